Background: an optimization exercise with open tools, aiming at small area, a short achievable clock period and few clock cycles per item. Do not read the settings as production practice.
RTL that was checked went through simulation tests only; none was proved equivalent to the original.
Runs are listed by start time; runs that overlapped did not see each other's results, and the first one shown may already differ from the original design.
Some runs may be left out. An edit can pass the tests and still lose a function that they never use.
Only the layout flow was run in runs 2, 6 and 7; the RTL was not checked for function there.
Power figures rest on the tool's default switching activity, not on a simulated workload.

==> flow/design.v <==
module muldiv_unit #(
  parameter int WIDTH  = 64,
  parameter int REG_AW = 5
) (
  input  logic              iCLK,
  input  logic              iRST,
  input  logic              iStart,
  input  logic [2:0]        iOp,
  input  logic [WIDTH-1:0]  iOperandA,
  input  logic [WIDTH-1:0]  iOperandB,
  input  logic [REG_AW-1:0] iDestReg,
  output logic              oBusy,
  output logic              oStall,
  output logic              oDone,
  output logic              oRegWrite,
  output logic [REG_AW-1:0] oWriteRegister,
  output logic [WIDTH-1:0]  oResult
);
  localparam int CW = $clog2(WIDTH + 1);
  localparam logic [2:0] OP_MUL   = 3'd0;
  localparam logic [2:0] OP_SMULH = 3'd1;
  localparam logic [2:0] OP_UMULH = 3'd2;
  localparam logic [2:0] OP_SDIV  = 3'd3;
  localparam logic [2:0] OP_UDIV  = 3'd4;
  typedef enum logic [1:0] {
    IDLE,
    RUN,
    DONE
  } state_t;
  state_t            state_q;
  logic [CW-1:0]     cnt_q;
  logic [2:0]        op_q;
  logic              neg_q;
  logic              dz_q;
  logic              busy_q;
  logic              done_q;
  logic [WIDTH-1:0]  d_q;
  logic [WIDTH-1:0]  hi_q;
  logic [WIDTH-1:0]  lo_q;
  logic [WIDTH-1:0]  res_q;
  logic [REG_AW-1:0] wr_q;
  logic [WIDTH-1:0] a_abs;
  logic [WIDTH-1:0] b_abs;
  logic [WIDTH-1:0] cap_d;
  logic [WIDTH-1:0] cap_lo;
  logic             cap_neg;
  logic             sgn_diff;
  always_comb begin
    a_abs    = iOperandA[WIDTH-1] ? -iOperandA : iOperandA;
    b_abs    = iOperandB[WIDTH-1] ? -iOperandB : iOperandB;
    sgn_diff = iOperandA[WIDTH-1] ^ iOperandB[WIDTH-1];
    cap_d    = '0;
    cap_lo   = '0;
    cap_neg  = 1'b0;
    unique case (1'b1)
      iOp == OP_MUL,
      iOp == OP_UMULH: begin
        cap_d  = iOperandA;
        cap_lo = iOperandB;
      end
      iOp == OP_SMULH: begin
        cap_d   = a_abs;
        cap_lo  = b_abs;
        cap_neg = sgn_diff;
      end
      iOp == OP_SDIV: begin
        cap_d   = b_abs;
        cap_lo  = a_abs;
        cap_neg = sgn_diff;
      end
      iOp == OP_UDIV: begin
        cap_d  = iOperandB;
        cap_lo = iOperandA;
      end
      default: begin
        cap_d  = '0;
        cap_lo = '0;
      end
    endcase
  end
  logic [WIDTH:0]     sum;
  logic [WIDTH:0]     sh;
  logic [WIDTH:0]     diff;
  logic               ge;
  logic               is_div;
  logic [WIDTH-1:0]   hi_d;
  logic [WIDTH-1:0]   lo_d;
  logic [2*WIDTH-1:0] prod_raw;
  logic [2*WIDTH-1:0] prod;
  logic [WIDTH-1:0]   res_d;
  always_comb begin
    sum    = {1'b0, hi_q} + (lo_q[0] ? {1'b0, d_q} : '0);
    sh     = {hi_q, lo_q[WIDTH-1]};
    diff   = sh - {1'b0, d_q};
    ge     = ~diff[WIDTH];
    is_div = (op_q == OP_SDIV) || (op_q == OP_UDIV);
    if (is_div) begin
      hi_d = ge ? diff[WIDTH-1:0] : sh[WIDTH-1:0];
      lo_d = {lo_q[WIDTH-2:0], ge};
    end else begin
      hi_d = sum[WIDTH:1];
      lo_d = {sum[0], lo_q[WIDTH-1:1]};
    end
    prod_raw = {hi_d, lo_d};
    prod     = neg_q ? -prod_raw : prod_raw;
    res_d    = '0;
    unique case (1'b1)
      op_q == OP_MUL:   res_d = prod[WIDTH-1:0];
      op_q == OP_SMULH,
      op_q == OP_UMULH: res_d = prod[2*WIDTH-1:WIDTH];
      op_q == OP_SDIV,
      op_q == OP_UDIV:  res_d = dz_q ? '0 : prod[WIDTH-1:0];
      default:          res_d = '0;
    endcase
  end
  always_ff @(posedge iCLK or posedge iRST) begin
    if (iRST) begin
      state_q <= IDLE;
      cnt_q   <= '0;
      op_q    <= '0;
      neg_q   <= 1'b0;
      dz_q    <= 1'b0;
      busy_q  <= 1'b0;
      done_q  <= 1'b0;
      d_q     <= '0;
      hi_q    <= '0;
      lo_q    <= '0;
      res_q   <= '0;
      wr_q    <= '0;
    end else begin
      unique case (state_q)
        IDLE: begin
          done_q <= 1'b0;
          if (iStart) begin
            state_q <= RUN;
            busy_q  <= 1'b1;
            cnt_q   <= CW'(WIDTH);
            op_q    <= iOp;
            neg_q   <= cap_neg;
            dz_q    <= (iOperandB == '0);
            d_q     <= cap_d;
            hi_q    <= '0;
            lo_q    <= cap_lo;
            wr_q    <= iDestReg;
          end
        end
        RUN: begin
          hi_q  <= hi_d;
          lo_q  <= lo_d;
          cnt_q <= cnt_q - CW'(1);
          if (cnt_q == CW'(1)) begin
            state_q <= DONE;
            done_q  <= 1'b1;
            res_q   <= res_d;
          end
        end
        DONE: begin
          state_q <= IDLE;
          done_q  <= 1'b0;
          busy_q  <= 1'b0;
        end
        default: begin
          state_q <= IDLE;
          done_q  <= 1'b0;
          busy_q  <= 1'b0;
        end
      endcase
    end
  end
  assign oBusy          = busy_q;
  assign oStall         = ((state_q == IDLE) && iStart) || (state_q == RUN);
  assign oDone          = done_q;
  assign oRegWrite      = done_q;
  assign oWriteRegister = wr_q;
  assign oResult        = res_q;
endmodule
==> flow/run.sh <==
#!/bin/bash
# synth_recipe.tcl (not shown) runs the flow's synth.tcl, then flattens the netlist and writes it again
# the make line also repeats each setting of config.mk as NAME=value (left out here)
make -C /OpenROAD-flow-scripts/flow DESIGN_CONFIG=/design/flow/config.mk WORK_HOME=/design/flow/orfs CLKGATE_MAP_FILE= SYNTH_SCRIPT=/design/flow/synth_recipe.tcl finish
==> flow/config.mk <==
export PLATFORM = sky130hd
export DESIGN_NAME = muldiv_unit
export DESIGN_NICKNAME = muldiv_unit
export VERILOG_FILES = /design/flow/design.v
export SDC_FILE = /design/flow/constraint.sdc
export NUM_CORES = 4
export LEC_CHECK = 0
export CAP_MARGIN = 20
export CORE_MARGIN = 2
export CORE_UTILIZATION = 40
export SLEW_MARGIN = 20
==> flow/constraint.sdc <==
create_clock -name core_clock -period 6.3 [get_ports {iCLK}]
set_input_delay 1.2600 -clock core_clock [delete_from_list [all_inputs] [get_ports {iCLK}]]
set_output_delay 1.2600 -clock core_clock [all_outputs]
set_load 0.01 [all_outputs]
==> flow_summary.yaml, run 1 <==
run_status:
  status: "complete, no violations"
clocking:
  cts-root-buf: "clkbuf_16"
  cts_buffer_depth: 3
  clk-insertion-delay-late_ns: 0.63
  postCtsSetupRepairBufs: 0
  cts_tree: "built"
  clock-sinks: 277
  cts.reportedPaths.clkPinSlew_ns: 0.07
  cts_htree_levels: 1
  cts_hold_buf: 0
  cts_buffers: 31
pwr:
  p_int_mw: 8.12
  pwr-share-seq: 0.161
  peakVddDrop_mv: 0.306
  switching_share: 0.542
  clockPowerShare: 0.109
  p_leak_nw: 14.3
  p_per_area_nw_per_um2: 495
  power.switching_mw: 9.62
  power_mw: 17.7
  pwr-share-comb: 0.730
die:
  rows: 101
  core-area_sq_um: 75900
  fp.dieH_um: 281
  io_pins: 212
  die_area_sq_um: 78900
  die_w_um: 281
  initial_utilization: 0.404
timing:
  min_period_ns: 6.06
  tightest_slew_ns: 1.10
  fin_crit_sh: 0.962
  finalSetupViolCount: 0
  setup_ws_ns: 0.240
  hold_viol_final: 0
  timing.slew.headroom: 0.259
  fmax_mhz: 165
  clock_skew_ns: 0.0438
  drv_slew: 0
routing:
  wl_per_cell_um: 26.3
  dr.pass1.iters: 9
  vias: 34542
  ant_nets: 0
  routed_wl_mm: 141
  drt-initial-drc-count: 4331
  drc_errors: 0
  drt-vias-per-instance: 6.45
logic_synthesis:
  synth_cell_types: 103
  synthCells: 4124
  syn_area_per_cell_sq_um: 7.44
  ys_seq_elements: 277
  synth_enable_flop_cells: 0
  synth_warnings: 1
  netlist_area_sq_um: 30700
  synth_nets: 4398
  yosysTopAreaCellShare: 0.226
  yosys-top-cells-area: "dfrtp_1 23%, o21ai_0 6.2%, nand2_1 5.7%, ha_1 5.4%, a21oi_1 5.3%"
  async_flop_share: 1.00
  synth.largest_area_cell: "dfrtp_1"
  seq_area_frac_synth: 0.226
  dominantRegCellSynth: "dfrtp_1"
grt:
  grt_pass1_wl_mm: 209
  antenna_found_initial: 5
  track_usage: 0.348
  gr-total-overflow: 0
  grt_pass1_vias: 31995
  grt_max_degree: 114
final_layout:
  final_cell_mix: "464 x nand2_1, 378 x o21ai_0, 320 x a21oi_1"
  syn2layout_area_growth_pct: 16.8
  fin_nets: 4577
  fill_cells: 7705
  finalNonFillerCells: 5356
  drive_above_1_share: 0.0881
  n_antenna_cell: 0
  final_common_cell: "nand2_1"
  final_area_sq_um: 35800
critical_path:
  rrSetupSlack_ns: 0.24
  worstSetupPathType: "reg2reg"
  r2r_start: "hi_q[27]"
  worstPathArrival_ns: 6.52
  path_max_fanout: 6
  critPathCaptureType: "flop"
  worst_path_max_delay_cell: "or4_1"
  reg2reg_depth: 23
  r2r-end: "res_q[60]"
  cpPeakStageDelay_ns: 0.57
  start_kind: "flop"
  crit_required_ns: 6.76
  worstSetupStartpoint: "hi_q[27]"
  crit_chain: "ha_1 > nand2_2 > or4_1 > nand2b_1 > a211o_1 > a311o_1 > o211ai_4 > nor2_2 > a21oi_2 > ha_1 > inv_1 > nor4_4 > nand4_1 > nor4b_2 > nand3_1 > nand4bb_4 > nor4_2 > nand4_1 > nor3_4 > nand2_2 > o311a_1 > o21ai_1 > o311ai_1"
place:
  portBuffers: 211
  dp_hpwl_mm: 109
  dp.cells: 5300
  place_ws_ns: -0.202
  gp_congestion: 1.08
  dpl_cell_area_sq_um: 34800
hold_path:
  min_to: "cnt_q[6]"
  hp-class: "reg2reg"
  hold_depth: 1
  min_from: "cnt_q[6]"
flow_run:
  cap_viol_max_count: 0
worst max-delay path: cells and delay by family, from the launching register on:
kind                       cells  cell delay (ns)
AOI/OAI and AO/OA              7             1.57
adders and majority gates      2             0.58
buffers and inverters          1             0.10
DFF                            1             0.43
and+or+nand+nor               13             3.21
cell usage after synthesis, drive strengths merged (25+ instances only):
master,n
xnor2,163
o211ai,29
ha,133
or3,40
or2,25
mux2i,85
nand2,469
and2,81
o31ai,81
a222oi,25
buf,61
o41ai,27
clkbuf,223
inv,127
a31oi,51
a22oi,95
o22ai,59
dfrtp,277
xor2,167
a211oi,47
o221ai,49
a221oi,40
nand3,80
a21oi,323
a21o,46
nor2,320
a221o,28
o21ai,414
nor4,31
a22o,53
nor3,135
nand4,70
power groups by stage:
stage	clock network, mW	registers [mW]	logic [mW]
5_1_grt	2.00	2.92	13.9
4_1_cts	1.94	2.83	12.6
3_5_place_dp	0	2.86	12.5
6_report	1.93	2.86	13.0
3_3_place_gp	0	2.83	12.6
2_1_floorplan	0	2.68	8.22
worst max path at each step:
stage / to / slack, ns
6_report: res_q[60] / 0.24
3_5_place_dp: res_q[60] / -0.20
3_3_place_gp: res_q[60] / -0.08
2_1_floorplan: res_q[60] / 0.39
4_1_cts: res_q[60] / 0.07
5_1_grt: res_q[60] / -0.03
logic make-up after synthesis:
| kind of cell | synth area share |
|---|---|
| xor+xnor | 0.0943 |
| compound gates | 0.326 |
| buf+inv | 0.0528 |
| fa+ha+maj | 0.0556 |
| mux | 0.0316 |
| flops | 0.226 |
| simple gates | 0.214 |
metal layers:
layer / share of wire / track usage / wire length, um
met5: 0.00038 / 0 / 54
met4: 0.045 / 0.139 / 6360
met3: 0.099 / 0.0637 / 14000
met1: 0.44 / 0.497 / 61800
met2: 0.42 / 0.513 / 58600
repair_timing:
action / 4_1_cts / 5_1_grt
endpoints found under the hold margin: 0 / 0
pin swaps: 1 / 3
gates resized for setup: 4 / 7
setup endpoints to repair: 17 / 19
state kept, by name (all words and copies together) (netlist names):
signal	cells
busy_q	1
cnt_q	7
d_q	64
done_q	1
dz_q	1
hi_q	64
lo_q	64
neg_q	1
op_q	3
res_q	64
state_q	2
wr_q	5
per-stage QoR:
stage / utilization / setup TNS, ns / hold WS (ns)
6_report: 0.472 / 0 / 0.472
2_1_floorplan: - / 0 / 0.435
4_1_cts: 0.471 / 0 / 0.476
3_5_place_dp: 0.458 / -1.38 / 0.468
5_1_grt: 0.472 / -0.0306 / 0.483
3_3_place_gp: 0.458 / -0.165 / 0.458
cell type report:
class	instances	area, sq um	share of cell area
repair buffers	430	3830	0.107
clock inverters	15	191	0.00535
clock buffers	41	823	0.0230
multi-input cells	3435	22300	0.622
flip-flops and latches	277	6940	0.194
well taps	1030	1290	0.0360
inverters	128	484	0.0135
Testbench counts, summed over its fixed seeds: cycles 158,400, ops 2,400.
==> inputs of run 2 (changes only) <==
==> flow/design.v (replaced) <==
module muldiv_unit #(
  parameter int WIDTH  = 64,
  parameter int REG_AW = 5
) (
  input  logic              iCLK,
  input  logic              iRST,
  input  logic              iStart,
  input  logic [2:0]        iOp,
  input  logic [WIDTH-1:0]  iOperandA,
  input  logic [WIDTH-1:0]  iOperandB,
  input  logic [REG_AW-1:0] iDestReg,
  output logic              oBusy,
  output logic              oStall,
  output logic              oDone,
  output logic              oRegWrite,
  output logic [REG_AW-1:0] oWriteRegister,
  output logic [WIDTH-1:0]  oResult
);
  localparam logic [2:0] OP_MUL   = 3'd0;
  localparam logic [2:0] OP_SMULH = 3'd1;
  localparam logic [2:0] OP_UMULH = 3'd2;
  localparam logic [2:0] OP_SDIV  = 3'd3;
  localparam logic [2:0] OP_UDIV  = 3'd4;
  logic              busy_q, done_q;
  logic              ph_booth_q, ph_shift_q, ph_div_q, ph_inc_q, ph_cmp_q, ph_fin_q;
  logic [64:0]       x_q;      
  logic [63:0]       y_q;      
  logic [64:0]       d_q;      
  logic              yb_q;     
  logic [5:0]        cnt_q;    
  logic [3:0]        sh_q;     
  logic [REG_AW-1:0] wr_q;
  logic              mul_lo_q;    
  logic              umulh_c_q;   
  logic              dneg_q;      
  logic              negq_q;      
  logic              qzero_q;     
  logic              ph_div_mode_q;   
  logic              p_div_q, p_shr_q, p_zero_q;
  logic              q_d_q, q_2d_q, q_y_q, inv_q, cin_q;
  logic [66:0] p_op, q_mag, q_op, sum;
  always_comb begin
    if (p_zero_q)      p_op = '0;
    else if (p_div_q)  p_op = {x_q[64], x_q, y_q[63]};
    else if (p_shr_q)  p_op = {{10{x_q[64]}}, x_q[64:8]};
    else               p_op = {{2{x_q[64]}}, x_q};
    q_mag = ({67{q_d_q}}  & {{2{d_q[64]}}, d_q})
          | ({67{q_2d_q}} & {d_q[64], d_q, 1'b0})
          | ({67{q_y_q}}  & {3'b000, y_q});
    q_op  = q_mag ^ {67{inv_q}};
    sum   = p_op + q_op + {66'd0, cin_q};
  end
  logic        in_mul, in_div, in_sdiv, in_umulh, in_mullo, in_aneg;
  logic [64:0] ld_x, ld_d;
  logic [63:0] ld_y;
  logic [3:0]  in_n;    
  logic [7:0]  z_byte, o_byte;
  logic [7:1]  fits;    
  always_comb begin
    in_mul   = (iOp == OP_MUL) || (iOp == OP_SMULH) || (iOp == OP_UMULH);
    in_div   = (iOp == OP_SDIV) || (iOp == OP_UDIV);
    in_sdiv  = (iOp == OP_SDIV);
    in_umulh = (iOp == OP_UMULH);
    in_mullo = (iOp == OP_MUL);
    in_aneg  = in_sdiv & iOperandA[63];
    ld_x = in_mul ? 65'd0 : {1'b0, iOperandA ^ {64{in_aneg}}};
    ld_y = (in_mul & ~busy_q) ? iOperandB : 64'd0;
    ld_d = in_mul ? {~in_umulh & iOperandA[63], iOperandA}
                  : {in_sdiv & iOperandB[63], iOperandB};
    for (int j = 0; j < 8; j++) begin
      z_byte[j] = ~|iOperandB[8*j+:8];
      o_byte[j] = &iOperandB[8*j+:8];
    end
    for (int k = 1; k < 8; k++) begin
      logic z, o;
      z = ~iOperandB[8*k-1];
      o = iOperandB[8*k-1];
      for (int j = k; j < 8; j++) begin
        z = z & z_byte[j];
        o = o & o_byte[j];
      end
      fits[k] = z | o;
    end
    in_n = 4'd8;
    for (int k = 7; k >= 1; k--) if (fits[k]) in_n = 4'(k);
  end
  function automatic logic [2:0] booth(input logic y1, input logic y0, input logic yb);
    booth[0] = y0 ^ yb;
    booth[1] = (y1 & ~y0 & ~yb) | (~y1 & y0 & yb);
    booth[2] = y1 & ~(y0 & yb);
  endfunction
  logic       accept;
  logic       last_cnt, last_sh;
  logic       lt_d;       
  logic [2:0] bd_ld, bd_nx;
  assign accept   = iStart & ~busy_q;
  assign last_cnt = (cnt_q == 6'd0);
  assign last_sh  = (sh_q == 4'd1);
  assign lt_d     = sum[66];
  assign bd_ld    = booth(iOperandB[1], iOperandB[0], 1'b0);
  assign bd_nx    = booth(y_q[3], y_q[2], y_q[1]);
  always_ff @(posedge iCLK or posedge iRST) begin
    if (iRST) begin
      busy_q     <= 1'b0;
      done_q     <= 1'b0;
      ph_booth_q <= 1'b0;
      ph_shift_q <= 1'b0;
      ph_div_q   <= 1'b0;
      ph_inc_q   <= 1'b0;
      ph_cmp_q   <= 1'b0;
      ph_fin_q   <= 1'b0;
    end else begin
      done_q     <= 1'b0;
      ph_booth_q <= 1'b0;
      ph_shift_q <= 1'b0;
      ph_div_q   <= 1'b0;
      ph_inc_q   <= 1'b0;
      ph_cmp_q   <= 1'b0;
      ph_fin_q   <= 1'b0;
      if (!busy_q) begin
        if (iStart) begin
          busy_q <= 1'b1;
          if (in_mul)       ph_booth_q <= 1'b1;
          else if (in_aneg) ph_inc_q   <= 1'b1;
          else              ph_cmp_q   <= 1'b1;
        end
      end else begin
        unique case (1'b1)
          ph_booth_q: begin
            if (!last_cnt)                 ph_booth_q <= 1'b1;
            else if (sh_q != 4'd0)         ph_shift_q <= 1'b1;
            else if (mul_lo_q | umulh_c_q) ph_fin_q   <= 1'b1;
            else begin busy_q <= 1'b0; done_q <= 1'b1; end
          end
          ph_shift_q: begin
            if (ph_div_mode_q) begin
              if (lt_d) ph_div_q   <= 1'b1;
              else      ph_shift_q <= 1'b1;
            end else if (!last_sh)             ph_shift_q <= 1'b1;
            else if (mul_lo_q | umulh_c_q)     ph_fin_q   <= 1'b1;
            else begin busy_q <= 1'b0; done_q <= 1'b1; end
          end
          ph_div_q: begin
            if (!last_cnt) ph_div_q <= 1'b1;
            else           ph_fin_q <= 1'b1;
          end
          ph_inc_q: ph_cmp_q <= 1'b1;
          ph_cmp_q: begin
            if (lt_d | qzero_q) ph_fin_q   <= 1'b1;
            else                ph_shift_q <= 1'b1;
          end
          ph_fin_q: begin
            busy_q <= 1'b0;
            done_q <= 1'b1;
          end
          default: begin
            busy_q <= 1'b0;
          end
        endcase
      end
    end
  end
  always_ff @(posedge iCLK) begin
    unique case (1'b1)
      !busy_q:                        x_q <= ld_x;
      ph_booth_q:                     x_q <= sum[66:2];
      ph_shift_q:                     x_q <= {{8{x_q[64]}}, x_q[64:8]};
      ph_cmp_q:                       x_q <= x_q;
      default:                        x_q <= sum[64:0];   
    endcase
    unique case (1'b1)
      !busy_q | ph_inc_q | ph_cmp_q:  y_q <= ld_y;
      ph_booth_q:                     y_q <= {sum[1:0], y_q[63:2]};
      ph_shift_q:                     y_q <= {x_q[7:0], y_q[63:8]};
      default:                        y_q <= {y_q[62:0], ~sum[66]};
    endcase
    yb_q <= busy_q ? y_q[1] : 1'b0;
    if (!busy_q) begin
      d_q       <= ld_d;
      wr_q      <= iDestReg;
      mul_lo_q  <= in_mullo;
      umulh_c_q <= in_umulh & iOperandB[63];
      dneg_q    <= in_sdiv & iOperandB[63];
      negq_q    <= in_sdiv & (iOperandA[63] ^ iOperandB[63]);
      qzero_q   <= ~in_div | (iOperandB == 64'd0);
      ph_div_mode_q <= ~in_mul;
    end
    if (!busy_q) begin
      cnt_q <= {in_n[3:0], 2'b11} - 6'd4;    
      sh_q  <= 4'd8 - in_n;
    end else if (ph_booth_q | ph_div_q) begin
      cnt_q <= cnt_q - 6'd1;
    end else if (ph_shift_q) begin
      sh_q <= sh_q - 4'd1;
      if (ph_div_mode_q) cnt_q <= cnt_q + 6'd8;
    end else if (ph_cmp_q) begin
      cnt_q <= 6'h3f;    
    end
    p_div_q  <= 1'b0;
    p_shr_q  <= 1'b0;
    p_zero_q <= 1'b0;
    q_d_q    <= 1'b0;
    q_2d_q   <= 1'b0;
    q_y_q    <= 1'b0;
    inv_q    <= 1'b0;
    cin_q    <= 1'b0;
    if (!busy_q) begin
      if (in_mul) begin
        q_d_q  <= bd_ld[0];
        q_2d_q <= bd_ld[1];
        inv_q  <= bd_ld[2];
        cin_q  <= bd_ld[2];
      end else if (in_aneg) begin
        cin_q <= 1'b1;
      end else begin
        q_d_q <= 1'b1;
        inv_q <= ~(in_sdiv & iOperandB[63]);
        cin_q <= ~(in_sdiv & iOperandB[63]);
      end
    end else begin
      unique case (1'b1)
        ph_booth_q: begin
          if (!last_cnt) begin
            q_d_q  <= bd_nx[0];
            q_2d_q <= bd_nx[1];
            inv_q  <= bd_nx[2];
            cin_q  <= bd_nx[2];
          end else if (sh_q == 4'd0) begin
            if (ph_div_mode_q) begin
              p_zero_q <= 1'b1;
              q_y_q    <= 1'b1;
              inv_q    <= negq_q;
              cin_q    <= negq_q;
            end else if (mul_lo_q) begin
              p_zero_q <= 1'b1;
              q_y_q    <= 1'b1;
            end else begin
              q_d_q    <= 1'b1;
            end
          end
        end
        ph_shift_q: begin
          if (ph_div_mode_q) begin
            if (lt_d) begin
              p_div_q <= 1'b1;
              q_d_q   <= 1'b1;
              inv_q   <= ~dneg_q;
              cin_q   <= ~dneg_q;
            end else begin
              p_shr_q <= 1'b1;
              q_d_q   <= 1'b1;
              inv_q   <= ~dneg_q;
              cin_q   <= ~dneg_q;
            end
          end else if (last_sh) begin
            if (ph_div_mode_q) begin
              p_zero_q <= 1'b1;
              q_y_q    <= 1'b1;
              inv_q    <= negq_q;
              cin_q    <= negq_q;
            end else if (mul_lo_q) begin
              p_zero_q <= 1'b1;
              q_y_q    <= 1'b1;
            end else begin
              q_d_q    <= 1'b1;
            end
          end
        end
        ph_div_q: begin
          if (!last_cnt) begin
            p_div_q <= 1'b1;
            q_d_q   <= 1'b1;
            inv_q   <= ~sum[66] ^ dneg_q;
            cin_q   <= ~sum[66] ^ dneg_q;
          end else begin
            if (ph_div_mode_q) begin
              p_zero_q <= 1'b1;
              q_y_q    <= 1'b1;
              inv_q    <= negq_q;
              cin_q    <= negq_q;
            end else if (mul_lo_q) begin
              p_zero_q <= 1'b1;
              q_y_q    <= 1'b1;
            end else begin
              q_d_q    <= 1'b1;
            end
          end
        end
        ph_inc_q: begin
          q_d_q <= 1'b1;
          inv_q <= ~dneg_q;
          cin_q <= ~dneg_q;
        end
        ph_cmp_q: begin
          if (lt_d | qzero_q) begin
            p_zero_q <= 1'b1;
          end else begin
            p_shr_q <= 1'b1;
            q_d_q   <= 1'b1;
            inv_q   <= ~dneg_q;
            cin_q   <= ~dneg_q;
          end
        end
        default: ;
      endcase
    end
  end
  assign oBusy          = busy_q;
  assign oStall         = iStart | busy_q;
  assign oDone          = done_q;
  assign oRegWrite      = done_q;
  assign oWriteRegister = wr_q;
  assign oResult        = x_q[63:0];
endmodule
==> run 2 against run 1 <==
  * Still clean
  * Register-to-register slack gained 0.89 ns
  * Non-clock buffer count decreased by 192
  * Maximum frequency up 17%
  * Sequential share of layout area up 8.3 points
  * Critical path type unchanged
  * Largest cell class unchanged
==> flow_summary.yaml, run 2 <==
final_layout:
  top_regs: "d_q (65), x_q (65), y_q (64)"
  final_area_sq_um: 22400
  final_util: 0.468
  fin_nets: 2667
  syn2layout_area_growth_pct: 15.2
  final_cell_mix: "343 x nand2_1, 300 x nor2_1, 278 x a21oi_1"
  final_common_cell: "nand2_1"
  drive_above_1_share: 0.0497
  finalNonFillerCells: 3088
  n_antenna_cell: 0
place:
  place_ws_ns: 1.09
  gp_congestion: 1.02
  dp_hpwl_mm: 62.6
  dp.cells: 3033
  portBuffers: 211
  dpl_cell_area_sq_um: 21300
critical_path:
  worst_path_max_delay_cell: "dfxtp_2"
  reg2reg_depth: 12
  worstSetupPathType: "reg2reg"
  critPathCaptureType: "flop"
  cpPeakStageDelay_ns: 0.97
  start_kind: "flop"
  crit_chain: "a222oi_1 > xnor2_1 > ha_1 > nand4_1 > or3_1 > or4_1 > a31oi_2 > nor2_1 > o21ai_1 > a21boi_0 > xnor2_1 > a221o_1"
  r2r_start: "q_2d_q"
  path_max_fanout: 51
  crit_required_ns: 6.65
  worstPathArrival_ns: 5.52
  r2r-end: "x_q[48]"
  worst_path_most_repeated_cell: "xnor2_1"
  rrSetupSlack_ns: 1.13
clocking:
  cts-root-buf: "clkbuf_16"
  clock-sinks: 231
  clk-insertion-delay-late_ns: 0.60
  cts_buffer_depth: 3
  cts-resized-gates: 0
  cts.reportedPaths.clkPinSlew_ns: 0.07
  postCtsSetupRepairBufs: 0
  cts_tree: "built"
  cts_hold_buf: 0
  cts_buffers: 29
  cts_htree_levels: 1
timing:
  fin_setup_tns_ns: 0
  timing.slew.headroom: 0.256
  fin_hold_ws_ns: 0.480
  fin_crit_sh: 0.820
  min_period_ns: 5.17
  fmax_mhz: 193
  finalSetupViolCount: 0
  clock_skew_ns: 0.0232
  rsz0062_at_grt: "no"
  setup_ws_ns: 1.13
  drv_slew: 0
  hold_viol_final: 0
  tightest_slew_ns: 1.11
routing:
  wl_per_cell_um: 27.4
  drt-initial-drc-count: 3958
  routed_wl_mm: 84.6
  drt-vias-per-instance: 6.58
  ant_nets: 0
  dr.pass1.iters: 12
  vias: 20316
  drc_errors: 0
die:
  initial_utilization: 0.406
  rows: 80
  io_pins: 212
  die_area_sq_um: 50300
  core-area_sq_um: 47800
  fp.dieH_um: 224
  die_w_um: 224
grt:
  grt_max_degree: 110
  grt_pass1_vias: 18653
  grt_pass1_wl_mm: 124
  track_usage: 0.326
  gr-total-overflow: 0
  antenna_found_initial: 2
logic_synthesis:
  ys_seq_elements: 231
  netlist_area_sq_um: 19400
  yosysTopAreaCellShare: 0.233
  synth_enable_flop_cells: 151
  synth.largest_area_cell: "edfxtp_1"
  synth_warnings: 1
  synth_top_cells_by_count: "346 x nand2_1, 301 x nor2_1, 280 x a21oi_1, 158 x clkbuf_1, 151 x edfxtp_1"
  synth_nets: 2656
  syn_area_per_cell_sq_um: 7.96
  seq_area_frac_synth: 0.318
  dominantRegCellSynth: "edfxtp_1"
  post-synth-top-count-cell: "nand2_1"
  async_flop_share: 0.0346
  synthCells: 2440
  synth_cell_types: 80
  yosys-top-cells-area: "edfxtp_1 23%, dfxtp_1 7.4%, a222oi_1 7.3%, a21oi_1 7.2%, nand2_1 6.7%"
hold_path:
  min_from: "ph_fin_q"
  hp-class: "reg2reg"
  min_to: "done_q"
  hold_depth: 2
pwr:
  p_per_area_nw_per_um2: 386
  peakVddDrop_mv: 0.234
  p_leak_nw: 8.48
  power_mw: 8.64
flow_run:
  cap_viol_max_count: 0
run_status:
  status: "complete, no violations"
run 2: changes by cell type after synthesis, sizes merged, moves of 74 or more:
cell and delta:
nor3 -104, nand2 -123, xor2 -141, a222oi +117
o21ai -273, dfrtp -269, edfxtp +151, a22oi -87
and2 -74, inv -92
run 2: worst max-delay path by stage:
| stage | from | to |
|---|---|---|
| after global routing | q_2d_q | x_q[48] |
| after floorplan | p_shr_q | x_q[48] |
| after CTS | q_2d_q | x_q[48] |
| after global placement | iOperandB[63] | sh_q[1] |
| after detailed placement | iOperandB[63] | sh_q[1] |
| final | q_2d_q | x_q[48] |
run 2: cell type report:
cell class | count | area [sq um]
fillers | 4771 | 25500
multi-input cells | 1915 | 11900
flip-flops and latches | 231 | 6200
repair buffers | 238 | 2330
clock buffers | 36 | 867
well taps | 615 | 769
inverters | 36 | 138
clock inverters | 17 | 129
run 2: critical path, delay by kind of cell (launching register included):
family	cells	cell delay [ns]
flip-flops	1	0.97
AND/OR/NAND/NOR	4	1.34
adder cells (fa/ha/maj)	1	0.43
XOR/XNOR	2	0.64
AO/OA/AOI/OAI	5	1.51
run 2: power breakdown:
group          switching (mW)  internal (mW)  total [mW]
Sequential              0.527           1.95        2.48
Combinational            2.67           1.72        4.39
Clock                   0.754           1.02        1.77
Total                    3.95           4.69        8.64
run 2: cell families (layout without fill, tap and decap cells):
kind of cell,count (synthesis),in the layout,share of synthesized area
mux,65,65,0.0336
flops,231,231,0.318
buf+inv,294,327,0.0700
xor+xnor,131,131,0.0591
fa+ha+maj,77,77,0.0504
compound gates,789,789,0.280
simple gates,853,853,0.189
run 2: layer usage:
layer,vias to the layer above,global-route usage,share of wire
met2,1331,0.488,0.42
met5,-,0,0
met3,140,0.0496,0.12
li1,9116,-,-
met1,9729,0.482,0.43
met4,0,0.100,0.034
==> inputs of run 3 (changes only) <==
--- a/flow/design.v
+++ b/flow/design.v
@@ -41,7 +41,9 @@
   logic [66:0] p_op, q_mag, q_op, sum;
+  logic [67:0] sum_c;
+  logic        p_ext;   
   always_comb begin
-    if (p_zero_q)      p_op = '0;
-    else if (p_div_q)  p_op = {x_q[64], x_q, y_q[63]};
-    else if (p_shr_q)  p_op = {{10{x_q[64]}}, x_q[64:8]};
-    else               p_op = {{2{x_q[64]}}, x_q};
+    p_ext = ~(p_zero_q | p_div_q | p_shr_q);
+    p_op  = ({67{p_div_q}} & {x_q[64], x_q, y_q[63]})
+          | ({67{p_shr_q}} & {{10{x_q[64]}}, x_q[64:8]})
+          | ({67{p_ext}}   & {{2{x_q[64]}}, x_q});
     q_mag = ({67{q_d_q}}  & {{2{d_q[64]}}, d_q})
@@ -50,10 +52,28 @@
     q_op  = q_mag ^ {67{inv_q}};
-    sum   = p_op + q_op + {66'd0, cin_q};
+    sum_c = {p_op, 1'b1} + {q_op, cin_q};
+    sum   = sum_c[67:1];
   end
-  logic        in_mul, in_div, in_sdiv, in_umulh, in_mullo, in_aneg;
+  logic        in_mul, in_div, in_sdiv, in_umulh, in_mullo, in_aneg, in_swap;
   logic [64:0] ld_x, ld_d;
-  logic [63:0] ld_y;
-  logic [3:0]  in_n;    
-  logic [7:0]  z_byte, o_byte;
-  logic [7:1]  fits;    
+  logic [63:0] ld_y, mplier, mcand;
+  logic [3:0]  in_n;     
+  logic [7:1]  fits_a;   
+  logic [7:1]  fits_b;   
+  function automatic logic [7:1] fits_bytes(input logic [63:0] v);
+    logic [7:0] zb, ob;
+    logic       z, o;
+    for (int j = 0; j < 8; j++) begin
+      zb[j] = ~|v[8*j+:8];
+      ob[j] = &v[8*j+:8];
+    end
+    for (int k = 1; k < 8; k++) begin
+      z = ~v[8*k-1];
+      o = v[8*k-1];
+      for (int j = k; j < 8; j++) begin
+        z = z & zb[j];
+        o = o & ob[j];
+      end
+      fits_bytes[k] = z | o;
+    end
+  endfunction
   always_comb begin
@@ -65,22 +85,13 @@
     in_aneg  = in_sdiv & iOperandA[63];
+    fits_a  = fits_bytes(iOperandA);
+    fits_b  = fits_bytes(iOperandB);
+    in_swap = |(fits_a & ~fits_b);
+    mplier  = in_swap ? iOperandA : iOperandB;
+    mcand   = in_swap ? iOperandB : iOperandA;
     ld_x = in_mul ? 65'd0 : {1'b0, iOperandA ^ {64{in_aneg}}};
-    ld_y = (in_mul & ~busy_q) ? iOperandB : 64'd0;
-    ld_d = in_mul ? {~in_umulh & iOperandA[63], iOperandA}
+    ld_y = (in_mul & ~busy_q) ? mplier : 64'd0;
+    ld_d = in_mul ? {~in_umulh & mcand[63], mcand}
                   : {in_sdiv & iOperandB[63], iOperandB};
-    for (int j = 0; j < 8; j++) begin
-      z_byte[j] = ~|iOperandB[8*j+:8];
-      o_byte[j] = &iOperandB[8*j+:8];
-    end
-    for (int k = 1; k < 8; k++) begin
-      logic z, o;
-      z = ~iOperandB[8*k-1];
-      o = iOperandB[8*k-1];
-      for (int j = k; j < 8; j++) begin
-        z = z & z_byte[j];
-        o = o & o_byte[j];
-      end
-      fits[k] = z | o;
-    end
     in_n = 4'd8;
-    for (int k = 7; k >= 1; k--) if (fits[k]) in_n = 4'(k);
+    for (int k = 7; k >= 1; k--) if (in_swap ? fits_a[k] : fits_b[k]) in_n = 4'(k);
   end
@@ -99,3 +110,3 @@
   assign lt_d     = sum[66];
-  assign bd_ld    = booth(iOperandB[1], iOperandB[0], 1'b0);
+  assign bd_ld    = booth(mplier[1], mplier[0], 1'b0);
   assign bd_nx    = booth(y_q[3], y_q[2], y_q[1]);
@@ -127,3 +138,3 @@
       end else begin
-        unique case (1'b1)
+        case (1'b1)
           ph_booth_q: begin
@@ -163,3 +174,3 @@
   always_ff @(posedge iCLK) begin
-    unique case (1'b1)
+    case (1'b1)
       !busy_q:                        x_q <= ld_x;
@@ -170,3 +181,3 @@
     endcase
-    unique case (1'b1)
+    case (1'b1)
       !busy_q | ph_inc_q | ph_cmp_q:  y_q <= ld_y;
@@ -181,3 +192,3 @@
       mul_lo_q  <= in_mullo;
-      umulh_c_q <= in_umulh & iOperandB[63];
+      umulh_c_q <= in_umulh & mplier[63];
       dneg_q    <= in_sdiv & iOperandB[63];
@@ -220,3 +231,3 @@
     end else begin
-      unique case (1'b1)
+      case (1'b1)
         ph_booth_q: begin
--- a/flow/config.mk
+++ b/flow/config.mk
@@ -10,2 +10,3 @@
 export CORE_UTILIZATION = 40
+export SETUP_SLACK_MARGIN = 3.3
 export SLEW_MARGIN = 20
==> run 3 against run 2 <==
  * Die area grew 6.0%
  * Still clean on timing, DRC and antenna
  * Sequential share of layout area shrank 6.0 points
  * Setup slack gained 0.47 ns
  * Clock skew grew 0.010 ns
==> flow_summary.yaml, run 3 <==
grt:
  grt_max_degree: 87
  antenna_found_initial: 4
  grt_pass1_wl_mm: 138
  gr-total-overflow: 0
  grt_pass1_vias: 20759
  track_usage: 0.343
routing:
  drc_errors: 0
  drt-vias-per-instance: 6.70
  drt-initial-drc-count: 4041
  wl_per_cell_um: 28.8
  vias: 22675
  routed_wl_mm: 97.5
  ant_nets: 0
  dr.pass1.iters: 9
critical_path:
  critPathCaptureType: "flop"
  reg2reg_depth: 15
  worstSetupPathType: "reg2reg"
  r2r_start: "q_2d_q"
  rrSetupSlack_ns: 1.60
  path_max_fanout: 8
  r2r-end: "inv_q"
  worst_path_max_delay_cell: "a222oi_1"
  worstPathArrival_ns: 5.16
  crit_chain: "buf_4 > a222oi_1 > xnor2_1 > ha_1 > a21o_1 > or4b_4 > o221ai_2 > o31a_1 > o211ai_1 > buf_4 > a2bb2oi_4 > a32oi_4 > or3b_1 > a31o_2 > o211ai_1"
  cpPeakStageDelay_ns: 0.83
  crit_required_ns: 6.76
  start_kind: "flop"
final_layout:
  top_regs: "d_q (65), x_q (65), y_q (64)"
  drive_above_1_share: 0.283
  fill_cells: 4498
  final_common_cell: "a21oi_1"
  final_cell_mix: "191 x a21oi_1, 189 x nor2_1, 185 x buf_4"
  syn2layout_area_growth_pct: 38.6
  fin_nets: 2901
timing:
  drv_slew: 0
  rsz0062_at_grt: "yes"
  clock_skew_ns: 0.0336
  fmax_mhz: 213
  tightest_slew_ns: 1.10
  timing.slew.headroom: 0.264
  fin_crit_sh: 0.746
  fin_setup_tns_ns: 0
  hold_viol_final: 0
  setup_ws_ns: 1.60
  min_period_ns: 4.70
  finalSetupViolCount: 0
hold_path:
  min_to: "done_q"
  hp-class: "reg2reg"
  min_from: "ph_fin_q"
  hold_depth: 1
logic_synthesis:
  dominantRegCellSynth: "edfxtp_1"
  netlist_area_sq_um: 20600
  yosysTopAreaCellShare: 0.220
  synth.largest_area_cell: "edfxtp_1"
  synth_top_cells_by_count: "222 x a21oi_1, 211 x nor2_1, 168 x clkbuf_1, 158 x nand2_1, 151 x edfxtp_1"
  yosys-top-cells-area: "edfxtp_1 22%, dfxtp_1 7.0%, mux2i_1 6.4%, a222oi_1 6.2%, a21oi_1 5.4%"
  async_flop_share: 0.0346
  synth_cell_types: 81
  syn_area_per_cell_sq_um: 8.45
  synth_warnings: 1
  synthCells: 2437
  synth_enable_flop_cells: 151
  seq_area_frac_synth: 0.300
  synth_nets: 2652
  post-synth-top-count-cell: "a21oi_1"
  ys_seq_elements: 231
place:
  gp_congestion: 0.983
  portBuffers: 211
  place_ws_ns: 0.783
  dp_hpwl_mm: 66.1
run_status:
  status: "complete, no violations"
clocking:
  clk-insertion-delay-late_ns: 0.58
  cts_htree_levels: 1
  cts-root-buf: "clkbuf_16"
  cts_buffers: 27
  cts.reportedPaths.clkPinSlew_ns: 0.07
  cts_tree: "built"
  clock-sinks: 231
  cts_buffer_depth: 3
die:
  io_pins: 212
  fp.dieH_um: 231
  die_w_um: 231
  die_area_sq_um: 53300
  core-area_sq_um: 51100
  initial_utilization: 0.403
  rows: 83
flow_run:
  cap_viol_max_count: 0
-- run 3: cell types whose count changed after synthesis, sizes merged, moves of 57 or more --
cell   before  now
mux2i      64  131
o22ai       5   78
nand2     346  158
inv        35   92
mux2        1   72
nor2      301  211
a21oi     282  222
-- run 3: cell type report --
class / count / area, sq um / share of cell area
Timing Repair Buffer: 489 / 5030 / 0.176
Antenna cell: 1 / 2.50 / 0.0000876
Tap cell: 680 / 851 / 0.0298
Clock inverter: 8 / 51.3 / 0.00180
Multi-Input combinational cell: 1845 / 15300 / 0.534
Clock buffer: 40 / 808 / 0.0283
Inverter: 92 / 348 / 0.0122
Sequential cell: 231 / 6200 / 0.217
-- run 3: cells by family after synthesis --
group / count (synthesis) / synth area share
AO/OA/AOI/OAI: 822 / 0.272
XOR/XNOR: 138 / 0.0587
adder cells (fa/ha/maj): 76 / 0.0465
buffers and inverters: 361 / 0.0816
flip-flops: 231 / 0.300
multiplexers: 203 / 0.103
AND/OR/NAND/NOR: 606 / 0.138
-- run 3: how the worst max path moves through the flow --
stage	startpoint	to	slack (ns)
after global routing	q_d_q	inv_q	1.66
after floorplan	iOperandA[48]	sh_q[2]	1.85
after detailed placement	iOperandB[15]	sh_q[2]	0.78
after global placement	iOperandB[18]	sh_q[2]	0.78
final	q_2d_q	inv_q	1.60
after CTS	q_d_q	inv_q	1.90
-- run 3: repair_timing --
item	4_1_cts	5_1_grt
setup endpoints to repair	297	221
setup buffers	157	63
pin swaps	187	109
hold buffers	0	0
resized for setup	482	234
gates cloned	16	2
-- run 3: through the flow --
step,std cells,utilization,hold slack [ns],area (sq um)
2_1_floorplan,2437,-,0.436,21100
3_3_place_gp,3099,0.448,0.455,22900
3_5_place_dp,3099,0.448,0.451,22900
4_1_cts,3320,0.529,0.459,27100
5_1_grt,3385,0.559,0.490,28600
6_report,3386,0.559,0.472,28600
-- run 3: critical path, delay by kind of cell (launching register included) --
family | cells | cell delay [ns]
AO/OA/AOI/OAI | 9 | 2.24
XOR/XNOR | 1 | 0.34
adder cells (fa/ha/maj) | 1 | 0.31
buffers and inverters | 2 | 0.38
flip-flops | 1 | 0.41
AND/OR/NAND/NOR | 2 | 0.90
-- run 3: layer usage --
metal / track usage / part of all wire
met5: 0 / 0.00026
met4: 0.112 / 0.043
met3: 0.0745 / 0.12
met2: 0.526 / 0.43
met1: 0.479 / 0.40
Testbench counts for the RTL of run 3, summed over its fixed seeds: cycles 49,122, ops 2,400.
Power of run 3 is left out: the tool's default activity adds up to more than one toggle a clock period on the data nets, which glitch-free logic cannot reach.
==> inputs of run 4 (changes only) <==
--- a/flow/config.mk
+++ b/flow/config.mk
@@ -9,4 +9,4 @@
 export CORE_MARGIN = 2
-export CORE_UTILIZATION = 40
-export SETUP_SLACK_MARGIN = 3.3
+export CORE_UTILIZATION = 65
+export SETUP_SLACK_MARGIN = 3.0
 export SLEW_MARGIN = 20
==> run 4 against run 3 <==
  * The run now fails in 5_1_grt
  * Synthesized cell count unchanged
  * Area after synthesis unchanged
==> flow_summary.yaml, run 4 <==
timing:
  worst-ep-kind: "register input"
  grt-worst-endpoint: "inv_q$_DFF_P_/D"
clocking:
  cts-root-buf: "clkbuf_16"
  cts_buffer_depth: 3
  clock-sinks: 231
  cts_buffers: 27
  cts_htree_levels: 1
logic_synthesis:
  synth_nets: 2652
  post-synth-top-count-cell: "a21oi_1"
  yosys-top-cells-area: "edfxtp_1 22%, dfxtp_1 7.0%, mux2i_1 6.4%, a222oi_1 6.2%, a21oi_1 5.4%"
  seq_area_frac_synth: 0.300
  synth_comb_area_leader: "compound AO/OA/AOI/OAI gates"
  synthCells: 2437
  syn_area_per_cell_sq_um: 8.45
  synth_top_cells_by_count: "222 x a21oi_1, 211 x nor2_1, 168 x clkbuf_1, 158 x nand2_1, 151 x edfxtp_1"
  synth_fa_ha_area_frac: 0.0465
  synth_compound_gate_area_share: 0.272
  synth_cell_types: 81
  synth.largest_area_cell: "edfxtp_1"
  yosysTopAreaCellShare: 0.220
  synth_warnings: 1
  synth-simple-area-share: 0.138
  async_flop_share: 0.0346
  dominantRegCellSynth: "edfxtp_1"
  ys_seq_elements: 231
  synth_enable_flop_cells: 151
  netlist_area_sq_um: 20600
  yosys.area_share.xor_xnor: 0.0587
  yosys-mux-area-fraction: 0.103
die:
  io_pins: 212
  rows: 65
  fp.dieH_um: 182
  die_w_um: 182
  initial_utilization: 0.656
run_status:
  status: "aborted with a tool error"
  failed_stage: "5_1_grt"
  error: "[ERROR GRT-0228] Horizontal edge usage exceeds the maximum allowed. (1, 13) usage=65535 limit=3200"
place:
  dp_hpwl_mm: 59.3
  portBuffers: 211
  gp_congestion: 1.08
grt:
  grt_max_degree: 97
-- run 4: repair_timing --
item                                    CTS
gates cloned                             20
resized for setup                       555
endpoints found under the setup margin  210
setup buffers                           155
pin swaps                               207
hold buffers                              0
-- run 4: cell families after synthesis --
| group | after synthesis |
|---|---|
| DFF | 231 |
| buffers and inverters | 361 |
| AOI/OAI and AO/OA | 822 |
| muxes | 203 |
| and+or+nand+nor | 606 |
| xor gates and xnor gates | 138 |
| adders and majority gates | 76 |
-- run 4: stage by stage --
stage                      util  std cells  worst slack, ns  instance area (sq um)
after CTS                 0.862       3037             2.07                  27100
after detailed placement  0.713       2812            0.875                  22400
after global placement    0.713       2812             1.01                  22400
after floorplan               -       2437             1.85                  21100
-- run 4: worst max-delay path by stage --
stage / start / end / cells after the start
after floorplan: iOperandA[48] / sh_q[2] / 14
after CTS: q_d_q / inv_q / 15
after global placement: iOperandB[18] / d_q[27] / 11
after detailed placement: iOperandA[62] / d_q[19] / 10
==> inputs of run 5 (changes only) <==
--- a/flow/design.v
+++ b/flow/design.v
@@ -88,6 +88,6 @@
     in_swap = |(fits_a & ~fits_b);
-    mplier  = in_swap ? iOperandA : iOperandB;
+    mplier  = (in_swap | ~in_mul) ? iOperandA : iOperandB;
     mcand   = in_swap ? iOperandB : iOperandA;
-    ld_x = in_mul ? 65'd0 : {1'b0, iOperandA ^ {64{in_aneg}}};
-    ld_y = (in_mul & ~busy_q) ? mplier : 64'd0;
+    ld_x = (in_mul | in_aneg) ? 65'd0 : {1'b0, iOperandA};
+    ld_y = ((in_mul | in_aneg) & ~busy_q) ? mplier : 64'd0;
     ld_d = in_mul ? {~in_umulh & mcand[63], mcand}
@@ -110,2 +110,6 @@
   assign lt_d     = sum[66];
+  logic div_inv;    
+  logic cmp_go;     
+  assign div_inv = lt_d ^ ~dneg_q;
+  assign cmp_go  = ph_cmp_q & ~lt_d & ~qzero_q;
   assign bd_ld    = booth(mplier[1], mplier[0], 1'b0);
@@ -147,4 +151,4 @@
             if (ph_div_mode_q) begin
-              if (lt_d) ph_div_q   <= 1'b1;
-              else      ph_shift_q <= 1'b1;
+              ph_div_q   <= lt_d;
+              ph_shift_q <= ~lt_d;
             end else if (!last_sh)             ph_shift_q <= 1'b1;
@@ -159,4 +163,4 @@
           ph_cmp_q: begin
-            if (lt_d | qzero_q) ph_fin_q   <= 1'b1;
-            else                ph_shift_q <= 1'b1;
+            ph_fin_q   <= ~cmp_go;
+            ph_shift_q <= cmp_go;
           end
@@ -179,3 +183,3 @@
       ph_cmp_q:                       x_q <= x_q;
-      default:                        x_q <= sum[64:0];   
+      default:                        x_q <= {sum[64] & ~ph_inc_q, sum[63:0]};   
     endcase
@@ -224,3 +228,6 @@
       end else if (in_aneg) begin
-        cin_q <= 1'b1;
+        p_zero_q <= 1'b1;
+        q_y_q    <= 1'b1;
+        inv_q    <= 1'b1;
+        cin_q    <= 1'b1;
       end else begin
@@ -254,20 +261,7 @@
           if (ph_div_mode_q) begin
-            if (lt_d) begin
-              p_div_q <= 1'b1;
-              q_d_q   <= 1'b1;
-              inv_q   <= ~dneg_q;
-              cin_q   <= ~dneg_q;
-            end else begin
-              p_shr_q <= 1'b1;
-              q_d_q   <= 1'b1;
-              inv_q   <= ~dneg_q;
-              cin_q   <= ~dneg_q;
-            end
+            q_d_q   <= 1'b1;
+            inv_q   <= ~dneg_q;
+            cin_q   <= ~dneg_q;
           end else if (last_sh) begin
-            if (ph_div_mode_q) begin
-              p_zero_q <= 1'b1;
-              q_y_q    <= 1'b1;
-              inv_q    <= negq_q;
-              cin_q    <= negq_q;
-            end else if (mul_lo_q) begin
+            if (mul_lo_q) begin
               p_zero_q <= 1'b1;
@@ -283,16 +277,9 @@
             q_d_q   <= 1'b1;
-            inv_q   <= ~sum[66] ^ dneg_q;
-            cin_q   <= ~sum[66] ^ dneg_q;
+            inv_q   <= div_inv;
+            cin_q   <= div_inv;
           end else begin
-            if (ph_div_mode_q) begin
-              p_zero_q <= 1'b1;
-              q_y_q    <= 1'b1;
-              inv_q    <= negq_q;
-              cin_q    <= negq_q;
-            end else if (mul_lo_q) begin
-              p_zero_q <= 1'b1;
-              q_y_q    <= 1'b1;
-            end else begin
-              q_d_q    <= 1'b1;
-            end
+            p_zero_q <= 1'b1;
+            q_y_q    <= 1'b1;
+            inv_q    <= negq_q;
+            cin_q    <= negq_q;
           end
@@ -305,10 +292,2 @@
         ph_cmp_q: begin
-          if (lt_d | qzero_q) begin
-            p_zero_q <= 1'b1;
-          end else begin
-            p_shr_q <= 1'b1;
-            q_d_q   <= 1'b1;
-            inv_q   <= ~dneg_q;
-            cin_q   <= ~dneg_q;
-          end
         end
@@ -316,2 +295,13 @@
       endcase
+      if (cmp_go) begin
+        p_shr_q <= 1'b1;
+        q_d_q   <= 1'b1;
+        inv_q   <= ~dneg_q;
+        cin_q   <= ~dneg_q;
+      end
+      if (ph_cmp_q & ~cmp_go) p_zero_q <= 1'b1;
+      if (ph_shift_q & ph_div_mode_q) begin
+        p_div_q <= lt_d;
+        p_shr_q <= ~lt_d;
+      end
     end
--- a/flow/config.mk
+++ b/flow/config.mk
@@ -9,4 +9,5 @@
 export CORE_MARGIN = 2
-export CORE_UTILIZATION = 65
+export CORE_UTILIZATION = 50
 export SETUP_SLACK_MARGIN = 3.0
 export SLEW_MARGIN = 20
+export TNS_END_PERCENT = 0
==> run 5 against run 4 <==
  * The run now finishes clean
  * Area after synthesis is 1.4% lower
  * Synthesized cell count is 4.9% lower
==> flow_summary.yaml, run 5 <==
run_status:
  status: "complete, no violations"
logic_synthesis:
  synth_cell_types: 85
  synth_top_cells_by_count: "198 x a21oi_1, 175 x nand2_1, 152 x nor2_1, 151 x edfxtp_1, 143 x clkbuf_1"
  async_flop_share: 0.0348
  synthCells: 2317
  post-synth-top-count-cell: "a21oi_1"
  syn_area_per_cell_sq_um: 8.77
  netlist_area_sq_um: 20300
  synth.largest_area_cell: "edfxtp_1"
  synth_nets: 2531
  synth_warnings: 1
  synth_enable_flop_cells: 151
  dominantRegCellSynth: "edfxtp_1"
  yosysTopAreaCellShare: 0.223
  ys_seq_elements: 230
  yosys-top-cells-area: "edfxtp_1 22%, dfxtp_1 7.0%, mux2i_1 6.8%, a222oi_1 6.5%, a21oi_1 4.9%"
  seq_area_frac_synth: 0.303
timing:
  finalSetupViolCount: 0
  fin_setup_tns_ns: 0
  fmax_mhz: 221
  tightest_slew_ns: 1.19
  drv_slew: 0
  hold_viol_final: 0
  clock_skew_ns: 0.0113
  timing.slew.headroom: 0.201
  rsz0062_at_grt: "yes"
  fin_crit_sh: 0.717
  min_period_ns: 4.52
  fin_hold_ws_ns: 0.486
final_layout:
  final_common_cell: "a21oi_1"
  syn2layout_area_growth_pct: 20.7
  drive_above_1_share: 0.156
  top_regs: "d_q (65), x_q (65), y_q (64)"
  final_util: 0.614
  final_cell_mix: "191 x a21oi_1, 171 x nand2_1, 156 x clkdlybuf4s50_1"
  fin_nets: 2640
grt:
  track_usage: 0.425
  grt_pass1_vias: 20016
  grt_pass1_wl_mm: 132
  antenna_found_initial: 2
  gr-total-overflow: 0
  grt_max_degree: 80
routing:
  routed_wl_mm: 91.2
  dr.pass1.iters: 14
  ant_nets: 0
  drc_errors: 0
  drt-vias-per-instance: 7.11
  wl_per_cell_um: 30.6
  drt-initial-drc-count: 3601
  vias: 21164
critical_path:
  crit_required_ns: 6.62
  crit_chain: "buf_6 > buf_6 > a222oi_1 > xnor2_1 > ha_2 > nand2_2 > nor3_4 > nand2_1 > a211o_1 > a311oi_4 > buf_6 > a211oi_4 > xnor2_2 > a222oi_1 > nand2_1"
  start_kind: "flop"
  critPathCaptureType: "flop"
  worst_path_most_repeated_cell: "buf_6"
  cpPeakStageDelay_ns: 0.72
  worstPathArrival_ns: 4.83
  worstSetupPathType: "reg2reg"
  worst_path_max_delay_cell: "a222oi_1"
  path_max_fanout: 20
clocking:
  cts_htree_levels: 1
  cts-root-buf: "clkbuf_16"
  cts_buffers: 28
  clock-sinks: 230
  cts.reportedPaths.clkPinSlew_ns: 0.06
  cts_hold_buf: 0
  cts_buffer_depth: 3
  cts_tree: "built"
  clk-insertion-delay-late_ns: 0.60
place:
  gp_congestion: 1.03
  portBuffers: 211
  dp_hpwl_mm: 67.1
hold_path:
  hp-class: "reg2reg"
die:
  initial_utilization: 0.509
  fp.dieH_um: 206
  io_pins: 212
  core-area_sq_um: 39900
  rows: 73
  die_area_sq_um: 42300
  die_w_um: 206
flow_run:
  cap_viol_max_count: 0
## run 5: changes by cell type after synthesis, moves of 17 or more
cell and change:
a22o_1 +19, a21o_1 -17, a21oi_1 -24, o21ai_0 -29, clkbuf_1 -25, nand2_1 +17
mux2_1 -35, nor2_1 -59, mux2_4 +45
## run 5: worst paths after layout
path	cells past startpoint	startpoint	end	slack, ns
worst max-delay path	15	q_2d_q	x_q[51]	1.78
min in group asynchronous	2	iRST	ph_cmp_q	0.91
worst max register to register	15	q_2d_q	x_q[51]	1.78
max in group asynchronous	2	iRST	ph_shift_q	5.13
worst min register to register	2	ph_fin_q	done_q	0.49
worst min-delay path	2	ph_fin_q	done_q	0.49
## run 5: final cells by class
cell class,count,area [sq um]
diodes,2,5.00
clock buffers,35,821
clock inverters,17,250
fillers,3444,15400
inverters,93,352
multi-input cells,1752,13300
flip-flops and latches,230,6190
well taps,525,657
repair buffers,321,2990
## run 5: timing repair
| item | CTS | global route |
|---|---|---|
| setup buffers | 45 | 15 |
| endpoints found under the setup margin | 209 | 207 |
| pin swaps | 76 | 50 |
| hold endpoints to repair | 0 | 0 |
| cloned | 0 | 0 |
| resized for setup | 227 | 39 |
## run 5: metrics by stage
stage | cell area [sq um] | instances | setup WS [ns]
2_1_floorplan | 20300 | 2317 | 1.79
3_3_place_gp | 22300 | 2861 | 0.752
3_5_place_dp | 22300 | 2861 | 0.765
4_1_cts | 24200 | 2958 | 2.03
5_1_grt | 24500 | 2974 | 1.74
6_report | 24500 | 2975 | 1.78
## run 5: per-layer routing
metal  up-vias  global-route usage  wire length [um]
met5         -                   0                 0
met4         0               0.330              8240
met3       321              0.0678              9770
li1       9143                   -                 -
met2      1595               0.651             39700
met1     10105               0.534             33500
## run 5: critical path: cells and delay by family, from the launching register on
kind | cells | cell delay, ns
adder cells (fa/ha/maj) | 1 | 0.40
buffers and inverters | 3 | 0.53
AO/OA/AOI/OAI | 5 | 1.92
flip-flops | 1 | 0.40
AND/OR/NAND/NOR | 4 | 0.54
XOR/XNOR | 2 | 0.43
## run 5: kinds of logic (layout without fill, tap and decap cells)
kind of cell             count (synthesis)  in the layout  synth area share
AO/OA/AOI/OAI                          754            754             0.259
AND/OR/NAND/NOR                        581            581             0.139
buffers and inverters                  335            466            0.0800
flip-flops                             230            230             0.303
multiplexers                           206            206             0.114
XOR/XNOR                               136            136            0.0586
adder cells (fa/ha/maj)                 75             75            0.0462
other                                    0              2                 0
Testbench counts for the RTL of run 5, summed over its fixed seeds: cycles 49,122, ops 2,400.
Power of run 5 is not shown: the default activity estimate is doubtful for this run.
==> inputs of run 6 (changes only) <==
--- a/flow/design.v
+++ b/flow/design.v
@@ -39,4 +39,5 @@
   logic              p_div_q, p_shr_q, p_zero_q;
-  logic              q_d_q, q_2d_q, q_y_q, inv_q, cin_q;
-  logic [66:0] p_op, q_mag, q_op, sum;
+  logic [66:0]       q_q;    
+  logic              cin_q;
+  logic [66:0] p_op, q_op, sum;
   logic [67:0] sum_c;
@@ -48,6 +49,3 @@
           | ({67{p_ext}}   & {{2{x_q[64]}}, x_q});
-    q_mag = ({67{q_d_q}}  & {{2{d_q[64]}}, d_q})
-          | ({67{q_2d_q}} & {d_q[64], d_q, 1'b0})
-          | ({67{q_y_q}}  & {3'b000, y_q});
-    q_op  = q_mag ^ {67{inv_q}};
+    q_op  = q_q;
     sum_c = {p_op, 1'b1} + {q_op, cin_q};
@@ -177,16 +175,22 @@
   end
-  always_ff @(posedge iCLK) begin
+  logic [64:0] x_nx;
+  logic [63:0] y_nx;
+  always_comb begin
     case (1'b1)
-      !busy_q:                        x_q <= ld_x;
-      ph_booth_q:                     x_q <= sum[66:2];
-      ph_shift_q:                     x_q <= {{8{x_q[64]}}, x_q[64:8]};
-      ph_cmp_q:                       x_q <= x_q;
-      default:                        x_q <= {sum[64] & ~ph_inc_q, sum[63:0]};   
+      !busy_q:                        x_nx = ld_x;
+      ph_booth_q:                     x_nx = sum[66:2];
+      ph_shift_q:                     x_nx = {{8{x_q[64]}}, x_q[64:8]};
+      ph_cmp_q:                       x_nx = x_q;
+      default:                        x_nx = {sum[64] & ~ph_inc_q, sum[63:0]};   
     endcase
     case (1'b1)
-      !busy_q | ph_inc_q | ph_cmp_q:  y_q <= ld_y;
-      ph_booth_q:                     y_q <= {sum[1:0], y_q[63:2]};
-      ph_shift_q:                     y_q <= {x_q[7:0], y_q[63:8]};
-      default:                        y_q <= {y_q[62:0], ~sum[66]};
+      !busy_q | ph_inc_q | ph_cmp_q:  y_nx = ld_y;
+      ph_booth_q:                     y_nx = {sum[1:0], y_q[63:2]};
+      ph_shift_q:                     y_nx = {x_q[7:0], y_q[63:8]};
+      default:                        y_nx = {y_q[62:0], ~sum[66]};
     endcase
+  end
+  always_ff @(posedge iCLK) begin
+    x_q <= x_nx;
+    y_q <= y_nx;
     yb_q <= busy_q ? y_q[1] : 1'b0;
@@ -213,25 +217,26 @@
     end
-    p_div_q  <= 1'b0;
-    p_shr_q  <= 1'b0;
-    p_zero_q <= 1'b0;
-    q_d_q    <= 1'b0;
-    q_2d_q   <= 1'b0;
-    q_y_q    <= 1'b0;
-    inv_q    <= 1'b0;
-    cin_q    <= 1'b0;
+  end
+  logic        n_p_div, n_p_shr, n_p_zero, n_q_d, n_q_2d, n_q_y, n_inv;
+  logic [64:0] d_nx;
+  logic [66:0] q_nx;
+  always_comb begin
+    n_p_div = 1'b0;
+    n_p_shr = 1'b0;
+    n_p_zero = 1'b0;
+    n_q_d = 1'b0;
+    n_q_2d = 1'b0;
+    n_q_y = 1'b0;
+    n_inv = 1'b0;
     if (!busy_q) begin
       if (in_mul) begin
-        q_d_q  <= bd_ld[0];
-        q_2d_q <= bd_ld[1];
-        inv_q  <= bd_ld[2];
-        cin_q  <= bd_ld[2];
+        n_q_d = bd_ld[0];
+        n_q_2d = bd_ld[1];
+        n_inv = bd_ld[2];
       end else if (in_aneg) begin
-        p_zero_q <= 1'b1;
-        q_y_q    <= 1'b1;
-        inv_q    <= 1'b1;
-        cin_q    <= 1'b1;
+        n_p_zero = 1'b1;
+        n_q_y = 1'b1;
+        n_inv = 1'b1;
       end else begin
-        q_d_q <= 1'b1;
-        inv_q <= ~(in_sdiv & iOperandB[63]);
-        cin_q <= ~(in_sdiv & iOperandB[63]);
+        n_q_d = 1'b1;
+        n_inv = ~(in_sdiv & iOperandB[63]);
       end
@@ -241,17 +246,15 @@
           if (!last_cnt) begin
-            q_d_q  <= bd_nx[0];
-            q_2d_q <= bd_nx[1];
-            inv_q  <= bd_nx[2];
-            cin_q  <= bd_nx[2];
+            n_q_d = bd_nx[0];
+            n_q_2d = bd_nx[1];
+            n_inv = bd_nx[2];
           end else if (sh_q == 4'd0) begin
             if (ph_div_mode_q) begin
-              p_zero_q <= 1'b1;
-              q_y_q    <= 1'b1;
-              inv_q    <= negq_q;
-              cin_q    <= negq_q;
+              n_p_zero = 1'b1;
+              n_q_y = 1'b1;
+              n_inv = negq_q;
             end else if (mul_lo_q) begin
-              p_zero_q <= 1'b1;
-              q_y_q    <= 1'b1;
+              n_p_zero = 1'b1;
+              n_q_y = 1'b1;
             end else begin
-              q_d_q    <= 1'b1;
+              n_q_d = 1'b1;
             end
@@ -261,11 +264,10 @@
           if (ph_div_mode_q) begin
-            q_d_q   <= 1'b1;
-            inv_q   <= ~dneg_q;
-            cin_q   <= ~dneg_q;
+            n_q_d = 1'b1;
+            n_inv = ~dneg_q;
           end else if (last_sh) begin
             if (mul_lo_q) begin
-              p_zero_q <= 1'b1;
-              q_y_q    <= 1'b1;
+              n_p_zero = 1'b1;
+              n_q_y = 1'b1;
             end else begin
-              q_d_q    <= 1'b1;
+              n_q_d = 1'b1;
             end
@@ -275,11 +277,9 @@
           if (!last_cnt) begin
-            p_div_q <= 1'b1;
-            q_d_q   <= 1'b1;
-            inv_q   <= div_inv;
-            cin_q   <= div_inv;
+            n_p_div = 1'b1;
+            n_q_d = 1'b1;
+            n_inv = div_inv;
           end else begin
-            p_zero_q <= 1'b1;
-            q_y_q    <= 1'b1;
-            inv_q    <= negq_q;
-            cin_q    <= negq_q;
+            n_p_zero = 1'b1;
+            n_q_y = 1'b1;
+            n_inv = negq_q;
           end
@@ -287,5 +287,4 @@
         ph_inc_q: begin
-          q_d_q <= 1'b1;
-          inv_q <= ~dneg_q;
-          cin_q <= ~dneg_q;
+          n_q_d = 1'b1;
+          n_inv = ~dneg_q;
         end
@@ -296,13 +295,23 @@
       if (cmp_go) begin
-        p_shr_q <= 1'b1;
-        q_d_q   <= 1'b1;
-        inv_q   <= ~dneg_q;
-        cin_q   <= ~dneg_q;
+        n_p_shr = 1'b1;
+        n_q_d = 1'b1;
+        n_inv = ~dneg_q;
       end
-      if (ph_cmp_q & ~cmp_go) p_zero_q <= 1'b1;
+      if (ph_cmp_q & ~cmp_go) n_p_zero = 1'b1;
       if (ph_shift_q & ph_div_mode_q) begin
-        p_div_q <= lt_d;
-        p_shr_q <= ~lt_d;
+        n_p_div = lt_d;
+        n_p_shr = ~lt_d;
       end
     end
+    d_nx = busy_q ? d_q : ld_d;
+    q_nx = (({67{n_q_d}}  & {{2{d_nx[64]}}, d_nx})
+          | ({67{n_q_2d}} & {d_nx[64], d_nx, 1'b0})
+          | ({67{n_q_y}}  & {3'b000, y_nx})) ^ {67{n_inv}};
+  end
+  always_ff @(posedge iCLK) begin
+    p_div_q  <= n_p_div;
+    p_shr_q  <= n_p_shr;
+    p_zero_q <= n_p_zero;
+    q_q      <= q_nx;
+    cin_q    <= n_inv;
   end
==> run 6 against run 5 <==
  * Via count up 1.2%
  * Cell area rose by 5.8%
  * Cell count is 5.5% higher
  * Sequential share of layout area rose by 0.92 points
  * Worst hold slack worse by 0.016 ns
  * Maximum frequency rose by 5.7%
  * Critical endpoint is now q_q[43]
  * Largest cell class unchanged
==> flow_summary.yaml, run 6 <==
critical_path:
  reg2reg_depth: 17
  r2r_start: "p_zero_q"
  cpPeakStageDelay_ns: 0.51
  rrSetupSlack_ns: 2.04
  worst_path_max_delay_cell: "or4_1"
  crit_chain: "dlygate4sd2_1 > or4_1 > nor4_2 > buf_4 > nand4_1 > o22ai_2 > o211ai_1 > buf_4 > nand4_1 > buf_4 > buf_6 > buf_16 > mux2i_1 > o21ai_1 > a222oi_1 > xor2_1"
  worstSetupStartpoint: "iOperandA[26]"
  critPathCaptureType: "flop"
  r2r-end: "x_q[52]"
  worst_path_most_repeated_cell: "buf_4"
  worstPathArrival_ns: 4.73
  worstSetupPathType: "in2reg"
  start_kind: "input pin"
  crit_required_ns: 6.76
  path_max_fanout: 21
  crit_end: "q_q[43]"
clocking:
  cts.reportedPaths.clkPinSlew_ns: 0.06
  clock-sinks: 293
  clk-insertion-delay-late_ns: 0.56
  cts_buffer_depth: 3
  cts-root-buf: "clkbuf_16"
  cts_tree: "built"
  cts_buffers: 35
  cts_htree_levels: 2
logic_synthesis:
  netlist_area_sq_um: 21000
  syn_area_per_cell_sq_um: 8.49
  ys_seq_elements: 293
  yosys-top-cells-area: "dfxtp_1 19%, edfxtp_1 12%, mux2i_1 9.6%, a222oi_1 7.4%, nand2_1 4.5%"
  synth_warnings: 1
  synth.largest_area_cell: "dfxtp_1"
  async_flop_share: 0.0273
  dominantRegCellSynth: "dfxtp_1"
  synth_top_cells_by_count: "252 x nand2_1, 202 x mux2i_1, 199 x dfxtp_1, 163 x nor2_1, 162 x a21oi_1"
  synth_enable_flop_cells: 86
  synthCells: 2472
  post-synth-top-count-cell: "nand2_1"
  synth_cell_types: 85
  synth_nets: 2687
  yosysTopAreaCellShare: 0.190
  seq_area_frac_synth: 0.323
timing:
  setup_ws_ns: 2.03
  rsz0062_at_grt: "yes"
  fin_crit_sh: 0.678
  timing.slew.headroom: 0.300
  fmax_mhz: 234
  clock_skew_ns: 0.0181
  finalSetupViolCount: 0
  hold_viol_final: 0
  min_period_ns: 4.27
  tightest_slew_ns: 1.05
  drv_slew: 0
  fin_setup_tns_ns: 0
hold_path:
  hp-class: "reg2reg"
die:
  initial_utilization: 0.503
  fp.dieH_um: 209
  rows: 75
  io_pins: 212
  core-area_sq_um: 41700
  die_w_um: 209
  die_area_sq_um: 43600
grt:
  antenna_found_initial: 0
  grt_pass1_vias: 20198
  track_usage: 0.386
  gr-total-overflow: 0
  grt_max_degree: 81
  grt_pass1_wl_mm: 128
final_layout:
  largest-register: "q_q"
  register_area_sq_um: 6790
  n_antenna_cell: 0
  multiInputGateArea_sq_um: 13700
  largest_reg_flops: 66
  drive_above_1_share: 0.137
  fin_nets: 2789
  syn2layout_area_growth_pct: 23.6
  fill_cells: 3706
  final_util: 0.622
  final_common_cell: "nand2_1"
  top_regs: "q_q (66), d_q (65), x_q (65)"
  finalNonFillerCells: 3138
  final_cell_mix: "247 x nand2_1, 201 x mux2i_1, 196 x dfxtp_1"
routing:
  ant_nets: 0
  vias: 21426
  drt-initial-drc-count: 3393
  drt-vias-per-instance: 6.83
  drc_errors: 0
  routed_wl_mm: 86.6
  dr.pass1.iters: 13
  wl_per_cell_um: 27.6
place:
  portBuffers: 211
  place_ws_ns: 0.877
  gp_congestion: 0.976
  dp_hpwl_mm: 60.6
  dp.cells: 3012
flow_run:
  cap_viol_max_count: 0
run_status:
  status: "complete, no violations"
==> run 6: critical path, delay by kind of cell <==
kind,cells,cell delay (ns)
AOI/OAI and AO/OA,4,0.84
xor gates and xnor gates,1,0.24
buffers and inverters,6,1.14
and+or+nand+nor,4,0.99
muxes,1,0.22
==> run 6: cell families (layout without fill, tap and decap cells) <==
kind of cell    Yosys count  count (layout)  share of synthesized area
compound gates          757             757                      0.254
simple gates            658             659                      0.146
buf+inv                 348             474                     0.0780
flops                   293             293                      0.323
mux                     205             205                     0.0980
xor+xnor                135             135                     0.0564
fa+ha+maj                76              76                     0.0457
==> run 6: stage by stage <==
stage          area [sq um]  hold slack, ns
4_1_cts               25900           0.469
3_3_place_gp          23000           0.456
3_5_place_dp          23000           0.456
2_1_floorplan         21100           0.441
5_1_grt               25900           0.513
6_report              25900           0.469
==> run 6: worst min path at each step <==
stage	startpoint	endpoint	slack, ns	cells past startpoint
2_1_floorplan	ph_fin_q	done_q	0.44	2
3_3_place_gp	ph_fin_q	done_q	0.46	2
3_5_place_dp	ph_fin_q	done_q	0.46	2
4_1_cts	ph_fin_q	done_q	0.47	2
5_1_grt	d_q[31]	d_q[31]	0.51	2
6_report	ph_fin_q	done_q	0.47	2
==> run 6: layer usage <==
metal	wire [um]	global-route usage
met1	34300	0.504
met4	4310	0.178
met3	8940	0.0795
met5	0	0
met2	39100	0.613
==> run 6: area by class of cell <==
cell class	count	area share
multi-input combinational	1832	0.527
sequential	293	0.262
timing repair buffer	316	0.129
clock buffer	50	0.0403
tap	539	0.0260
inverter	96	0.0139
clock inverter	12	0.00236
==> run 6: what timing repair did <==
item | 4_1_cts | 5_1_grt
endpoints found under the setup margin | 304 | 304
cloned | 14 | 0
hold buffers | 0 | 0
pin swaps | 103 | 7
setup buffers | 49 | 1
gates resized for setup | 359 | 10
Power of run 6 is not shown: the default activity estimate is doubtful for this run.
==> inputs of run 7 (changes only) <==
==> flow/flow/run.sh (new file) <==
#!/bin/bash
# The standard layout (standard.sh, standard synthesis included), with the
# port buffers that placement inserts on every input and output made of
# sky130_fd_sc_hd__buf_2 instead of the delay cell the resizer picks by default.
set -euo pipefail
bash standard.sh "BUFFER_PORTS_ARGS=-buffer_cell sky130_fd_sc_hd__buf_2" finish > standard_flow.log 2>&1
==> flow/standard.sh (new file) <==
#!/bin/bash
# synth_recipe.tcl (not shown) runs the flow's synth.tcl, then flattens the netlist and writes it again
# the make line also repeats each setting of config.mk as NAME=value (left out here)
make -C /OpenROAD-flow-scripts/flow DESIGN_CONFIG=/design/flow/config.mk WORK_HOME=/design/flow/orfs CLKGATE_MAP_FILE= SYNTH_SCRIPT=/design/flow/synth_recipe.tcl "${@:-finish}"
removed: flow/run.sh
==> run 7 against run 6 <==
  * Synthesized cell count unchanged
  * Flip-flop and latch count unchanged
  * Critical endpoint is now q_q[28]
  * Maximum frequency is 0.75% lower
  * Still clean
  * Setup slack worse by 0.032 ns
==> flow_summary.yaml, run 7 <==
logic_synthesis:
  post-synth-top-count-cell: "nand2_1"
  synth_cell_types: 85
  async_flop_share: 0.0273
  dominantRegCellSynth: "dfxtp_1"
  yosys-top-cells-area: "dfxtp_1 19%, edfxtp_1 12%, mux2i_1 9.6%, a222oi_1 7.4%, nand2_1 4.5%"
  yosysTopAreaCellShare: 0.190
  synth.largest_area_cell: "dfxtp_1"
  synth_top_cells_by_count: "252 x nand2_1, 202 x mux2i_1, 199 x dfxtp_1, 163 x nor2_1, 162 x a21oi_1"
  synth_warnings: 1
  seq_area_frac_synth: 0.323
  ys_seq_elements: 293
  netlist_area_sq_um: 21000
  synth_nets: 2687
  syn_area_per_cell_sq_um: 8.49
  synth_enable_flop_cells: 86
  synthCells: 2472
routing:
  vias: 20993
  drt-initial-drc-count: 3274
  drc_errors: 0
  routed_wl_mm: 81.9
  drt-vias-per-instance: 6.81
  top_layer: "met5"
  wl_per_cell_um: 26.6
  wl_met1_mm: 33.6
  wl_met2_mm: 37.0
  wl_met3_mm: 8.05
  ant_nets: 0
  dr.pass1.iters: 15
clocking:
  cts.reportedPaths.clkPinSlew_ns: 0.06
  cts_htree_levels: 2
  clk-insertion-delay-late_ns: 0.58
  cts_buffers: 35
  clock-sinks: 293
  cts_buffer_depth: 3
  cts_hold_buf: 0
  cts-root-buf: "clkbuf_16"
  cts_tree: "built"
die:
  rows: 75
  fp.dieH_um: 209
  io_pins: 212
  initial_utilization: 0.503
  die_area_sq_um: 43600
  core-area_sq_um: 41700
  die_w_um: 209
timing:
  timing.slew.headroom: 0.203
  setup_ws_ns: 1.99
  min_period_ns: 4.31
  drv_slew: 0
  tightest_slew_ns: 1.19
  rsz0062_at_grt: "yes"
  fmax_mhz: 232
  finalSetupViolCount: 0
  clock_skew_ns: 0.0277
  fin_crit_sh: 0.683
  fin_setup_tns_ns: 0
  hold_viol_final: 0
final_layout:
  largest-register: "q_q"
  final_util: 0.565
  drive_above_1_share: 0.157
  final_common_cell: "nand2_1"
  fin_nets: 2730
  largest_reg_flops: 66
  final_cell_mix: "250 x nand2_1, 211 x buf_2, 202 x mux2i_1"
  fill_cells: 3992
  top_regs: "q_q (66), d_q (65), x_q (65)"
  syn2layout_area_growth_pct: 12.3
critical_path:
  worstSetupPathType: "in2reg"
  path_max_fanout: 38
  critPathCaptureType: "flop"
  rrSetupSlack_ns: 2.00
  reg2reg_depth: 17
  r2r_start: "p_zero_q"
  start_kind: "input pin"
  crit_required_ns: 6.72
  worstPathArrival_ns: 4.72
  r2r-end: "q_q[28]"
grt:
  antenna_found_initial: 3
  grt_pass1_vias: 19434
  track_usage: 0.363
  gr-total-overflow: 0
  grt_pass1_wl_mm: 122
  grt_max_degree: 81
run_status:
  status: "complete, no violations"
place:
  place_ws_ns: 1.23
  portBuffers: 211
  gp_congestion: 0.971
  dp_hpwl_mm: 59.9
hold_path:
  hold_depth: 2
  min_to: "done_q"
  min_from: "ph_fin_q"
  hp-class: "reg2reg"
flow_run:
  cap_viol_max_count: 0
-- run 7: cell counts after synthesis --
Identical to the previous run, type by type.
-- run 7: layout make-up --
type                    instances  area, sq um  area share
multi-input cells            1831        13000       0.553
flip-flops and latches        293         6780       0.288
repair buffers                258         1590      0.0677
inverters                      96          360      0.0153
clock buffers                  50          995      0.0422
diodes                          2         5.00    0.000212
clock inverters                14          109     0.00462
well taps                     539          674      0.0286
-- run 7: critical path, cell delays in order --
cell and delay [ns]:
buf_2 0.25, nand2_1 0.09, nor3_1 0.40, inv_1 0.21, or4_4 0.59, o211ai_1 0.33, nand3_4 0.23, mux2i_1 0.21
o31ai_4 0.22, buf_4 0.44, a222oi_1 0.22, xor2_1 0.21
-- run 7: timing repair --
action | 4_1_cts | 5_1_grt
gates cloned | 3 | 1
pin swaps | 11 | 11
hold endpoints to repair | 0 | 0
resized for setup | 58 | 18
setup buffers | 5 | 3
setup endpoints to repair | 291 | 291
-- run 7: per-layer routing --
metal | vias to the layer above | GRT usage
met5 | - | 0
met4 | 2 | 0.133
met3 | 177 | 0.0619
met2 | 1215 | 0.580
met1 | 10148 | 0.493
li1 | 9451 | -
-- run 7: stage by stage --
stage	hold WS [ns]	instance area, sq um	instances
5_1_grt	0.517	23500	3081
4_1_cts	0.487	23400	3077
2_1_floorplan	0.441	21100	2472
3_5_place_dp	0.469	21900	3005
6_report	0.476	23600	3083
3_3_place_gp	0.460	21900	3005
-- run 7: cell families after synthesis --
kind of cell	after synthesis	synth area share
and+or+nand+nor	658	0.146
buffers and inverters	348	0.0780
muxes	205	0.0980
DFF	293	0.323
adders and majority gates	76	0.0457
xor gates and xnor gates	135	0.0564
AOI/OAI and AO/OA	757	0.254
-- run 7: worst max-delay path by stage --
stage                          to  slack [ns]     startpoint
after global placement    q_q[50]        1.26  iOperandB[47]
after floorplan           q_q[56]        2.35  iOperandA[47]
after CTS                 x_q[52]        2.10       p_zero_q
after global routing      q_q[62]        1.84       p_zero_q
final                     q_q[28]        1.99  iOperandB[31]
after detailed placement  q_q[50]        1.23  iOperandB[47]
Power of run 7 is not shown: the default activity estimate is doubtful for this run.
==> inputs of run 8 (changes only) <==
==> flow/design.v: back to that of run 5 <==
==> run 8 against run 7 <==
  * Critical endpoint is now x_q[58]
  * Critical path type is now reg2reg
  * Cell count decreased by 5.2%
  * Highest routed layer unchanged
  * Setup slack got worse by 0.13 ns
  * Flip-flop and latch count decreased by 63
  * Register-to-register slack got worse by 0.14 ns
  * Wire length increased by 6.5%
  * Global-route usage increased by 3.9 points
  * Cell area decreased by 3.7%
  * Die area decreased by 3.1%
==> flow_summary.yaml, run 8 <==
logic_synthesis:
  netlist_area_sq_um: 20300
  post-synth-top-count-cell: "a21oi_1"
  seq_area_frac_synth: 0.303
  yosys-mux-area-fraction: 0.114
  yosysTopAreaCellShare: 0.223
  synth_compound_gate_area_share: 0.259
  synth_nets: 2531
  synth-simple-area-share: 0.139
  yosys.area_share.xor_xnor: 0.0586
  synth_comb_area_leader: "compound AO/OA/AOI/OAI gates"
  ys_seq_elements: 230
  synth.largest_area_cell: "edfxtp_1"
  async_flop_share: 0.0348
  synth_fa_ha_area_frac: 0.0462
  synthCells: 2317
  synth_cell_types: 85
  synth_top_cells_by_count: "198 x a21oi_1, 175 x nand2_1, 152 x nor2_1, 151 x edfxtp_1, 143 x clkbuf_1"
  yosys-top-cells-area: "edfxtp_1 22%, dfxtp_1 7.0%, mux2i_1 6.8%, a222oi_1 6.5%, a21oi_1 4.9%"
  syn_area_per_cell_sq_um: 8.77
  synth_enable_flop_cells: 151
  dominantRegCellSynth: "edfxtp_1"
  synth_warnings: 1
routing:
  vias: 20605
  wl_per_cell_um: 29.9
  dr.pass1.iters: 12
  routed_wl_mm: 87.3
  drt-vias-per-instance: 7.05
  drt-initial-drc-count: 3249
  ant_nets: 0
  drc_errors: 0
critical_path:
  critPathCaptureType: "flop"
  r2r_start: "q_y_q"
  crit_required_ns: 6.67
  reg2reg_depth: 16
  path_max_fanout: 25
  worstSetupPathType: "reg2reg"
  worstSetupStartpoint: "q_y_q"
  r2r-end: "x_q[58]"
  start_kind: "flop"
  worstPathArrival_ns: 4.81
  rrSetupSlack_ns: 1.86
hold_path:
  min_from: "ph_fin_q"
  min_to: "done_q"
  hold_depth: 2
  hp-class: "reg2reg"
timing:
  tightest_slew_ns: 1.06
  fin_setup_tns_ns: 0
  drv_slew: 0
  clock_skew_ns: 0.0132
  hold_viol_final: 0
  finalSetupViolCount: 0
  timing.slew.headroom: 0.292
  rsz0062_at_grt: "yes"
  fin_crit_sh: 0.704
  min_period_ns: 4.44
  fmax_mhz: 225
grt:
  antenna_found_initial: 4
  grt_pass1_wl_mm: 126
  grt_max_degree: 83
  grt_pass1_vias: 19188
  gr-total-overflow: 0
  track_usage: 0.402
final_layout:
  syn2layout_area_growth_pct: 11.6
  drive_above_1_share: 0.195
  top_regs: "d_q (65), x_q (65), y_q (64)"
  register_area_sq_um: 6180
  final_common_cell: "buf_2"
  fill_cells: 3679
  final_cell_mix: "201 x buf_2, 195 x a21oi_1, 174 x nand2_1"
  fin_nets: 2587
  multiInputGateArea_sq_um: 12900
die:
  io_pins: 212
  initial_utilization: 0.509
  fp.dieH_um: 206
  core-area_sq_um: 39900
  die_w_um: 206
  die_area_sq_um: 42300
  rows: 73
clocking:
  cts.reportedPaths.clkPinSlew_ns: 0.06
  cts_hold_buf: 0
  clock-sinks: 230
  clk-insertion-delay-late_ns: 0.58
  cts_buffer_depth: 3
  cts-root-buf: "clkbuf_16"
  cts_htree_levels: 1
  cts_buffers: 29
  cts_tree: "built"
run_status:
  status: "complete, no violations"
place:
  gp_congestion: 1.04
  dp_hpwl_mm: 65.5
  portBuffers: 211
flow_run:
  cap_viol_max_count: 0
==> run 8: cell types whose count changed after synthesis, moves of 45 or more <==
cell	previous run	this run
mux2_4	0	45
o21ai_1	78	7
mux2i_1	202	139
xnor2_1	45	107
dfxtp_1	199	71
xor2_1	90	29
nand2_1	252	175
edfxtp_1	86	151
==> run 8: area by class of cell <==
cell class / count / area share
antenna: 2 / 0.000221
tap: 525 / 0.0290
clock buffer: 39 / 0.0377
timing repair buffer: 267 / 0.0714
multi-input combinational: 1752 / 0.567
clock inverter: 14 / 0.00657
sequential: 230 / 0.273
inverter: 93 / 0.0155
==> run 8: cell families after synthesis <==
group / after synthesis
flip-flops: 230
buffers and inverters: 335
XOR/XNOR: 136
AND/OR/NAND/NOR: 581
AO/OA/AOI/OAI: 754
adder cells (fa/ha/maj): 75
multiplexers: 206
==> run 8: layer usage <==
| metal | vias to the layer above | part of all wire | global-route usage | wire length (um) |
|---|---|---|---|---|
| met5 | - | 0.00026 | 0 | 23 |
| met4 | 4 | 0.085 | 0.287 | 7460 |
| li1 | 9027 | - | - | - |
| met2 | 1363 | 0.43 | 0.624 | 37900 |
| met3 | 298 | 0.10 | 0.0521 | 8750 |
| met1 | 9913 | 0.38 | 0.517 | 33100 |
==> run 8: how the worst max path moves through the flow <==
stage          endpoint  depth (start not counted)
2_1_floorplan  cnt_q[4]                         13
4_1_cts        cnt_q[4]                         15
5_1_grt        cnt_q[4]                         15
3_3_place_gp   cnt_q[4]                         15
3_5_place_dp   cnt_q[4]                         15
6_report        x_q[58]                         16
==> run 8: stage by stage <==
step | utilization | worst slack [ns] | hold slack [ns] | cell area, sq um | instances
2_1_floorplan | - | 1.79 | 0.441 | 20300 | 2317
3_3_place_gp | 0.530 | 1.14 | 0.474 | 21100 | 2848
3_5_place_dp | 0.530 | 1.07 | 0.482 | 21100 | 2848
4_1_cts | 0.564 | 1.94 | 0.495 | 22500 | 2915
5_1_grt | 0.568 | 1.77 | 0.521 | 22700 | 2922
6_report | 0.568 | 1.86 | 0.484 | 22700 | 2922
==> run 8: repair_timing <==
item                                    in CTS  in global routing
setup buffers                               14                  5
pin swaps                                   23                 19
endpoints found under the setup margin     209                209
resized for setup                           64                 29
==> run 8: critical path, stage by stage, from the launching register on <==
cell,delay (ns)
dfxtp_2,0.39
buf_6,0.20
buf_6,0.18
a222oi_1,0.58
xnor2_1,0.21
ha_1,0.44
a21oi_1,0.29
o21bai_1,0.10
a21oi_1,0.20
nor2_1,0.07
a211oi_1,0.28
buf_4,0.21
o21bai_1,0.09
a21oi_2,0.26
mux2i_1,0.21
o21ai_0,0.13
a211oi_2,0.38
Testbench counts for the RTL of run 8, summed over its fixed seeds: cycles 49,122, ops 2,400.
Power of run 8 is not shown: the default activity estimate is doubtful for this run.
==> inputs of run 9 (changes only) <==
--- a/flow/config.mk
+++ b/flow/config.mk
@@ -10,2 +10,3 @@
 export CORE_UTILIZATION = 50
+export CTS_BUF_LIST = sky130_fd_sc_hd__clkbuf_4 sky130_fd_sc_hd__clkbuf_8
 export SETUP_SLACK_MARGIN = 3.0
==> run 9 against run 8 <==
  * Area after synthesis stayed put
  * Still clean
  * Via count is 1.3% higher
  * First-iteration DRC count is 4.5% lower
  * Critical endpoint unchanged
  * Critical path type unchanged
  * Worst hold slack worse by 0.0012 ns
  * Largest cell class unchanged
  * Synthesized cell count stayed put
  * Wire length is 0.83% higher
  * Flip-flop and latch count stayed put
==> flow_summary.yaml, run 9 <==
grt:
  grt_max_degree: 83
  grt_pass1_wl_mm: 127
  grt_pass1_vias: 19307
  track_usage: 0.407
  antenna_found_initial: 5
  gr-total-overflow: 0
logic_synthesis:
  synth_fa_ha_area_frac: 0.0462
  yosys.area_share.xor_xnor: 0.0586
  yosysTopAreaCellShare: 0.223
  syn_area_per_cell_sq_um: 8.77
  yosys-top-cells-area: "edfxtp_1 22%, dfxtp_1 7.0%, mux2i_1 6.8%, a222oi_1 6.5%, a21oi_1 4.9%"
  synth_enable_flop_cells: 151
  yosys-mux-area-fraction: 0.114
  synth_comb_area_leader: "compound AO/OA/AOI/OAI gates"
  ys_seq_elements: 230
  seq_area_frac_synth: 0.303
  synth_warnings: 1
  post-synth-top-count-cell: "a21oi_1"
  async_flop_share: 0.0348
  synth.largest_area_cell: "edfxtp_1"
  synth_cell_types: 85
  dominantRegCellSynth: "edfxtp_1"
  netlist_area_sq_um: 20300
  synth_compound_gate_area_share: 0.259
  synth_nets: 2531
  synth_top_cells_by_count: "198 x a21oi_1, 175 x nand2_1, 152 x nor2_1, 151 x edfxtp_1, 143 x clkbuf_1"
  synth-simple-area-share: 0.139
  synthCells: 2317
timing:
  min_period_ns: 4.37
  fin_setup_tns_ns: 0
  fin_crit_sh: 0.694
  finalSetupViolCount: 0
  drv_slew: 0
  tightest_slew_ns: 1.09
  fmax_mhz: 229
  fin_hold_ws_ns: 0.483
  clock_skew_ns: 0.0351
  hold_viol_final: 0
  rsz0062_at_grt: "yes"
  timing.slew.headroom: 0.273
critical_path:
  start_kind: "flop"
  crit_required_ns: 6.71
  worstPathArrival_ns: 4.78
  path_max_fanout: 25
  critPathCaptureType: "flop"
  worstSetupPathType: "reg2reg"
routing:
  vias: 20878
  dr.pass1.iters: 12
  routed_wl_mm: 88.0
  ant_nets: 0
  wl_per_cell_um: 29.7
  drt-vias-per-instance: 7.04
  drt-initial-drc-count: 3104
  drc_errors: 0
clocking:
  cts_tree: "built"
  clk-insertion-delay-late_ns: 0.65
  cts.reportedPaths.clkPinSlew_ns: 0.06
  cts_hold_buf: 0
  cts_buffer_depth: 3
  clock-sinks: 230
  cts_buffers: 46
  cts_htree_levels: 2
  cts-root-buf: "clkbuf_8"
final_layout:
  final_common_cell: "buf_2"
  fill_cells: 3667
  register_area_sq_um: 6190
  fin_nets: 2612
  multiInputGateArea_sq_um: 13000
  final_cell_mix: "201 x buf_2, 192 x a21oi_1, 174 x nand2_1"
  syn2layout_area_growth_pct: 13.1
  drive_above_1_share: 0.218
  top_regs: "d_q (65), x_q (65), y_q (64)"
die:
  die_area_sq_um: 42300
  fp.dieH_um: 206
  die_w_um: 206
  rows: 73
  io_pins: 212
  initial_utilization: 0.509
  core-area_sq_um: 39900
place:
  dp_hpwl_mm: 65.5
  portBuffers: 211
  gp_congestion: 1.04
flow_run:
  cap_viol_max_count: 0
run_status:
  status: "complete, no violations"
hold_path:
  hp-class: "reg2reg"
-- run 9: critical path, cell delays in order, from the launching register on --
cell and delay, ns:
dfxtp_4 0.39, buf_8 0.18, buf_4 0.21, a222oi_1 0.55
xnor2_1 0.25, ha_2 0.38, a21oi_1 0.27, o21bai_1 0.11
a21oi_1 0.19, nor2_1 0.07, a211oi_1 0.27, buf_4 0.20
o21bai_1 0.09, a21oi_2 0.26, mux2i_1 0.21, o21ai_0 0.13
a211oi_2 0.35
-- run 9: metal layers --
| metal | global-route usage | share of wire | vias to the layer above |
|---|---|---|---|
| li1 | - | - | 9092 |
| met1 | 0.524 | 0.39 | 10042 |
| met2 | 0.616 | 0.43 | 1442 |
| met3 | 0.0535 | 0.098 | 300 |
| met4 | 0.316 | 0.090 | 2 |
| met5 | 0 | 0.00010 | - |
-- run 9: kinds of logic after synthesis --
family,count (synthesis)
flops,230
buf+inv,335
compound gates,754
simple gates,581
xor+xnor,136
mux,206
fa+ha+maj,75
-- run 9: layout make-up --
| cell class | instances | area share |
|---|---|---|
| tap | 525 | 0.0286 |
| clock inverter | 12 | 0.00637 |
| inverter | 93 | 0.0153 |
| clock buffer | 73 | 0.0396 |
| multi-input combinational | 1752 | 0.565 |
| antenna | 4 | 0.000435 |
| sequential | 230 | 0.269 |
| timing repair buffer | 275 | 0.0759 |
-- run 9: stage by stage --
step | instance area, sq um | util | cells | setup slack, ns
floorplan | 20300 | - | 2317 | 1.79
global placement | 21100 | 0.530 | 2848 | 1.14
detailed placement | 21100 | 0.530 | 2848 | 1.07
CTS | 22700 | 0.569 | 2952 | 2.02
global route | 23000 | 0.576 | 2963 | 1.82
finish | 23000 | 0.576 | 2964 | 1.93
-- run 9: path summary, 6_finish.rpt --
check                           slack (ns)          to  cells past startpoint  startpoint
worst max-delay path                  1.93     x_q[58]                     16       q_y_q
min in group asynchronous             0.56      done_q                      2        iRST
max in group asynchronous             5.46  ph_booth_q                      2        iRST
worst max register to register        1.93     x_q[58]                     16       q_y_q
worst min-delay path                  0.48      done_q                      2    ph_fin_q
worst min register to register        0.48      done_q                      2    ph_fin_q
-- run 9: timing repair --
item                                    CTS  global route
pin swaps                                30            22
gates resized for setup                  87            39
cloned                                    0             1
endpoints found under the setup margin  209           207
setup buffers                            19             7
Power of run 9 is not shown: the default activity estimate is doubtful for this run.
==> inputs of run 10 (changes only) <==
--- a/flow/design.v
+++ b/flow/design.v
@@ -38,2 +38,3 @@
   logic              ph_div_mode_q;   
+  logic              res_y_q;         
   logic              p_div_q, p_shr_q, p_zero_q;
@@ -146,3 +147,3 @@
             else if (sh_q != 4'd0)         ph_shift_q <= 1'b1;
-            else if (mul_lo_q | umulh_c_q) ph_fin_q   <= 1'b1;
+            else if (umulh_c_q)            ph_fin_q   <= 1'b1;
             else begin busy_q <= 1'b0; done_q <= 1'b1; end
@@ -154,3 +155,3 @@
             end else if (!last_sh)             ph_shift_q <= 1'b1;
-            else if (mul_lo_q | umulh_c_q)     ph_fin_q   <= 1'b1;
+            else if (umulh_c_q)                ph_fin_q   <= 1'b1;
             else begin busy_q <= 1'b0; done_q <= 1'b1; end
@@ -158,4 +159,5 @@
           ph_div_q: begin
-            if (!last_cnt) ph_div_q <= 1'b1;
-            else           ph_fin_q <= 1'b1;
+            if (!last_cnt)   ph_div_q <= 1'b1;
+            else if (negq_q) ph_fin_q <= 1'b1;
+            else begin busy_q <= 1'b0; done_q <= 1'b1; end
           end
@@ -163,4 +165,4 @@
           ph_cmp_q: begin
-            ph_fin_q   <= ~cmp_go;
             ph_shift_q <= cmp_go;
+            if (!cmp_go) begin busy_q <= 1'b0; done_q <= 1'b1; end
           end
@@ -202,2 +204,4 @@
     end
+    if (!busy_q)       res_y_q <= in_mullo | ~in_mul;
+    else if (ph_fin_q) res_y_q <= 1'b0;
     if (!busy_q) begin
@@ -313,3 +317,3 @@
   assign oWriteRegister = wr_q;
-  assign oResult        = x_q[63:0];
+  assign oResult        = res_y_q ? y_q : x_q[63:0];
 endmodule
--- a/flow/config.mk
+++ b/flow/config.mk
@@ -10,3 +10,2 @@
 export CORE_UTILIZATION = 50
-export CTS_BUF_LIST = sky130_fd_sc_hd__clkbuf_4 sky130_fd_sc_hd__clkbuf_8
 export SETUP_SLACK_MARGIN = 3.0
==> run 10 against run 9 <==
  * Cell count is 1.5% higher
  * Die area up 0.52%
  * Critical path depth decreased by 3
  * Flip-flop and latch count grew 1
  * Maximum frequency up 3.4%
  * Area after synthesis up 0.53%
  * Register-to-register slack better by 0.15 ns
  * Cell area grew 4.6%
  * Via count rose by 0.86%
  * Clock-buffer cell count is 33 lower
  * Critical path type unchanged
==> flow_summary.yaml, run 10 <==
clocking:
  cts.reportedPaths.clkPinSlew_ns: 0.06
  cts_tree: "built"
  cts_buffer_depth: 3
  cts-root-buf: "clkbuf_16"
  clock-sinks: 231
  clk-insertion-delay-late_ns: 0.59
  cts_htree_levels: 1
  cts_buffers: 28
grt:
  track_usage: 0.393
  antenna_found_initial: 1
  grt_pass1_wl_mm: 126
  grt_pass1_vias: 20337
  gr-total-overflow: 0
  met1_usage: 0.517
  busiest_layer: "met2"
  grt_util_met3: 0.0755
  met2_usage: 0.622
  grt_max_degree: 78
logic_synthesis:
  ys_seq_elements: 231
  synth_cell_types: 80
  netlist_area_sq_um: 20400
  synth_top_cells_by_count: "194 x a21oi_1, 177 x nor2_1, 166 x nand2_1, 152 x edfxtp_1, 140 x mux2i_1"
  async_flop_share: 0.0346
  yosys-top-cells-area: "edfxtp_1 22%, dfxtp_1 7.0%, mux2i_1 6.9%, a222oi_1 6.3%, a21oi_1 4.8%"
  seq_area_frac_synth: 0.303
  synthCells: 2292
  synth.largest_area_cell: "edfxtp_1"
  synth_nets: 2506
  synth_warnings: 1
  dominantRegCellSynth: "edfxtp_1"
  post-synth-top-count-cell: "a21oi_1"
  yosysTopAreaCellShare: 0.223
  synth_enable_flop_cells: 152
  syn_area_per_cell_sq_um: 8.91
critical_path:
  start_kind: "flop"
  worstSetupPathType: "reg2reg"
  cpPeakStageDelay_ns: 0.45
  worst_path_max_delay_cell: "a222oi_1"
  path_max_fanout: 7
  crit_chain: "a222oi_1 > xnor2_1 > ha_4 > a21o_1 > a31o_4 > a221o_1 > o311a_4 > o31ai_4 > o41ai_4 > and3_4 > or4_4 > a31oi_2 > a21oi_1"
  worstPathArrival_ns: 4.56
  crit_required_ns: 6.64
  critPathCaptureType: "flop"
final_layout:
  fin_nets: 2665
  top_regs: "d_q (65), x_q (65), y_q (64)"
  syn2layout_area_growth_pct: 17.7
  final_cell_mix: "210 x buf_2, 179 x a21oi_1, 173 x nor2_1"
  final_common_cell: "buf_2"
  fill_cells: 3687
  drive_above_1_share: 0.255
timing:
  timing.slew.headroom: 0.252
  hold_viol_final: 0
  fmax_mhz: 237
  finalSetupViolCount: 0
  drv_slew: 0
  min_period_ns: 4.23
  fin_crit_sh: 0.671
  fin_setup_tns_ns: 0
  rsz0062_at_grt: "yes"
  tightest_slew_ns: 1.12
  clock_skew_ns: 0.0193
routing:
  drc_errors: 0
  routed_wl_mm: 85.0
  vias: 21058
  drt-initial-drc-count: 3369
  drt-vias-per-instance: 7.00
  dr.pass1.iters: 10
  wl_per_cell_um: 28.3
  ant_nets: 0
die:
  core-area_sq_um: 40600
  die_area_sq_um: 42500
  fp.dieH_um: 206
  io_pins: 212
  die_w_um: 206
  rows: 74
  initial_utilization: 0.504
place:
  portBuffers: 211
  dp_hpwl_mm: 58.7
  gp_congestion: 0.982
flow_run:
  cap_viol_max_count: 0
hold_path:
  hp-class: "reg2reg"
run_status:
  status: "complete, no violations"
run 10: cell count changes in the layout (fill, tap and decap cells not counted), sizes merged, moves of 10 or more:
cell / before / now
clkbuf: 75 / 40
buf: 273 / 311
mux2: 67 / 130
nand4: 64 / 52
nand2: 176 / 166
nor2: 152 / 177
a22o: 19 / 8
run 10: worst paths after layout:
check | to | slack (ns) | startpoint | cells after the start
worst max-delay path | x_q[61] | 2.07 | q_d_q | 13
worst min-delay path | done_q | 0.55 | ph_fin_q | 2
worst max register to register | x_q[61] | 2.07 | q_d_q | 13
worst min register to register | done_q | 0.55 | ph_fin_q | 2
max in group asynchronous | ph_shift_q | 5.42 | iRST | 2
min in group asynchronous | done_q | 0.61 | iRST | 2
run 10: final cells by class:
| cell class | count | area [sq um] | area share |
|---|---|---|---|
| Inverter | 94 | 355 | 0.0148 |
| Clock buffer | 40 | 806 | 0.0335 |
| Multi-Input combinational cell | 1782 | 13800 | 0.574 |
| Timing Repair Buffer | 314 | 2110 | 0.0877 |
| Sequential cell | 231 | 6220 | 0.259 |
| Antenna cell | 2 | 5.00 | 0.000208 |
| Clock inverter | 12 | 77.6 | 0.00323 |
| Tap cell | 532 | 666 | 0.0277 |
run 10: kinds of logic after synthesis:
| kind of cell | Yosys count | share of synthesized area |
|---|---|---|
| DFF | 231 | 0.303 |
| xor gates and xnor gates | 140 | 0.0600 |
| adders and majority gates | 75 | 0.0459 |
| muxes | 270 | 0.151 |
| buffers and inverters | 282 | 0.0594 |
| and+or+nand+nor | 562 | 0.130 |
| AOI/OAI and AO/OA | 732 | 0.251 |
run 10: per-layer routing:
metal / up-vias / wire (um)
met3: 264 / 9560
li1: 9210 / -
met4: 2 / 4590
met5: - / 13
met1: 10169 / 33000
met2: 1413 / 37800
run 10: metrics by stage:
step	util	hold slack, ns	area (sq um)	setup slack, ns	instances
floorplan	-	0.504	20500	2.15	2292
global placement	0.534	0.541	21700	0.641	2883
finish	0.593	0.551	24000	2.07	3007
CTS	0.585	0.544	23700	2.20	2996
global route	0.593	0.580	24000	1.95	3005
detailed placement	0.535	0.528	21700	0.685	2883
run 10: critical path: cells and delay by family (launching register included):
| kind | cells | cell delay [ns] |
|---|---|---|
| XOR/XNOR | 1 | 0.27 |
| flip-flops | 1 | 0.42 |
| adder cells (fa/ha/maj) | 1 | 0.29 |
| AND/OR/NAND/NOR | 2 | 0.67 |
| AO/OA/AOI/OAI | 9 | 2.31 |
run 10: timing repair:
action | CTS | global route
pin swaps | 63 | 40
cloned | 6 | 0
endpoints found under the setup margin | 270 | 305
gates resized for setup | 117 | 49
setup buffers | 55 | 8
hold buffers | 0 | 0
Testbench counts for the RTL of run 10, summed over its fixed seeds: cycles 47,801, ops 2,400.
Power of run 10 is not shown: default switching activity piles up to over one toggle a cycle in this logic, so the estimate is an artifact.
==> inputs of run 11 (changes only) <==
--- a/flow/config.mk
+++ b/flow/config.mk
@@ -10,2 +10,3 @@
 export CORE_UTILIZATION = 50
+export CTS_BUF_LIST = sky130_fd_sc_hd__clkbuf_4 sky130_fd_sc_hd__clkbuf_8
 export SETUP_SLACK_MARGIN = 3.0
==> run 11 against run 10 <==
  * Setup slack got worse by 0.027 ns
  * Flip-flop and latch count did not move
  * Still clean on timing, DRC and antenna
  * Largest cell class unchanged
  * Maximum frequency fell by 0.64%
  * Synthesized cell count did not move
  * Clock skew rose by 0.018 ns
  * Cell count rose by 0.33%
==> flow_summary.yaml, run 11 <==
run_status:
  status: "complete, no violations"
critical_path:
  start_kind: "input pin"
  worstSetupPathType: "in2reg"
  worstPathArrival_ns: 4.61
  critPathCaptureType: "flop"
  crit_required_ns: 6.65
  path_max_fanout: 38
clocking:
  clk-insertion-delay-late_ns: 0.64
  cts_buffer_depth: 3
  cts_tree: "built"
  cts.reportedPaths.clkPinSlew_ns: 0.06
  cts_htree_levels: 2
  cts_buffers: 45
  clock-sinks: 231
  cts-root-buf: "clkbuf_8"
routing:
  wl_per_cell_um: 27.9
  wl_met1_mm: 33.2
  ant_nets: 0
  drc_errors: 0
  top_layer: "met5"
  drt-vias-per-instance: 6.92
  dr.pass1.iters: 10
  vias: 20868
  routed_wl_mm: 84.1
  drt-initial-drc-count: 3274
  wl_met2_mm: 37.2
  wl_met3_mm: 9.46
timing:
  rsz0062_at_grt: "yes"
  fmax_mhz: 235
  fin_setup_tns_ns: 0
  timing.slew.headroom: 0.223
  tightest_slew_ns: 1.16
  hold_viol_final: 0
  drv_slew: 0
  fin_crit_sh: 0.675
  min_period_ns: 4.25
  clock_skew_ns: 0.0373
  finalSetupViolCount: 0
final_layout:
  drive_above_1_share: 0.250
  multiInputGateArea_sq_um: 13600
  final_cell_mix: "211 x buf_2, 183 x a21oi_1, 176 x nor2_1"
  fill_cells: 3748
  register_area_sq_um: 6220
  n_antenna_cell: 0
  top_regs: "d_q (65), x_q (65), y_q (64)"
  final_area_sq_um: 23700
  syn2layout_area_growth_pct: 16.1
  final_common_cell: "buf_2"
  fin_nets: 2664
  finalNonFillerCells: 3017
hold_path:
  hp-class: "reg2reg"
die:
  rows: 74
  die_area_sq_um: 42500
  core-area_sq_um: 40600
  fp.dieH_um: 206
  io_pins: 212
  initial_utilization: 0.504
  die_w_um: 206
logic_synthesis:
  seq_area_frac_synth: 0.303
  synthCells: 2292
  yosysTopAreaCellShare: 0.223
  netlist_area_sq_um: 20400
  synth_enable_flop_cells: 152
  synth_cell_types: 80
  synth_nets: 2506
  dominantRegCellSynth: "edfxtp_1"
  synth.largest_area_cell: "edfxtp_1"
  ys_seq_elements: 231
  syn_area_per_cell_sq_um: 8.91
  async_flop_share: 0.0346
  yosys-top-cells-area: "edfxtp_1 22%, dfxtp_1 7.0%, mux2i_1 6.9%, a222oi_1 6.3%, a21oi_1 4.8%"
  post-synth-top-count-cell: "a21oi_1"
  synth_warnings: 1
  synth_top_cells_by_count: "194 x a21oi_1, 177 x nor2_1, 166 x nand2_1, 152 x edfxtp_1, 140 x mux2i_1"
grt:
  antenna_found_initial: 2
  gr-total-overflow: 0
  grt_pass1_wl_mm: 125
  track_usage: 0.390
  grt_max_degree: 78
  grt_pass1_vias: 20172
place:
  portBuffers: 211
  dp.cells: 2883
  dp_hpwl_mm: 58.7
  gp_congestion: 0.982
  dpl_cell_area_sq_um: 21700
flow_run:
  cap_viol_max_count: 0
[run 11: stage by stage]
| stage | util | hold WS, ns | worst slack, ns |
|---|---|---|---|
| 4_1_cts | 0.582 | 0.538 | 2.17 |
| 6_report | 0.585 | 0.555 | 2.05 |
| 2_1_floorplan | - | 0.504 | 2.15 |
| 3_3_place_gp | 0.534 | 0.541 | 0.641 |
| 3_5_place_dp | 0.535 | 0.528 | 0.685 |
| 5_1_grt | 0.585 | 0.585 | 1.92 |
[run 11: path summary, 6_finish.rpt]
path,depth (start not counted),to,startpoint,slack [ns]
min in group asynchronous,2,ph_div_q,iRST,0.57
max,13,d_q[46],iOperandB[31],2.05
min,2,done_q,ph_fin_q,0.55
max in group asynchronous,2,ph_booth_q,iRST,5.46
max reg2reg,13,x_q[61],q_d_q,2.06
min reg2reg,2,done_q,ph_fin_q,0.55
[run 11: what timing repair did]
item / in CTS / in global routing
endpoints found under the setup margin: 271 / 306
pin swaps: 57 / 20
gates cloned: 2 / 0
resized for setup: 113 / 20
setup buffers: 47 / 3
hold buffers: 0 / 0
[run 11: area by class of cell]
class | count | share of cell area
clock buffer | 69 | 0.0350
clock inverter | 13 | 0.00391
inverter | 94 | 0.0150
multi-input combinational | 1781 | 0.575
sequential | 231 | 0.262
tap | 532 | 0.0281
timing repair buffer | 297 | 0.0803
[run 11: kinds of logic after synthesis]
group,share of synthesized area
adder cells (fa/ha/maj),0.0459
AO/OA/AOI/OAI,0.251
flip-flops,0.303
buffers and inverters,0.0594
multiplexers,0.151
XOR/XNOR,0.0600
AND/OR/NAND/NOR,0.130
[run 11: per-layer routing]
layer  track usage  vias up
li1              -     9206
met1         0.511    10052
met2         0.616     1358
met3        0.0803      248
met4         0.184        4
met5             0        -
[run 11: critical path, cell delays in order]
cell and delay (ns):
buf_2 0.15, nand4_1 0.27, nor4_2 0.36, buf_4 0.19, nand4_1 0.14, or3_1 0.46, o211a_1 0.15, a211o_1 0.31
a21o_2 0.32, nand2b_4 0.20, buf_12 0.20, buf_12 0.19, mux2_4 0.34
Power of run 11 is not shown: the default activity estimate is doubtful for this run.

## static timing again, ports no longer ideal
The results above use ideal ports. As a check the final layouts listed here were re-extracted and re-timed, cells and wires unchanged. Step 1 (the two cells are an assumption about what drives the block):
set clk [get_ports {iCLK}]
set_driving_cell -lib_cell sky130_fd_sc_hd__clkbuf_16 $clk
set_driving_cell -lib_cell sky130_fd_sc_hd__buf_2 [delete_from_list [all_inputs] $clk]
Step 2 moves the port delays by t, midway between the first and last clock arrival at a register: inputs arrive t later, outputs are due t later. That takes back most of the time a late clock gives input paths. Slacks: no drivers / after step 1 / after step 2; pairs: no drivers / after step 1.
run	t (ns)	setup WS [ns]	hold slack, ns
run 1	0.669	0.240 / 0.240 / 0.189	0.472 / 0.472 / 0.472
run 2	0.639	1.131 / 1.131 / 1.057	0.480 / 0.480 / 0.480
run 3	0.617	1.600 / 1.600 / 1.478	0.472 / 0.472 / 0.472
run 5	0.657	1.782 / 1.782 / 1.276	0.486 / 0.486 / 0.486
run 6	0.617	2.027 / 2.040 / 1.458	0.469 / 0.469 / 0.469
run 7	0.619	1.995 / 2.001 / 1.404	0.476 / 0.476 / 0.476
run 8	0.635	1.863 / 1.863 / 1.298	0.484 / 0.484 / 0.484
run 9	0.684	1.930 / 1.930 / 1.287	0.483 / 0.483 / 0.483
run 10	0.642	2.075 / 2.075 / 1.471	0.551 / 0.551 / 0.551
run 11	0.677	2.047 / 2.056 / 1.399	0.555 / 0.537 / 0.555
After both steps every run listed still meets setup and hold. For run 11, which loses most, drivers alone change the setup slack by +0.009 ns; drivers and shift together by -0.648 ns.
